This is an optimization exercise on Yosys and OpenROAD, whose aim is a short achievable clock period and few clock cycles, not a production implementation. Where RTL was checked, it was by simulation tests only, not by an equivalence proof against the original. Order is by start time. A run may have started before the one above it ended, and the first run may already hold edits. Not every run is shown, and edits may drop behaviour that the tests do not exercise. No functional check of the RTL was part of run 1. No activity file was given, so power comes from the tool's default toggle rates.

File: design/flow/run.sh
#!/bin/bash
# synth_recipe.tcl (not shown) runs the flow's synth.tcl, then flattens the netlist and writes it again
# the make line also repeats each setting of config.mk as NAME=value (left out here)
make -C /OpenROAD-flow-scripts/flow DESIGN_CONFIG=/design/flow/config.mk WORK_HOME=/design/flow/orfs CLKGATE_MAP_FILE= SYNTH_SCRIPT=/design/flow/synth_recipe.tcl finish
File: design/flow/config.mk
export PLATFORM = sky130hd
export DESIGN_NAME = cache_top
export DESIGN_NICKNAME = cache_top
export VERILOG_FILES = /design/flow/design.v
export SDC_FILE = /design/flow/constraint.sdc
export NUM_CORES = 4
export LEC_CHECK = 0
export ABC_CLOCK_PERIOD_IN_PS = 2000
export CAP_MARGIN = 20
export CORE_MARGIN = 2
export CORE_UTILIZATION = 45
export SETUP_SLACK_MARGIN = 5
export SLEW_MARGIN = 20
export TNS_END_PERCENT = 10
File: design/flow/constraint.sdc
create_clock -name core_clock -period 8.0 [get_ports {clk}]
set_input_delay 1.6000 -clock core_clock [delete_from_list [all_inputs] [get_ports {clk}]]
set_output_delay 1.6000 -clock core_clock [all_outputs]
set_load 0.01 [all_outputs]
File: design/flow/design.v
`timescale 1ns/100ps
`default_nettype none
module cache_way #(
    parameter int S_INDEX = 3
) (
    input wire logic clk,
    input wire logic rst_n_i,
    input wire logic [S_INDEX-1:0] index_i,
    input wire logic [31-5-S_INDEX:0] req_tag_i,
    input wire logic fill_i,
    input wire logic [255:0] fill_line_i,
    input wire logic fill_dirty_i,
    input wire logic write_i,
    input wire logic [31:0] byte_en_i,
    input wire logic [255:0] wdata_i,
    output logic [255:0] rline_o,
    output logic [31-5-S_INDEX:0] tag_o,
    output logic valid_o,
    output logic dirty_o,
    output logic hit_o
);
    localparam int LINE_BITS = 256;
    localparam int MASK_BITS = LINE_BITS / 8;
    localparam int OFFSET_BITS = 5;
    localparam int TAG_BITS = 32 - OFFSET_BITS - S_INDEX;
    localparam int NUM_SETS = 2 ** S_INDEX;
    logic [LINE_BITS-1:0] data_q [NUM_SETS];
    logic [TAG_BITS-1:0] tag_q [NUM_SETS];
    logic [NUM_SETS-1:0] valid_q;
    logic [NUM_SETS-1:0] dirty_q;
    logic [NUM_SETS-1:0] match;
    logic [NUM_SETS-1:0] set_sel;
    always_comb begin
        for (int s = 0; s < NUM_SETS; s++) begin
            match[s] = valid_q[s] && (tag_q[s] == req_tag_i);
            set_sel[s] = (index_i == S_INDEX'(s));
        end
    end
    assign hit_o = |(match & set_sel);
    always_ff @(posedge clk) begin
        for (int s = 0; s < NUM_SETS; s++) begin
            for (int b = 0; b < MASK_BITS; b++) begin
                if (fill_i && set_sel[s]) begin
                    data_q[s][8*b +: 8] <= fill_line_i[8*b +: 8];
                end else if (write_i && set_sel[s] && byte_en_i[b]) begin
                    data_q[s][8*b +: 8] <= wdata_i[8*b +: 8];
                end
            end
        end
    end
    always_ff @(posedge clk) begin
        if (fill_i) begin
            tag_q[index_i] <= req_tag_i;
        end
    end
    always_ff @(posedge clk or negedge rst_n_i) begin
        if (!rst_n_i) begin
            valid_q <= '0;
            dirty_q <= '0;
        end else if (fill_i) begin
            valid_q[index_i] <= 1'b1;
            dirty_q[index_i] <= fill_dirty_i;
        end else if (write_i) begin
            dirty_q[index_i] <= 1'b1;
        end
    end
    always_comb begin
        rline_o = data_q[index_i];
        tag_o = tag_q[index_i];
        valid_o = valid_q[index_i];
        dirty_o = dirty_q[index_i];
    end
endmodule
`default_nettype wire
`timescale 1ns/100ps
`default_nettype none
module cache_way_select #(
    parameter int S_INDEX = 3
) (
    input wire logic clk,
    input wire logic rst_n_i,
    input wire logic [S_INDEX-1:0] index_i,
    input wire logic [255:0] rline0_i,
    input wire logic [255:0] rline1_i,
    input wire logic [31-5-S_INDEX:0] tag0_i,
    input wire logic [31-5-S_INDEX:0] tag1_i,
    input wire logic [1:0] valid_i,
    input wire logic [1:0] dirty_i,
    input wire logic lru_load_i,
    input wire logic lru_way_i,
    output logic victim_o,
    output logic victim_dirty_o,
    output logic [255:0] mru_line_o,
    output logic [255:0] lru_line_o,
    output logic [31-5:0] victim_line_addr_o
);
    localparam int NUM_SETS = 2 ** S_INDEX;
    logic [NUM_SETS-1:0] lru_q;
    assign victim_o = ~lru_q[index_i];
    assign victim_dirty_o = victim_o ? (valid_i[1] && dirty_i[1]) : (valid_i[0] && dirty_i[0]);
    assign mru_line_o = victim_o ? rline0_i : rline1_i;
    assign lru_line_o = victim_o ? rline1_i : rline0_i;
    assign victim_line_addr_o = {(victim_o ? tag1_i : tag0_i), index_i};
    always_ff @(posedge clk or negedge rst_n_i) begin
        if (!rst_n_i) begin
            lru_q <= '0;
        end else if (lru_load_i) begin
            lru_q[index_i] <= lru_way_i;
        end
    end
endmodule
`default_nettype wire
`timescale 1ns/100ps
`default_nettype none
module cache_control #(
    parameter int S_INDEX = 3
) (
    input wire logic clk,
    input wire logic rst_n_i,
    input wire logic mem_read_i,
    input wire logic mem_write_i,
    input wire logic [31:0] mem_addr_i,
    input wire logic pmem_resp_i,
    input wire logic [255:0] pmem_rdata_i,
    input wire logic [1:0] hit_i,
    input wire logic victim_i,
    input wire logic victim_dirty_i,
    input wire logic [255:0] mru_line_i,
    input wire logic [255:0] lru_line_i,
    input wire logic [31-5:0] victim_line_addr_i,
    output logic [1:0] fill_o,
    output logic [1:0] write_o,
    output logic lru_load_o,
    output logic lru_way_o,
    output logic [255:0] mem_rdata_o,
    output logic mem_resp_o,
    output logic pmem_read_o,
    output logic pmem_write_o,
    output logic [31:0] pmem_address_o,
    output logic [255:0] pmem_wdata_o
);
    localparam int OFFSET_BITS = 5;
    logic resp_q;
    logic other_q;
    logic wb_q;
    logic rd_q;
    logic hit_q;
    logic hit_way_q;
    logic victim_q;
    logic [255:0] rdata_q;
    logic [255:0] wdata_q;
    logic [31-OFFSET_BITS:0] paddr_q;
    logic idle;
    logic req;
    logic hit;
    logic hit_way;
    logic fill;
    assign req = mem_read_i || mem_write_i;
    assign idle = !resp_q && !other_q && !wb_q && !rd_q;
    assign hit = |hit_i;
    assign hit_way = hit_i[1];
    assign fill = rd_q && pmem_resp_i;
    always_ff @(posedge clk or negedge rst_n_i) begin
        if (!rst_n_i) begin
            resp_q <= 1'b0;
            other_q <= 1'b0;
            wb_q <= 1'b0;
            rd_q <= 1'b0;
            hit_q <= 1'b0;
        end else begin
            resp_q <= 1'b0;
            if (idle && req) begin
                if (hit && mem_read_i && (hit_way == victim_i)) other_q <= 1'b1;
                else if (hit) resp_q <= 1'b1;
                else if (victim_dirty_i) wb_q <= 1'b1;
                else rd_q <= 1'b1;
                hit_q <= hit;
            end
            if (other_q) begin
                other_q <= 1'b0;
                resp_q <= 1'b1;
            end
            if (wb_q && pmem_resp_i) begin
                wb_q <= 1'b0;
                rd_q <= 1'b1;
            end
            if (fill) begin
                rd_q <= 1'b0;
                resp_q <= 1'b1;
            end
        end
    end
    always_ff @(posedge clk) begin
        if (idle) begin
            hit_way_q <= hit_way;
            victim_q <= victim_i;
            wdata_q <= lru_line_i;
            paddr_q <= victim_dirty_i ? victim_line_addr_i : mem_addr_i[31:OFFSET_BITS];
        end
        if (wb_q && pmem_resp_i) begin
            paddr_q <= mem_addr_i[31:OFFSET_BITS];
        end
        if (idle) rdata_q <= mru_line_i;
        else if (other_q) rdata_q <= lru_line_i;
        else if (rd_q) rdata_q <= pmem_rdata_i;
    end
    assign fill_o[0] = fill && !victim_q;
    assign fill_o[1] = fill && victim_q;
    assign write_o[0] = resp_q && hit_q && mem_write_i && !hit_way_q;
    assign write_o[1] = resp_q && hit_q && mem_write_i && hit_way_q;
    assign lru_load_o = fill || (resp_q && hit_q);
    assign lru_way_o = fill ? victim_q : hit_way_q;
    assign mem_rdata_o = rdata_q;
    assign mem_resp_o = resp_q;
    assign pmem_read_o = rd_q;
    assign pmem_write_o = wb_q;
    assign pmem_address_o = {paddr_q, OFFSET_BITS'(0)};
    assign pmem_wdata_o = wdata_q;
endmodule
`default_nettype wire
`timescale 1ns/100ps
`default_nettype none
module cache_top #(
    parameter int S_INDEX = 3
) (
    input wire logic clk,
    input wire logic rst_n_i,
    input wire logic mem_read_i,
    input wire logic mem_write_i,
    input wire logic [31:0] mem_addr_i,
    input wire logic [31:0] mem_byte_enable_i,
    input wire logic [255:0] mem_wdata_i,
    output logic [255:0] mem_rdata_o,
    output logic mem_resp_o,
    output logic pmem_read_o,
    output logic pmem_write_o,
    output logic [31:0] pmem_address_o,
    output logic [255:0] pmem_wdata_o,
    input wire logic [255:0] pmem_rdata_i,
    input wire logic pmem_resp_i
);
    localparam int TAG_BITS = 32 - 5 - S_INDEX;
    localparam int MASK_BITS = 32;
    logic [S_INDEX-1:0] index;
    logic [TAG_BITS-1:0] req_tag;
    logic victim;
    logic victim_dirty;
    logic lru_load;
    logic lru_way;
    logic [1:0] fill;
    logic [1:0] write;
    logic [255:0] fill_line;
    logic [255:0] mru_line;
    logic [255:0] lru_line;
    logic [31-5:0] victim_line_addr;
    logic [255:0] rline [2];
    logic [TAG_BITS-1:0] tag [2];
    logic [1:0] valid;
    logic [1:0] dirty;
    logic [1:0] way_hit;
    assign index = mem_addr_i[5 +: S_INDEX];
    assign req_tag = mem_addr_i[31 -: TAG_BITS];
    always_comb begin
        for (int b = 0; b < MASK_BITS; b++) begin
            fill_line[8*b +: 8] = (mem_write_i && mem_byte_enable_i[b]) ? mem_wdata_i[8*b +: 8]
                                                                         : pmem_rdata_i[8*b +: 8];
        end
    end
    cache_control #(.S_INDEX(S_INDEX)) cache_control_i (
        .clk, .rst_n_i,
        .mem_read_i, .mem_write_i, .mem_addr_i, .pmem_resp_i, .pmem_rdata_i,
        .hit_i(way_hit), .victim_i(victim), .victim_dirty_i(victim_dirty),
        .mru_line_i(mru_line), .lru_line_i(lru_line), .victim_line_addr_i(victim_line_addr),
        .fill_o(fill), .write_o(write), .lru_load_o(lru_load), .lru_way_o(lru_way),
        .mem_rdata_o, .mem_resp_o, .pmem_read_o, .pmem_write_o, .pmem_address_o, .pmem_wdata_o
    );
    for (genvar w = 0; w < 2; w++) begin : g_way
        cache_way #(.S_INDEX(S_INDEX)) cache_way_i (
            .clk, .rst_n_i,
            .index_i(index), .req_tag_i(req_tag),
            .fill_i(fill[w]), .fill_line_i(fill_line), .fill_dirty_i(mem_write_i),
            .write_i(write[w]), .byte_en_i(mem_byte_enable_i), .wdata_i(mem_wdata_i),
            .rline_o(rline[w]), .tag_o(tag[w]), .valid_o(valid[w]), .dirty_o(dirty[w]),
            .hit_o(way_hit[w])
        );
    end
    cache_way_select #(.S_INDEX(S_INDEX)) cache_way_select_i (
        .clk, .rst_n_i, .index_i(index),
        .rline0_i(rline[0]), .rline1_i(rline[1]), .tag0_i(tag[0]), .tag1_i(tag[1]),
        .valid_i(valid), .dirty_i(dirty), .lru_load_i(lru_load), .lru_way_i(lru_way),
        .victim_o(victim), .victim_dirty_o(victim_dirty),
        .mru_line_o(mru_line), .lru_line_o(lru_line), .victim_line_addr_o(victim_line_addr)
    );
endmodule
`default_nettype wire
==> results of run 1 <==
registers in the layout, indices dropped and copies added, names as in the netlist, 8 cells and up:
name and count:
cache_control_i.paddr_q 27, cache_control_i.rdata_q 256, cache_control_i.wdata_q 256, cache_way_select_i.lru_q 8, g_way.cache_way_i.data_q 4096, g_way.cache_way_i.dirty_q 16, g_way.cache_way_i.tag_q 384, g_way.cache_way_i.valid_q 16
kinds of logic (layout without fill, tap and decap cells):
kind of cell,after synthesis,in the layout
buffers and inverters,2755,3547
muxes,715,715
AOI/OAI and AO/OA,6981,6981
and+or+nand+nor,7106,7129
adders and majority gates,6,6
xor gates and xnor gates,384,384
other,1,71
DFF,5066,5066
final timing paths:
check	start	end	slack, ns	depth (start not counted)
min in group core_clock	g_way[1].cache_way_i.dirty_q[3]$_DFFE_PN0P_	g_way[1].cache_way_i.dirty_q[3]$_DFFE_PN0P_	0.51	2
worst min register to register	g_way[1].cache_way_i.dirty_q[3]$_DFFE_PN0P_	g_way[1].cache_way_i.dirty_q[3]$_DFFE_PN0P_	0.51	2
worst min-delay path	rst_n_i	cache_control_i.other_q$_DFF_PN0_	0.51	1
worst max register to register	cache_control_i.other_q$_DFF_PN0_	cache_control_i.rdata_q[13]$_DFFE_PP_	4.52	6
worst max-delay path	mem_addr_i[6]	g_way[1].cache_way_i.data_q[7][136]$_DFFE_PP_	4.28	11
max in group asynchronous	rst_n_i	cache_control_i.other_q$_DFF_PN0_	7.04	1
layout make-up:
cell class | instances | area, sq um | share of cell area (%)
sequential | 5066 | 152000 | 51.0
timing repair inverter | 5 | 68.8 | 0.0231
antenna | 66 | 165 | 0.0554
tap | 7208 | 9020 | 3.03
timing repair buffer | 2503 | 28900 | 9.71
multi-input combinational | 15200 | 89700 | 30.1
inverter | 25 | 176 | 0.0592
clock buffer | 709 | 14900 | 4.99
clock inverter | 305 | 3110 | 1.04
Yosys cell counts (all sizes together) (138+ instances only):
cell / count / share of area, %
nand2: 5692 / 8.7
edfxtp: 5021 / 62
o21ai: 4078 / 8.4
clkbuf: 2262 / 3.5
a21oi: 979 / 2.0
a222oi: 843 / 3.5
nor2: 837 / 1.3
mux2i: 667 / 2.7
a22oi: 539 / 1.7
buf: 468 / 0.97
o221a: 200 / 0.92
xnor2: 197 / 0.71
xor2: 187 / 0.67
nand3: 156 / 0.32
nand4: 138 / 0.35
power groups by stage:
stage	clock [uW]	combinational (uW)	sequential [uW]
5_1_grt	27000	18100	33600
3_5_place_dp	0	15400	33900
4_1_cts	25900	17100	33400
2_1_floorplan	0	7280	34300
6_report	26000	17200	33400
3_3_place_gp	0	15200	33900
per-layer routing:
| layer | routed length, microns | track usage [%] | up-vias |
|---|---|---|---|
| li1 | - | - | 85600 |
| met3 | 136000 | 7.70 | 2335 |
| met4 | 57400 | 16.6 | 44 |
| met1 | 368000 | 45.3 | 97300 |
| met5 | 387 | 0 | - |
| met2 | 453000 | 51.4 | 14900 |
what timing repair did:
action                     4_1_cts  5_1_grt
setup buffers                  274      214
cloned                         146      111
gates resized for setup       1333     1854
setup endpoints to repair     9900     7992
pin swaps                      130      172
through the flow:
step | util [%] | cells | power, uW | setup slack (ns)
final | 55.1 | 31100 | 76600 | 4.28
after global routing | 55.1 | 31100 | 78700 | 4.29
after CTS | 54.0 | 30700 | 76400 | 4.28
after detailed placement | 48.4 | 29300 | 49200 | 1.44
after global placement | 48.3 | 29300 | 49100 | 1.22
after floorplan | - | 23000 | 41600 | 2.93
==> run summary, run 1 <==
After synthesis the cells add up to 244000 sq um. The number of H-tree levels was 6. STA classifies the critical path endpoint as a register.

The tightest hold path in the finished design has a slack of 0.506 ns. The tools report the core area as 541000 sq um. The multiplexer fraction of the synthesized cell area is 2.97%. In this run, the clock network consumes 33.9% of the power. Registers are responsible for 43.6% of the overall power.

1128 I/O pins were placed. For the pin with the worst max-slew slack, the measured transition is 1.14 ns. The clock passes through at most 4 buffers.

The top cell family by delay on the critical path is simple AND/OR/NAND/NOR gates. Setup violations remaining at the end of the flow were counted as 0. Walking the worst path, the cells encountered are buf_16 -> buf_12 -> ha_4 -> buf_12 -> buf_16 -> and2_4 -> nand4_1 -> buf_4 -> buf_12 -> buf_16 -> nand2_1. The share of flip-flops with an asynchronous set or reset was 0.888%; the sequential share of the synthesized area was 62.2%. The count of flip-flops with a built-in enable after synthesis was 5021; the share of final-layout standard cells stronger than drive strength 1 was 17.1%. The number of buffers added on ports works out to 1117.

After clock tree synthesis, the clock-pin slew on the worst setup and hold paths is 0.06 ns. The number of global-route vias before repair is 181000. The mean area per synthesized cell is 10.6 sq um, and the internal power contribution is 52800 uW.

The tool flagged a number of max-cap violations equal to 0. The effective utilization at floorplan was 45.2%; the later-pin clock latency in the skew report was 1.12 ns. The sum of buffers and inverters on the critical path works out to 7.

Measured along the y axis, the die boundary spans 741 microns. Headroom to the max-slew limit came out at 24.1%. The floorplan has 270 rows. Net switching is 31.1% of the power. The number of slew-limit violations in the final report came out at 0.

Across all layers, the routed design uses 200000 vias. The detail route stage leaves a number of antenna-violating nets equal to 0. In the layout the commonest cells are nand2_1 (5448), edfxtp_1 (5021), o21ai_0 (3869). In the global route stage, overall resource usage came out at 33.6%. Startpoint kind of the worst setup timing path: an input port.

At the worst endpoint, the required time is 8.71 ns. For the hold violation count in the final report, the log shows 0. TritonCTS built the clock tree. The worst supply voltage drop on vdd came out at 0.305 mV. The most instantiated flip-flop cell in the synthesis netlist is edfxtp_1. The first detailed-routing pass ran for 14 iterations. The clock arrives with 0.0495 ns of skew. For this run, design rule violations remaining after detail routing come to 0. Total power density per cell area: 257 nW/um^2.

In this run the static leakage power is 0.112 uW. The path class of the lowest-slack min-delay path is in2async. After routing the design area is 298000 sq um. The cell with the largest stage delay on the worst path was nand2_1. Summing the areas of all fa, ha and maj instances in the mapped netlist gives 0.0307% of the synthesized area. In this run the clock root is driven by a clkbuf_16.

The fraction of the cycle the final worst path needs came out at 46.5%. The synthesized-area fraction occupied by and/or/nand/nor cells is 11.4%, and the maximum cell stage delay along the critical path is 0.68 ns. The classification of the worst setup path was in2reg. Summing all placed instances gives a cell area of 262000 sq um. The tools report the TritonCTS sink count as 5066. Routability-driven placement finished with a final weighted congestion of 0.875. The first-pass GRT wire length came out at 1340 mm. For the critical path arrival, the log shows 4.43 ns. The synthesized netlist devotes 1.38% of its cell area to XOR and XNOR gates. The number of warnings issued by yosys came out at 7.

By area, the combinational part of the netlist is dominated by compound AO/OA/AOI/OAI gates. Entering global routing, the biggest net connects 147 pins. The switching power is 23800 uW.

Setup repair after global routing could not meet its margin everywhere. The initial antenna violation count was 108. The run finished with no timing, DRC or antenna violations. The post-synthesis to final-layout area growth is 21.9%, and the top achievable clock speed is 269 MHz. For the final routed database, the setup TNS stands at 0 ns. For this block, the initial DRC count from the detailed router was 34200. The width of the die is 741 microns. The run gives 569 as the number of buffers created by CTS.

For this block, the routed nets add up to 1020 mm of wire. The number of nets in the finished design is 24000, and the time the worst path needs with I/O delays and setup is 3.72 ns. Dividing the detail-routed via count by the number of cells gives 6.43. Complex-gate fraction of the synthesized area: 17.5%. The number of storage elements in the synthesis netlist was 5066; the worst-path maximum fanout was 58.

After detailed routing, the average wire length per cell comes to 32.6 microns. Leaving out fill and tap cells, the most frequent cell in the layout is nand2_1. The floorplan die area was 549000 sq um; the remaining global-route overflow was 0. The cell count after synthesis came out at 23000. Half-perimeter wire length of the detailed placement result: 564 mm. Counting distinct cell types in the post-synthesis netlist gives 63. The combinational fraction of design power is 22.5%. After filler insertion, the fill cell instance count of the layout stands at 45000. The run gives 0 as the cts-stage hold buffer count.
==> run 2, diff against run 1 <==
--- a/design/flow/design.v
+++ b/design/flow/design.v
@@ -90,7 +90,6 @@
     input wire logic lru_way_i,
     output logic victim_o,
     output logic victim_dirty_o,
-    output logic [255:0] mru_line_o,
     output logic [255:0] lru_line_o,
     output logic [31-5:0] victim_line_addr_o
 );
@@ -98,7 +97,6 @@
     logic [NUM_SETS-1:0] lru_q;
     assign victim_o = ~lru_q[index_i];
     assign victim_dirty_o = victim_o ? (valid_i[1] && dirty_i[1]) : (valid_i[0] && dirty_i[0]);
-    assign mru_line_o = victim_o ? rline0_i : rline1_i;
     assign lru_line_o = victim_o ? rline1_i : rline0_i;
     assign victim_line_addr_o = {(victim_o ? tag1_i : tag0_i), index_i};
     always_ff @(posedge clk or negedge rst_n_i) begin
@@ -125,7 +123,8 @@
     input wire logic [1:0] hit_i,
     input wire logic victim_i,
     input wire logic victim_dirty_i,
-    input wire logic [255:0] mru_line_i,
+    input wire logic [255:0] rline0_i,
+    input wire logic [255:0] rline1_i,
     input wire logic [255:0] lru_line_i,
     input wire logic [31-5:0] victim_line_addr_i,
     output logic [1:0] fill_o,
@@ -141,7 +140,6 @@
 );
     localparam int OFFSET_BITS = 5;
     logic resp_q;
-    logic other_q;
     logic wb_q;
     logic rd_q;
     logic hit_q;
@@ -156,29 +154,23 @@
     logic hit_way;
     logic fill;
     assign req = mem_read_i || mem_write_i;
-    assign idle = !resp_q && !other_q && !wb_q && !rd_q;
+    assign idle = !resp_q && !wb_q && !rd_q;
     assign hit = |hit_i;
     assign hit_way = hit_i[1];
     assign fill = rd_q && pmem_resp_i;
     always_ff @(posedge clk or negedge rst_n_i) begin
         if (!rst_n_i) begin
             resp_q <= 1'b0;
-            other_q <= 1'b0;
             wb_q <= 1'b0;
             rd_q <= 1'b0;
             hit_q <= 1'b0;
         end else begin
             resp_q <= 1'b0;
             if (idle && req) begin
-                if (hit && mem_read_i && (hit_way == victim_i)) other_q <= 1'b1;
-                else if (hit) resp_q <= 1'b1;
+                if (hit) resp_q <= 1'b1;
                 else if (victim_dirty_i) wb_q <= 1'b1;
                 else rd_q <= 1'b1;
                 hit_q <= hit;
-            end
-            if (other_q) begin
-                other_q <= 1'b0;
-                resp_q <= 1'b1;
             end
             if (wb_q && pmem_resp_i) begin
                 wb_q <= 1'b0;
@@ -200,8 +192,7 @@
         if (wb_q && pmem_resp_i) begin
             paddr_q <= mem_addr_i[31:OFFSET_BITS];
         end
-        if (idle) rdata_q <= mru_line_i;
-        else if (other_q) rdata_q <= lru_line_i;
+        if (idle) rdata_q <= hit_way ? rline1_i : rline0_i;
         else if (rd_q) rdata_q <= pmem_rdata_i;
     end
     assign fill_o[0] = fill && !victim_q;
@@ -250,7 +241,6 @@
     logic [1:0] fill;
     logic [1:0] write;
     logic [255:0] fill_line;
-    logic [255:0] mru_line;
     logic [255:0] lru_line;
     logic [31-5:0] victim_line_addr;
     logic [255:0] rline [2];
@@ -270,7 +260,7 @@
         .clk, .rst_n_i,
         .mem_read_i, .mem_write_i, .mem_addr_i, .pmem_resp_i, .pmem_rdata_i,
         .hit_i(way_hit), .victim_i(victim), .victim_dirty_i(victim_dirty),
-        .mru_line_i(mru_line), .lru_line_i(lru_line), .victim_line_addr_i(victim_line_addr),
+        .rline0_i(rline[0]), .rline1_i(rline[1]), .lru_line_i(lru_line), .victim_line_addr_i(victim_line_addr),
         .fill_o(fill), .write_o(write), .lru_load_o(lru_load), .lru_way_o(lru_way),
         .mem_rdata_o, .mem_resp_o, .pmem_read_o, .pmem_write_o, .pmem_address_o, .pmem_wdata_o
     );
@@ -289,7 +279,7 @@
         .rline0_i(rline[0]), .rline1_i(rline[1]), .tag0_i(tag[0]), .tag1_i(tag[1]),
         .valid_i(valid), .dirty_i(dirty), .lru_load_i(lru_load), .lru_way_i(lru_way),
         .victim_o(victim), .victim_dirty_o(victim_dirty),
-        .mru_line_o(mru_line), .lru_line_o(lru_line), .victim_line_addr_o(victim_line_addr)
+        .lru_line_o(lru_line), .victim_line_addr_o(victim_line_addr)
     );
 endmodule
 `default_nettype wire
==> run summary, run 2 <==
The largest net degree at the start of global routing is 154 (+4.8%), and the core area is 536000 sq um (-0.81%). The signal on the critical path passes through buf_2. The multiplexer fraction of the synthesized cell area is 4.32% (+1.3 points).

The area of the mapped netlist is 242000 sq um (-0.82%), and the static leakage is 0.112 uW (+0.27%). The share of flip-flops with an asynchronous set or reset is 0.869% (-0.020 points), and the number of flip-flops under the largest register name is 4096 (unchanged). Setup repair after global routing could not meet its margin everywhere.

The final weighted congestion in routability-driven placement came out at 0.884 (+1.0%). The later-pin clock latency in the skew report came out at 1.09 ns (-0.03 ns). The half-perimeter wire length of the detailed placement result came out at 539 mm (-4.5%). Final routed wirelength across all metal layers: 955 mm (-5.9%). The total power density per cell area came out at 248 nW/um^2 (-3.5%). The run gives 32.5% (-1.1 points) as the overall track demand over capacity in global routing.

The number of distinct library cell variants in the gate-level netlist after synthesis is 56 (-11%). The mean area per synthesized cell is 10.8 sq um (+1.6%). The commonest cells after synthesis are nand2_1 (5788), edfxtp_1 (5021), o21ai_0 (4329). The least setup slack across all paths after layout is 4.23 ns (-0.0473 ns).

The worst setup path is of the reg2out kind. Cell with the largest stage delay on the worst path: edfxtp_1. The top achievable clock speed was 265 MHz (-1.3%); the total of max-cap violations was 0 (unchanged).

For the floorplan die area, the log shows 544000 sq um (-0.82%). The largest registers in the layout are g_way.cache_way_i.data_q: 4096 flops, g_way.cache_way_i.tag_q: 384 flops. The worst-case headroom to the max-slew limit is 23.1% (-1.1 points).

The number of storage elements in the synthesis netlist was 5065 (-0.020%). The tools report the count of final setup violators as 0 (unchanged). The worst-path maximum fanout was 4 (-93%).

The critical path arrival came out at 2.17 ns (-2.26 ns). The largest family of logic cells by synthesized area is compound AO/OA/AOI/OAI gates. The worst setup path is captured at an output pin. TritonCTS built the clock tree. The tools report the number of buffers created by CTS as 566 (-0.53%). The number of nets in the finished design is 23500 (-2.1%), and the average vias per placed instance is 6.31 (-2.0%).

The die height came out at 738 microns (-0.41%). The tools report the final clock skew as 0.0739 ns (+0.0245 ns). In the layout the commonest cells are nand2_1 (5580), edfxtp_1 (5021), o21ai_0 (4094). The run gives 0 (unchanged) as the hold violation count in the final report. The clock-pin transition on the worst setup and hold timing paths was 0.06 ns (about the same).

The top cell family by delay on the critical path is flip-flops. The count of flip-flops with a built-in enable after synthesis was 5021 (unchanged); the number of top-level pins was 1128 (unchanged). For the count of unresolved DRC violations after routing, the log shows 0 (unchanged). Remaining number of nets flagged by the antenna check after routing: 0 (unchanged).

The number of buffers added on ports was 1117 (unchanged). The TritonCTS sink count came out at 5065 (-0.020%). The complex-gate fraction of the synthesized area came out at 16.7% (-0.84 points).

Sequential share of the synthesized area: 62.7% (+0.51 points). The pin slew with the least headroom to its limit is 1.15 ns (+0.00850 ns). The initial antenna violation count was 76 (-30%); the area share of fa/ha/maj cells after synthesis was 0.0310% (+0.00026 points). The clock tree root buffer cell was clkbuf_16.

The sum of buffers and inverters on the critical path is 1 (-6), and the remaining global-route overflow is 0 (unchanged). The most instantiated flip-flop cell in the synthesis netlist is edfxtp_1. The flow ran to the end and the layout has no timing, DRC or antenna violations. The run gives 6 (unchanged) as the number of H-tree levels.

The number of slew-limit violations in the final report was 0 (unchanged); the maximum cell stage delay along the critical path was 0.82 ns (+0.14 ns). Fraction of the cycle the final worst path needs: 47.1% (+0.59 points). The post-synthesis to final-layout area growth came out at 22.4%. The number of rows created at floorplan was 269 (-0.37%). Most frequent cell after synthesis: nand2_1. The required time at the endpoint of the critical path was 6.40 ns (-2.31 ns); the number of global-route vias before repair was 177000 (-1.8%). The run gives 0 ns (unchanged) as the aggregate negative setup slack. The number of instances in the synthesized netlist was 22500 (-2.4%). Count of TritonRoute iterations in the first routing pass: 14 (unchanged).

The share of the synthesized area in the top cell type works out to 62.2% (+0.51 points). The filler cell count was 44300 (-1.5%); the width of the die was 738 microns (-0.41%). The number of design-rule violations left by the first detailed-router iteration was 32200 (-5.8%). The worst supply voltage drop on vdd came out at 0.343 mV (+12%). The XOR/XNOR share of the synthesized area is 1.39% (+0.011 points), and the final hold slack is 0.468 ns (-0.0378 ns). The path class of the lowest-slack min-delay path is in2async. The detailed-route wire length per cell is 31.3 microns (-4.2%). The share of final-layout standard cells stronger than drive strength 1 works out to 14.9% (-2.2 points).

The total power is 73600 uW (-3.9%), and the time the worst path needs with I/O delays and setup is 3.77 ns (+0.0473 ns). Most common cell after layout, fill and taps aside: nand2_1. The effective utilization at floorplan is 45.2% (about the same). The worst setup slack before clock tree synthesis was 1.86 ns (+0.415 ns); the synthesized-area fraction occupied by and/or/nand/nor cells was 10.6% (-0.80 points). The number of warnings issued by yosys came out at 7 (unchanged). Yosys attributes the largest share of cell area to edfxtp_1 (62%), nand2_1 (9.0%), o21ai_0 (8.9%). The register bank with the most flops was g_way.cache_way_i.data_q. The total number of vias came out at 193000 (-3.8%).

STA classifies the critical path startpoint as a register. The tools report the buffer depth of the longest clock path as 4 (unchanged). The first-pass GRT wire length was 1290 mm (-3.9%). Dominant cell type by area after synthesis: edfxtp_1.
[run 2: kinds of logic after synthesis]
family,after synthesis
buffers and inverters,2679
adder cells (fa/ha/maj),6
multiplexers,1007
flip-flops,5065
AO/OA/AOI/OAI,6682
other,1
AND/OR/NAND/NOR,6642
XOR/XNOR,384
[run 2: layout make-up]
cell class	instances	area, sq um	share of cell area [%]
sequential	5065	152000	51.2
inverter	20	109	0.0367
clock buffer	728	15000	5.04
antenna	49	123	0.0413
multi-input combinational	14700	86900	29.3
clock inverter	285	2490	0.841
tap	7181	8980	3.03
timing repair buffer	2477	31200	10.5
[run 2: timing repair]
action,in CTS,in global routing
gates cloned,190,80
hold buffers,0,0
gates resized for setup,1645,930
hold endpoints to repair,0,0
pin swaps,57,40
setup buffers,267,168
endpoints found under the setup margin,9448,9119
[run 2: per-stage QoR]
step / instances / utilization (%) / area (sq um)
floorplan: 22500 / - / 243000
global placement: 28800 / 48.4 / 260000
detailed placement: 28800 / 48.4 / 260000
finish: 30600 / 55.3 / 297000
global route: 30500 / 55.3 / 297000
CTS: 30300 / 54.3 / 292000
[run 2: final timing paths]
| kind | startpoint | endpoint | slack, ns | depth (start not counted) |
|---|---|---|---|---|
| hold / removal | rst_n_i | g_way[0].cache_way_i.valid_q[7]$_DFFE_PN0P_ | 0.47 | 1 |
| setup / recovery | cache_control_i.rdata_q[5]$_DFFE_PP_ | mem_rdata_o[5] | 4.23 | 1 |
| max in group asynchronous | rst_n_i | cache_way_select_i.lru_q[2]$_DFFE_PN0P_ | 7.01 | 2 |
| setup reg to reg | g_way[1].cache_way_i.tag_q[6][23]$_DFFE_PP_ | cache_control_i.rdata_q[112]$_DFFE_PP_ | 4.72 | 13 |
| hold reg to reg | g_way[1].cache_way_i.dirty_q[3]$_DFFE_PN0P_ | g_way[1].cache_way_i.dirty_q[3]$_DFFE_PN0P_ | 0.50 | 1 |
| min in group core_clock | g_way[1].cache_way_i.dirty_q[3]$_DFFE_PN0P_ | g_way[1].cache_way_i.dirty_q[3]$_DFFE_PN0P_ | 0.50 | 1 |
[run 2: per-layer routing]
metal	routed length, microns	part of all wire, %	GRT usage [%]
met1	347000	36	43.3
met2	430000	45	50.5
met4	60000	6.3	16.9
met5	508	0.053	0
met3	119000	12	6.60
[run 2: report_power, final]
group | internal (uW) | total, uW | switching (uW)
Combinational | 5960 | 15300 | 9330
Clock | 13800 | 25200 | 11400
Sequential | 32200 | 33100 | 847
Total | 52000 | 73600 | 21600
[run 2: worst reg2reg max path, delay by kind of cell, from the launching register on]
family                 cells  cell delay (ns)
multiplexers               1             0.22
XOR/XNOR                   1             0.16
AND/OR/NAND/NOR            3             0.78
AO/OA/AOI/OAI              2             0.35
buffers and inverters      6             0.99
flip-flops                 1             0.44
Testbench counts for the RTL of run 2, summed over its fixed seeds: cycles 146,094.
==> run 3, diff against run 2 <==
--- a/design/flow/design.v
+++ b/design/flow/design.v
@@ -7,9 +7,10 @@
     input wire logic rst_n_i,
     input wire logic [S_INDEX-1:0] index_i,
     input wire logic [31-5-S_INDEX:0] req_tag_i,
-    input wire logic fill_i,
-    input wire logic [255:0] fill_line_i,
-    input wire logic fill_dirty_i,
+    input wire logic [2**S_INDEX-1:0] set_sel_i,
+    input wire logic load_i,
+    input wire logic [255:0] line_i,
+    input wire logic load_dirty_i,
     input wire logic write_i,
     input wire logic [31:0] byte_en_i,
     input wire logic [255:0] wdata_i,
@@ -29,39 +30,45 @@
     logic [NUM_SETS-1:0] valid_q;
     logic [NUM_SETS-1:0] dirty_q;
     logic [NUM_SETS-1:0] match;
-    logic [NUM_SETS-1:0] set_sel;
+    logic [NUM_SETS-1:0] index_sel;
     always_comb begin
         for (int s = 0; s < NUM_SETS; s++) begin
             match[s] = valid_q[s] && (tag_q[s] == req_tag_i);
-            set_sel[s] = (index_i == S_INDEX'(s));
-        end
-    end
-    assign hit_o = |(match & set_sel);
+            index_sel[s] = (index_i == S_INDEX'(s));
+        end
+    end
+    assign hit_o = |(match & index_sel);
     always_ff @(posedge clk) begin
         for (int s = 0; s < NUM_SETS; s++) begin
             for (int b = 0; b < MASK_BITS; b++) begin
-                if (fill_i && set_sel[s]) begin
-                    data_q[s][8*b +: 8] <= fill_line_i[8*b +: 8];
-                end else if (write_i && set_sel[s] && byte_en_i[b]) begin
+                if (load_i && set_sel_i[s]) begin
+                    data_q[s][8*b +: 8] <= line_i[8*b +: 8];
+                end else if (write_i && set_sel_i[s] && byte_en_i[b]) begin
                     data_q[s][8*b +: 8] <= wdata_i[8*b +: 8];
                 end
             end
         end
     end
     always_ff @(posedge clk) begin
-        if (fill_i) begin
-            tag_q[index_i] <= req_tag_i;
+        for (int s = 0; s < NUM_SETS; s++) begin
+            if (load_i && set_sel_i[s]) begin
+                tag_q[s] <= req_tag_i;
+            end
         end
     end
     always_ff @(posedge clk or negedge rst_n_i) begin
         if (!rst_n_i) begin
             valid_q <= '0;
             dirty_q <= '0;
-        end else if (fill_i) begin
-            valid_q[index_i] <= 1'b1;
-            dirty_q[index_i] <= fill_dirty_i;
-        end else if (write_i) begin
-            dirty_q[index_i] <= 1'b1;
+        end else begin
+            for (int s = 0; s < NUM_SETS; s++) begin
+                if (load_i && set_sel_i[s]) begin
+                    valid_q[s] <= 1'b1;
+                    dirty_q[s] <= load_dirty_i;
+                end else if (write_i && set_sel_i[s]) begin
+                    dirty_q[s] <= 1'b1;
+                end
+            end
         end
     end
     always_comb begin
@@ -80,6 +87,7 @@
     input wire logic clk,
     input wire logic rst_n_i,
     input wire logic [S_INDEX-1:0] index_i,
+    input wire logic [2**S_INDEX-1:0] set_sel_i,
     input wire logic [255:0] rline0_i,
     input wire logic [255:0] rline1_i,
     input wire logic [31-5-S_INDEX:0] tag0_i,
@@ -102,8 +110,10 @@
     always_ff @(posedge clk or negedge rst_n_i) begin
         if (!rst_n_i) begin
             lru_q <= '0;
-        end else if (lru_load_i) begin
-            lru_q[index_i] <= lru_way_i;
+        end else begin
+            for (int s = 0; s < NUM_SETS; s++) begin
+                if (lru_load_i && set_sel_i[s]) lru_q[s] <= lru_way_i;
+            end
         end
     end
 endmodule
@@ -119,7 +129,7 @@
     input wire logic mem_write_i,
     input wire logic [31:0] mem_addr_i,
     input wire logic pmem_resp_i,
-    input wire logic [255:0] pmem_rdata_i,
+    input wire logic [255:0] fill_line_i,
     input wire logic [1:0] hit_i,
     input wire logic victim_i,
     input wire logic victim_dirty_i,
@@ -127,7 +137,9 @@
     input wire logic [255:0] rline1_i,
     input wire logic [255:0] lru_line_i,
     input wire logic [31-5:0] victim_line_addr_i,
-    output logic [1:0] fill_o,
+    output logic [2**S_INDEX-1:0] set_sel_o,
+    output logic [1:0] load_o,
+    output logic [255:0] load_line_o,
     output logic [1:0] write_o,
     output logic lru_load_o,
     output logic lru_way_o,
@@ -139,38 +151,52 @@
     output logic [255:0] pmem_wdata_o
 );
     localparam int OFFSET_BITS = 5;
+    localparam int NUM_SETS = 2 ** S_INDEX;
     logic resp_q;
     logic wb_q;
     logic rd_q;
-    logic hit_q;
-    logic hit_way_q;
-    logic victim_q;
+    logic [1:0] load_q;
+    logic [1:0] write_q;
+    logic lru_load_q;
+    logic lru_way_q;
+    logic [NUM_SETS-1:0] set_sel_q;
     logic [255:0] rdata_q;
+    logic [255:0] fill_q;
     logic [255:0] wdata_q;
     logic [31-OFFSET_BITS:0] paddr_q;
     logic idle;
     logic req;
     logic hit;
-    logic hit_way;
     logic fill;
+    logic [S_INDEX-1:0] index;
     assign req = mem_read_i || mem_write_i;
     assign idle = !resp_q && !wb_q && !rd_q;
     assign hit = |hit_i;
-    assign hit_way = hit_i[1];
     assign fill = rd_q && pmem_resp_i;
+    assign index = mem_addr_i[OFFSET_BITS +: S_INDEX];
     always_ff @(posedge clk or negedge rst_n_i) begin
         if (!rst_n_i) begin
             resp_q <= 1'b0;
             wb_q <= 1'b0;
             rd_q <= 1'b0;
-            hit_q <= 1'b0;
+            load_q <= '0;
+            write_q <= '0;
+            lru_load_q <= 1'b0;
         end else begin
             resp_q <= 1'b0;
+            load_q <= '0;
+            write_q <= '0;
+            lru_load_q <= 1'b0;
             if (idle && req) begin
-                if (hit) resp_q <= 1'b1;
-                else if (victim_dirty_i) wb_q <= 1'b1;
-                else rd_q <= 1'b1;
-                hit_q <= hit;
+                if (hit) begin
+                    resp_q <= 1'b1;
+                    lru_load_q <= 1'b1;
+                    write_q <= mem_write_i ? hit_i : 2'b00;
+                end else if (victim_dirty_i) begin
+                    wb_q <= 1'b1;
+                end else begin
+                    rd_q <= 1'b1;
+                end
             end
             if (wb_q && pmem_resp_i) begin
                 wb_q <= 1'b0;
@@ -179,28 +205,26 @@
             if (fill) begin
                 rd_q <= 1'b0;
                 resp_q <= 1'b1;
+                lru_load_q <= 1'b1;
+                load_q <= victim_i ? 2'b10 : 2'b01;
             end
         end
     end
     always_ff @(posedge clk) begin
-        if (idle) begin
-            hit_way_q <= hit_way;
-            victim_q <= victim_i;
-            wdata_q <= lru_line_i;
-            paddr_q <= victim_dirty_i ? victim_line_addr_i : mem_addr_i[31:OFFSET_BITS];
-        end
-        if (wb_q && pmem_resp_i) begin
-            paddr_q <= mem_addr_i[31:OFFSET_BITS];
-        end
-        if (idle) rdata_q <= hit_way ? rline1_i : rline0_i;
-        else if (rd_q) rdata_q <= pmem_rdata_i;
-    end
-    assign fill_o[0] = fill && !victim_q;
-    assign fill_o[1] = fill && victim_q;
-    assign write_o[0] = resp_q && hit_q && mem_write_i && !hit_way_q;
-    assign write_o[1] = resp_q && hit_q && mem_write_i && hit_way_q;
-    assign lru_load_o = fill || (resp_q && hit_q);
-    assign lru_way_o = fill ? victim_q : hit_way_q;
+        for (int s = 0; s < NUM_SETS; s++) set_sel_q[s] <= (index == S_INDEX'(s));
+        lru_way_q <= rd_q ? victim_i : hit_i[1];
+        wdata_q <= lru_line_i;
+        paddr_q <= (victim_dirty_i && !rd_q && !(wb_q && pmem_resp_i)) ? victim_line_addr_i
+                                                                         : mem_addr_i[31:OFFSET_BITS];
+        rdata_q <= rd_q ? fill_line_i : (hit_i[1] ? rline1_i : rline0_i);
+        fill_q <= fill_line_i;
+    end
+    assign set_sel_o = set_sel_q;
+    assign load_o = load_q;
+    assign load_line_o = fill_q;
+    assign write_o = write_q;
+    assign lru_load_o = lru_load_q;
+    assign lru_way_o = lru_way_q;
     assign mem_rdata_o = rdata_q;
     assign mem_resp_o = resp_q;
     assign pmem_read_o = rd_q;
@@ -238,7 +262,9 @@
     logic victim_dirty;
     logic lru_load;
     logic lru_way;
-    logic [1:0] fill;
+    logic [1:0] load;
+    logic [255:0] load_line;
+    logic [2**S_INDEX-1:0] set_sel;
     logic [1:0] write;
     logic [255:0] fill_line;
     logic [255:0] lru_line;
@@ -258,24 +284,26 @@
     end
     cache_control #(.S_INDEX(S_INDEX)) cache_control_i (
         .clk, .rst_n_i,
-        .mem_read_i, .mem_write_i, .mem_addr_i, .pmem_resp_i, .pmem_rdata_i,
+        .mem_read_i, .mem_write_i, .mem_addr_i, .pmem_resp_i, .fill_line_i(fill_line),
         .hit_i(way_hit), .victim_i(victim), .victim_dirty_i(victim_dirty),
-        .rline0_i(rline[0]), .rline1_i(rline[1]), .lru_line_i(lru_line), .victim_line_addr_i(victim_line_addr),
-        .fill_o(fill), .write_o(write), .lru_load_o(lru_load), .lru_way_o(lru_way),
+        .rline0_i(rline[0]), .rline1_i(rline[1]),
+        .lru_line_i(lru_line), .victim_line_addr_i(victim_line_addr),
+        .set_sel_o(set_sel), .load_o(load), .load_line_o(load_line), .write_o(write),
+        .lru_load_o(lru_load), .lru_way_o(lru_way),
         .mem_rdata_o, .mem_resp_o, .pmem_read_o, .pmem_write_o, .pmem_address_o, .pmem_wdata_o
     );
     for (genvar w = 0; w < 2; w++) begin : g_way
         cache_way #(.S_INDEX(S_INDEX)) cache_way_i (
             .clk, .rst_n_i,
-            .index_i(index), .req_tag_i(req_tag),
-            .fill_i(fill[w]), .fill_line_i(fill_line), .fill_dirty_i(mem_write_i),
+            .index_i(index), .req_tag_i(req_tag), .set_sel_i(set_sel),
+            .load_i(load[w]), .line_i(load_line), .load_dirty_i(mem_write_i),
             .write_i(write[w]), .byte_en_i(mem_byte_enable_i), .wdata_i(mem_wdata_i),
             .rline_o(rline[w]), .tag_o(tag[w]), .valid_o(valid[w]), .dirty_o(dirty[w]),
             .hit_o(way_hit[w])
         );
     end
     cache_way_select #(.S_INDEX(S_INDEX)) cache_way_select_i (
-        .clk, .rst_n_i, .index_i(index),
+        .clk, .rst_n_i, .index_i(index), .set_sel_i(set_sel),
         .rline0_i(rline[0]), .rline1_i(rline[1]), .tag0_i(tag[0]), .tag1_i(tag[1]),
         .valid_i(valid), .dirty_i(dirty), .lru_load_i(lru_load), .lru_way_i(lru_way),
         .victim_o(victim), .victim_dirty_o(victim_dirty),
--- a/design/flow/config.mk
+++ b/design/flow/config.mk
@@ -11,4 +11,4 @@
 export CORE_UTILIZATION = 45
 export SETUP_SLACK_MARGIN = 5
 export SLEW_MARGIN = 20
-export TNS_END_PERCENT = 10
+export TNS_END_PERCENT = 100
==> run summary, run 3 <==
The nature of the critical path endpoint is an output pin. Among all stages on the critical path, the largest delay is contributed by dfrtp_4. Final clock skew: 0.0642 ns (-0.00971 ns). In the layout the commonest cells are mux2_2 (4821), edfxtp_1 (4480), nand2_1 (1929). The number of buffers added on ports is 1117 (unchanged), and the number of instances in the synthesized netlist is 18500 (-18%).

In this run the worst hold path is classified as reg2reg. The core area was 568000 sq um (+5.9%). The tools report the final routed wirelength across all metal layers as 1110 mm (+16%).

The register bank with the most flops was g_way.cache_way_i.data_q. The run finished with no timing, DRC or antenna violations. The run gives 16.4% (-6.6 points) as the worst-case headroom to the max-slew limit. The logs give 595 mm (+10%) for the half-perimeter wire length of the detailed placement result and 285 MHz (+7.3%) for the top achievable clock speed. The number of flip-flops under the largest register name is 4096 (unchanged), and the number of top-level pins is 1128 (unchanged). The remaining global-route overflow came out at 0 (unchanged). The mean area per synthesized cell is 13.8 sq um (+28%). Later-pin clock latency in the skew report: 1.16 ns (+0.07 ns).

The TritonCTS sink count was 5331 (+5.3%). The total number of cells along the worst setup path came out at 1 (unchanged). The worst setup path startpoint was cache_control_i.rd_q$_DFFE_PN0P_. The worst setup slack before clock tree synthesis was 2.02 ns (+0.158 ns); the average vias per placed instance was 6.65 (+5.5%). The largest net degree at the start of global routing was 137 (-11%). The required time at the endpoint of the critical path is 6.40 ns (about the same). Count of TritonRoute iterations in the first routing pass: 9 (-5). The number of slew-limit violations in the final report is 0 (unchanged). By area the synthesized netlist is led by edfxtp_1 (52%), mux2_2 (21%), dfxtp_1 (6.3%). The most common cell after layout, fill and taps aside was mux2_2. Effective utilization at floorplan: 45.1% (-0.060 points). The most frequent cell after synthesis is mux2_2. The biggest area contributor in the post-synthesis netlist is edfxtp_1. The top cell family by delay on the critical path is flip-flops. The tools report the combinational fraction of design power as 18.3% (-2.5 points). For the final weighted congestion in routability-driven placement, the log shows 0.878 (-0.63%). The run gives 0.269 mV (-21%) as the worst supply voltage drop on vdd.

The pin slew with the least headroom to its limit came out at 1.25 ns (+0.108 ns). The number of distinct library cell variants in the gate-level netlist after synthesis was 68 (+21%). TritonCTS built the clock tree.

The width of the die is 759 microns (+2.8%). The logs give 0 (unchanged) for the total of max-cap violations and 0 (unchanged) for the count of final setup violators. The switching power was 22100 uW (+2.3%).

The area of the mapped netlist was 256000 sq um (+5.7%). The count of unresolved DRC violations after routing is 0 (unchanged). The beginning of the worst register-to-register path was cache_control_i.load_q[1]$_DFF_PN0_.

The tools report the hold violation count in the final report as 0 (unchanged). The share of final-layout standard cells stronger than drive strength 1 came out at 40.3% (+25 points). The static leakage was 0.104 uW (-7.0%). The clock-pin transition on the worst setup and hold timing paths was 0.06 ns (about the same).

The startpoint identified for the worst hold timing path is g_way[1].cache_way_i.valid_q[4]$_DFFE_PN0P_. The critical path arrival came out at 1.91 ns (-0.26 ns). The total number of vias was 180000 (-6.6%); the aggregate negative setup slack was 0 ns (unchanged). Floorplan die area: 576000 sq um (+5.7%). The share of flip-flops with an asynchronous set or reset is 0.882% (+0.013 points). The remaining number of nets flagged by the antenna check after routing is 0 (unchanged), and the die height is 759 microns (+2.8%). The part of the power in registers came out at 45.4% (+0.4 points). The largest registers in the layout are g_way.cache_way_i.data_q: 4096 flops, g_way.cache_way_i.tag_q: 384 flops. The maximum cell stage delay along the critical path was 0.59 ns (-0.23 ns).

The post-synthesis to final-layout area growth was 17.7%; the time the worst path needs with I/O delays and setup was 3.51 ns (-0.256 ns). Number of nets in the finished design: 19500 (-17%). The first-pass GRT wire length is 1460 mm (+13%), and the number of buffers created by CTS is 597 (+5.5%).

The clock tree root buffer cell is clkbuf_16. The worst-case reg-to-reg path depth was 4 (-9); the filler cell count was 47500 (+7.0%). The fraction of the cycle the final worst path needs works out to 43.9% (-3.2 points). The number of H-tree levels is 6 (unchanged), and the number of global-route vias before repair is 169000 (-4.5%). In the synthesized netlist, the cells that appear most often are mux2_2 (4845), edfxtp_1 (4480), nand2_1 (1973).

STA classifies the critical path startpoint as a register. The detailed-route wire length per cell was 41.1 microns (+31%); the number of warnings issued by yosys was 8 (+1). Number of storage elements in the synthesis netlist: 5331 (+5.3%). The total power density per cell area is 252 nW/um^2 (+1.6%). For this run, the leading register cell type out of synthesis is edfxtp_1. The overall track demand over capacity in global routing was 36.8% (+4.3 points). The internal power contribution is 53900 uW (+3.6%), and the worst hold path cell count is 1.

The sequential share of the synthesized area came out at 59.2% (-3.4 points). The worst-path maximum fanout was 2 (-2); the initial antenna violation count was 109 (+43%). The count of flip-flops with a built-in enable after synthesis is 4480 (-11%), and the number of rows created at floorplan is 277 (+3.0%). The switching part of the total power is 29.1% (-0.27 points), and the share of the synthesized area in the top cell type is 52.5% (-9.7 points). The run gives 0 (unchanged) as the cts-stage hold buffer count. The least setup slack across all paths after layout is 4.49 ns (+0.256 ns). The critical path goes through buf_6. The sum of buffers and inverters on the critical path is 1 (unchanged).

The critical path is of the reg2out type. Setup repair after global routing could not meet its margin everywhere. Share of total power in the clock network: 36.3% (+2.1 points). The logs give 4 (unchanged) for the buffer depth of the longest clock path and 27300 (-15%) for the number of design-rule violations left by the first detailed-router iteration.
run 3: changes by cell type after synthesis, moves of 187 or more:
| cell | change |
|---|---|
| buf_1 | -218 |
| edfxtp_1 | -541 |
| dfxtp_1 | +804 |
| clkbuf_1 | -618 |
| mux2i_1 | -220 |
| nand2_1 | -3815 |
| a222oi_1 | -768 |
| o221ai_1 | +195 |
| o21ai_0 | -3789 |
| mux2_2 | +4575 |
| mux4_2 | +187 |
run 3: power groups by stage:
stage,Combinational [uW],Clock [uW],Sequential [uW]
after floorplan,6320,0,34000
after global placement,12400,0,34500
after detailed placement,12500,0,34500
after CTS,13000,27600,34300
after global routing,14400,28600,34500
final,13900,27600,34500
run 3: final timing paths:
check,end,slack (ns)
max,pmem_read_o,4.49
min,g_way[1].cache_way_i.valid_q[4]$_DFFE_PN0P_,0.51
max reg2reg,g_way[1].cache_way_i.data_q[7][106]$_DFFE_PP_,4.75
min reg2reg,g_way[1].cache_way_i.valid_q[4]$_DFFE_PN0P_,0.51
max in group asynchronous,cache_control_i.rd_q$_DFFE_PN0P_,6.84
min in group asynchronous,cache_way_select_i.lru_q[4]$_DFFE_PN0P_,0.58
run 3: kinds of logic after synthesis:
group,Yosys count,synth area share (%)
compound gates,2618,7.19
xor+xnor,384,1.31
buf+inv,1978,3.09
flops,5331,59.2
mux,5562,25.0
other cells,1,0.00146
simple gates,2632,4.14
run 3: per-layer routing:
layer  track usage, %  part of all wire [%]
met1             49.4                    38
met2             54.3                    43
met3             10.2                    13
met4             19.7                   6.2
met5                0                 0.031
run 3: layout make-up:
class                   count  area (sq um)  share of cell area (%)
repair inverters           15           131                  0.0436
repair buffers           1737         21100                    7.00
inverters                  31           435                   0.144
diodes                     96           240                  0.0797
clock inverters           247          2410                   0.799
flip-flops and latches   5331        153000                    50.6
clock buffers             860         16900                    5.59
multi-input cells       11200         98300                    32.6
well taps                7533          9430                    3.13
run 3: repair_timing:
item / CTS / global route
setup buffers: 182 / 44
endpoints found under the setup margin: 7374 / 1452
cloned: 93 / 28
resized for setup: 3676 / 519
pin swaps: 37 / 16
run 3: stage by stage:
stage / cells / hold slack (ns) / cell area (sq um) / util (%) / power (uW)
6_report: 27100 / 0.507 / 302000 / 53.1 / 76000
3_3_place_gp: 25500 / 0.482 / 273000 / 48.0 / 47000
3_5_place_dp: 25500 / 0.485 / 273000 / 48.0 / 47000
4_1_cts: 26900 / 0.504 / 299000 / 52.6 / 74900
2_1_floorplan: 18500 / 0.457 / 258000 / - / 40300
5_1_grt: 27000 / 0.526 / 301000 / 53.0 / 77600
Testbench counts for the RTL of run 3, summed over its fixed seeds: cycles 146,094.
==> run 4, diff against run 3 <==
--- a/design/flow/design.v
+++ b/design/flow/design.v
@@ -155,6 +155,17 @@
     logic resp_q;
     logic wb_q;
     logic rd_q;
+    logic resp_n_q;
+    logic wb_n_q;
+    logic rd_n_q;
+    logic resp_d;
+    logic wb_d;
+    logic rd_d;
+    logic wb;
+    logic rd;
+    logic [1:0] load_d;
+    logic [1:0] write_d;
+    logic lru_load_d;
     logic [1:0] load_q;
     logic [1:0] write_q;
     logic lru_load_q;
@@ -170,53 +181,71 @@
     logic fill;
     logic [S_INDEX-1:0] index;
     assign req = mem_read_i || mem_write_i;
-    assign idle = !resp_q && !wb_q && !rd_q;
+    assign wb = !wb_n_q;
+    assign rd = !rd_n_q;
+    assign idle = resp_n_q && wb_n_q && rd_n_q;
     assign hit = |hit_i;
-    assign fill = rd_q && pmem_resp_i;
+    assign fill = rd && pmem_resp_i;
     assign index = mem_addr_i[OFFSET_BITS +: S_INDEX];
+    always_comb begin
+        resp_d = 1'b0;
+        wb_d = wb;
+        rd_d = rd;
+        write_d = '0;
+        lru_load_d = 1'b0;
+        load_d = '0;
+        if (idle && req) begin
+            if (hit) begin
+                resp_d = 1'b1;
+                lru_load_d = 1'b1;
+                write_d = mem_write_i ? hit_i : 2'b00;
+            end else if (victim_dirty_i) begin
+                wb_d = 1'b1;
+            end else begin
+                rd_d = 1'b1;
+            end
+        end
+        if (wb && pmem_resp_i) begin
+            wb_d = 1'b0;
+            rd_d = 1'b1;
+        end
+        if (fill) begin
+            rd_d = 1'b0;
+            resp_d = 1'b1;
+            lru_load_d = 1'b1;
+            load_d = victim_i ? 2'b10 : 2'b01;
+        end
+    end
     always_ff @(posedge clk or negedge rst_n_i) begin
         if (!rst_n_i) begin
             resp_q <= 1'b0;
             wb_q <= 1'b0;
             rd_q <= 1'b0;
+            resp_n_q <= 1'b1;
+            wb_n_q <= 1'b1;
+            rd_n_q <= 1'b1;
             load_q <= '0;
             write_q <= '0;
             lru_load_q <= 1'b0;
         end else begin
-            resp_q <= 1'b0;
-            load_q <= '0;
-            write_q <= '0;
-            lru_load_q <= 1'b0;
-            if (idle && req) begin
-                if (hit) begin
-                    resp_q <= 1'b1;
-                    lru_load_q <= 1'b1;
-                    write_q <= mem_write_i ? hit_i : 2'b00;
-                end else if (victim_dirty_i) begin
-                    wb_q <= 1'b1;
-                end else begin
-                    rd_q <= 1'b1;
-                end
-            end
-            if (wb_q && pmem_resp_i) begin
-                wb_q <= 1'b0;
-                rd_q <= 1'b1;
-            end
-            if (fill) begin
-                rd_q <= 1'b0;
-                resp_q <= 1'b1;
-                lru_load_q <= 1'b1;
-                load_q <= victim_i ? 2'b10 : 2'b01;
-            end
+            resp_q <= resp_d;
+            wb_q <= wb_d;
+            rd_q <= rd_d;
+            resp_n_q <= !resp_d;
+            wb_n_q <= !wb_d;
+            rd_n_q <= !rd_d;
+            load_q <= load_d;
+            write_q <= write_d;
+            lru_load_q <= lru_load_d;
         end
     end
     always_ff @(posedge clk) begin
         for (int s = 0; s < NUM_SETS; s++) set_sel_q[s] <= (index == S_INDEX'(s));
-        lru_way_q <= rd_q ? victim_i : hit_i[1];
+        lru_way_q <= rd ? victim_i : hit_i[1];
         wdata_q <= lru_line_i;
-        paddr_q <= (victim_dirty_i && !rd_q && !(wb_q && pmem_resp_i)) ? victim_line_addr_i
+        paddr_q <= (victim_dirty_i && !rd && !(wb && pmem_resp_i)) ? victim_line_addr_i
                                                                          : mem_addr_i[31:OFFSET_BITS];
-        rdata_q <= rd_q ? fill_line_i : (hit_i[1] ? rline1_i : rline0_i);
+        rdata_q <= rd ? fill_line_i : (hit_i[1] ? rline1_i : rline0_i);
         fill_q <= fill_line_i;
     end
     assign set_sel_o = set_sel_q;
==> run summary, run 4 <==
The run finished with no timing, DRC or antenna violations. The number of design-rule violations left by the first detailed-router iteration came out at 26900 (-1.6%). The fraction of the cycle the final worst path needs came out at 43.2% (-0.70 points).

For the final hold slack, the log shows 0.504 ns (-0.00272 ns). Among all cell types in the netlist, the one instantiated most often is mux2_2. The overall track demand over capacity in global routing is 37.3% (+0.47 points).

After synthesis, the cell types taking the most area are edfxtp_1 (53%), mux2_2 (21%), dfxtp_1 (6.3%). STA classifies the critical path endpoint as a register. After synthesis, the most frequently instantiated cells are mux2_2 (4704), edfxtp_1 (4480), clkbuf_1 (1576).

The die height is 756 microns (-0.35%), and the effective utilization at floorplan is 45.1% (about the same). The run gives 59.7% (+0.45 points) as the sequential share of the synthesized area. For the static leakage, the log shows 0.102 uW (-2.3%).

The detailed-route wire length per cell is 41.3 microns (+0.58%), and the number of warnings issued by yosys is 8 (unchanged). Largest net degree at the start of global routing: 121 (-12%). Counting flops per register, the top entry is g_way.cache_way_i.data_q. Hold violation count in the final report: 0 (unchanged).

The most instantiated flip-flop cell in the synthesis netlist is edfxtp_1. The share of the synthesized area in the top cell type works out to 52.9% (+0.37 points). Worst-case reg-to-reg path depth: 12 (+8). The total of max-cap violations was 0 (unchanged). For the post-detailed-placement cell area, the log shows 272000 sq um (-0.38%).

The number of instances in the synthesized netlist was 18500 (-0.15%); the clock-pin transition on the worst setup and hold timing paths was 0.06 ns (about the same). Count of TritonRoute iterations in the first routing pass: 10 (+1). The most common cell after layout, fill and taps aside was mux2_2. The final routed wirelength across all metal layers is 1110 mm (+0.28%). The largest registers in the layout are g_way.cache_way_i.data_q: 4096 flops, g_way.cache_way_i.tag_q: 384 flops.

The cell total after placement was 25400 (-0.42%); the worst-path maximum fanout was 7 (+5). The count of unresolved DRC violations after routing is 0 (unchanged). Among all stages on the critical path, the largest delay is contributed by nor3_4. Number of H-tree levels: 6 (unchanged). The signal on the critical path passes through buf_16 -> buf_6 -> nor2_4 -> nand2_8 -> inv_16 -> nand4_1 -> nor3_4 -> a22oi_2 -> nand4_4 -> buf_12 -> buf_12 -> buf_16 -> buf_12 -> buf_16 -> mux2_4 -> a21oi_2. The worst-case headroom to the max-slew limit is 13.2% (-3.3 points). For the remaining number of nets flagged by the antenna check after routing, the log shows 0 (unchanged). The cts-stage hold buffer count came out at 0 (unchanged).

By startpoint and endpoint, the worst setup path is classified as in2reg. The half-perimeter wire length of the detailed placement result is 581 mm (-2.4%), and the number of nets in the finished design is 19400 (-0.32%). The worst hold path cell count is 1 (unchanged). The pin slew with the least headroom to its limit came out at 1.30 ns (+0.0452 ns). The utilization after layout was 53.6% (+0.50 points); the total number of vias was 181000 (+0.61%).

The final weighted congestion in routability-driven placement came out at 0.883 (+0.60%). The logs give 4.53 ns (+2.62 ns) for the critical path arrival and 106 (-2.8%) for the initial antenna violation count. The tools report the buffer depth of the longest clock path as 4 (unchanged).

The tools report the number of global-route vias before repair as 171000 (+0.78%). edfxtp_1 takes more of the synthesized area than any other cell. For hold timing, the worst endpoint is g_way[0].cache_way_i.valid_q[3]$_DFFE_PN0P_. TritonCTS built the clock tree.

The tools report the internal reg-to-reg setup slack as 4.85 ns (+0.10 ns). The number of flip-flops under the largest register name came out at 4096 (unchanged). The TritonCTS sink count is 5334 (+0.056%). The run gives 27000 (-0.30%) as the final cell count without fillers. Setup repair after global routing could not meet its margin everywhere.

The number of buffers added on ports was 1117 (unchanged). The count of final setup violators came out at 0 (unchanged). The maximum cell stage delay along the critical path was 0.46 ns (-0.13 ns); the time the worst path needs with I/O delays and setup was 3.46 ns (-0.0563 ns).

The total power density per cell area came out at 250 nW/um^2 (-0.61%). The number of rows created at floorplan is 276 (-0.36%), and the number of storage elements in the synthesis netlist is 5334 (+0.056%). Relative to the synthesized area, the layout overhead comes to 18.8%. The logs give 0 (unchanged) for the number of slew-limit violations in the final report and 63 (-7.4%) for the number of distinct library cell variants in the gate-level netlist after synthesis.

The endpoint of the worst-slack reg-to-reg timing path was cache_control_i.rdata_q[114]$_DFF_P_. The tools report the remaining global-route overflow as 0 (unchanged). The mean area per synthesized cell was 13.8 sq um (-0.56%).

The required time at the endpoint of the critical path was 9.08 ns (+2.68 ns); the sum of buffers and inverters on the critical path was 8 (+7). The logs give 1480 mm (+1.0%) for the first-pass GRT wire length and 1.17 ns (about the same) for the later-pin clock latency in the skew report. The min-delay analysis places its worst path in the category reg2reg. The library cells used most frequently in the layout, excluding fill and tap cells, are mux2_2 (4602), edfxtp_1 (4480), nand2_1 (1331). The count of flip-flops with a built-in enable after synthesis was 4480 (unchanged); the number of top-level pins was 1128 (unchanged). The floorplan die area came out at 571000 sq um (-0.70%).

The final clock skew is 0.0593 ns (-0.00492 ns). The core area was 564000 sq um (-0.67%). The number of buffers created by CTS was 602 (+0.84%). The beginning of the worst register-to-register path is g_way[1].cache_way_i.tag_q[0][21]$_DFFE_PP_.

The tools report the startpoint kind of the worst setup timing path as an input port. The share of final-layout standard cells stronger than drive strength 1 was 40.7% (+0.36 points); the average vias per placed instance was 6.71 (+0.92%). The logs give 289 MHz (+1.6%) for the top achievable clock speed and 302000 sq um (+0.28%) for the final standard cell area without fillers. For the aggregate negative setup slack, the log shows 0 ns (unchanged).

Share of flip-flops with an asynchronous set or reset: 0.937% (+0.056 points). The width of the die works out to 756 microns (-0.35%). The startpoint of the worst hold path was g_way[0].cache_way_i.valid_q[3]$_DFFE_PN0P_. The filler cell count was 47000 (-0.89%); the area of the mapped netlist was 254000 sq um (-0.71%). The worst supply voltage drop on vdd is 0.305 mV (+13%). The top cell family by delay on the critical path was buffers and inverters. In this run the clock root is driven by a clkbuf_16.
-- run 4: cell types whose count changed after synthesis, sizes merged, moves of 58 or more --
cell     change
nand2      -597
a21oi      +401
nor2       +248
a221oi     +220
a22o       +183
o22a       -137
mux4       -127
mux2        -89
buf         +84
o2bb2ai     -59
mux2i       -58
-- run 4: worst max path at each step --
stage | startpoint | to | slack [ns] | depth (start not counted)
6_report | mem_addr_i[7] | cache_control_i.rdata_q[114]$_DFF_P_ | 4.54 | 16
5_1_grt | cache_control_i.resp_q$_DFF_PN0_ | mem_resp_o | 4.58 | 1
4_1_cts | cache_control_i.resp_q$_DFF_PN0_ | mem_resp_o | 4.54 | 1
3_5_place_dp | mem_addr_i[5] | cache_control_i.rdata_q[28]$_DFF_P_ | 1.30 | 12
3_3_place_gp | mem_addr_i[5] | cache_control_i.rdata_q[28]$_DFF_P_ | 1.30 | 12
2_1_floorplan | mem_addr_i[5] | cache_control_i.paddr_q[16]$_DFF_P_ | 4.43 | 8
-- run 4: cell families (layout without fill, tap and decap cells) --
kind of cell,after synthesis,after routing,synth area share [%]
other,1,103,0.00147
flip-flops,5334,5334,59.7
AND/OR/NAND/NOR,2294,2305,3.68
XOR/XNOR,383,383,1.32
buffers and inverters,2022,2902,3.23
AO/OA/AOI/OAI,3157,3157,8.62
multiplexers,5288,5290,23.5
-- run 4: what timing repair did --
action | CTS | global route
setup buffers | 186 | 29
gates resized for setup | 3731 | 385
cloned | 132 | 14
pin swaps | 104 | 42
setup endpoints to repair | 7597 | 2233
-- run 4: cell type report --
cell class                      instances  area, sq um  area share [%]
Clock inverter                        258         2520           0.834
Timing Repair Buffer                 1735        22000            7.27
Antenna cell                           98          245          0.0811
Inverter                               33          469           0.155
Clock buffer                          860        17000            5.63
Multi-Input combinational cell      11100        98000            32.4
Sequential cell                      5334       153000            50.5
Tap cell                             7506         9390            3.11
Timing Repair inverter                 16          140          0.0463
-- run 4: report_power, final --
part	internal, uW	switching, uW	leakage, uW
Combinational	5800	7690	0.0446
Sequential	32500	1790	0.0477
Clock	15700	12300	0.00950
Total	54000	21800	0.102
-- run 4: layer usage --
| layer | vias to the layer above | wire length, microns | global-route usage [%] |
|---|---|---|---|
| met4 | 58 | 69700 | 21.3 |
| li1 | 71800 | - | - |
| met1 | 92900 | 417000 | 48.8 |
| met5 | - | 475 | 0.177 |
| met3 | 2775 | 138000 | 10.3 |
| met2 | 13500 | 489000 | 55.8 |
-- run 4: metrics by stage --
stage | power (uW) | setup WS (ns)
final | 75700 | 4.54
after global routing | 77300 | 4.58
after CTS | 74900 | 4.54
after detailed placement | 46500 | 1.30
after global placement | 46500 | 1.30
after floorplan | 40100 | 4.43
Testbench counts for the RTL of run 4, summed over its fixed seeds: cycles 146,094.
==> run 5, diff against run 4 <==
--- a/design/flow/config.mk
+++ b/design/flow/config.mk
@@ -8,7 +8,7 @@
 export ABC_CLOCK_PERIOD_IN_PS = 2000
 export CAP_MARGIN = 20
 export CORE_MARGIN = 2
-export CORE_UTILIZATION = 45
+export CORE_UTILIZATION = 55
 export SETUP_SLACK_MARGIN = 5
 export SLEW_MARGIN = 20
 export TNS_END_PERCENT = 100
==> run summary, run 5 <==
The area of the mapped netlist was 254000 sq um (unchanged); the worst supply voltage drop on vdd was 0.371 mV (+22%). The number of global-route vias before repair is 170000 (-0.55%), and the initial antenna violation count is 99 (-6.6%). Setup repair after global routing could not meet its margin everywhere. Number of rows created at floorplan: 249 (-9.8%). The worst hold path belongs to the class reg2reg. The number of buffers created by CTS is 589 (-2.2%). The count of flip-flops with a built-in enable after synthesis is 4480 (unchanged). The time the worst path needs with I/O delays and setup was 3.40 ns (-0.0519 ns). The startpoint kind of the worst setup timing path is a register. The combined area of the multi-input logic cells is 97600 sq um (-0.33%).

The worst setup slack before clock tree synthesis was 2.22 ns (+0.919 ns). The aggregate negative setup slack came out at 0 ns (unchanged). The detailed-route wire length per cell was 42.0 microns (+1.7%); the average vias per placed instance was 7.12 (+6.1%). The die height came out at 684 microns (-9.5%). Ranked by instance count, the synthesized netlist is headed by mux2_2 (4704), edfxtp_1 (4480), clkbuf_1 (1576). The nature of the critical path endpoint was a register. The count of TritonRoute iterations in the first routing pass is 8 (-2), and the worst-path maximum fanout is 18 (+11). The run gives 0.912 (+3.2%) as the final weighted congestion in routability-driven placement.

The most frequent cell after synthesis is mux2_2. Met2 track demand over resource in global routing: 64.8% (+9.0 points). The remaining number of nets flagged by the antenna check after routing is 0 (unchanged). The remaining global-route overflow came out at 0 (unchanged). The sequential share of the synthesized area is 59.7% (unchanged). The top achievable clock speed is 294 MHz (+1.5%), and the number of storage elements in the synthesis netlist is 5334 (unchanged).

In the layout the commonest cells are mux2_2 (4602), edfxtp_1 (4480), nand2_1 (1333). Among all flip-flop cells after synthesis, the most frequent one is edfxtp_1. The overall track demand over capacity in global routing is 44.0% (+6.6 points).

The classification of the worst setup path was reg2reg. The total of max-cap violations was 0 (unchanged); the first-pass GRT wire length was 1430 mm (-3.1%). The tools report the required time at the endpoint of the critical path as 8.74 ns (-0.34 ns).

The tools report the storage element area as 153000 sq um (about the same). The register bank with the most flops is g_way.cache_way_i.data_q. The number of flip-flops under the largest register name was 4096 (unchanged); the total power density per cell area was 249 nW/um^2 (-0.59%). The buffer depth of the longest clock path is 4 (unchanged), and the static leakage is 0.100 uW (-1.4%). The worst-case reg-to-reg path depth works out to 4 (-8). The run gives 0.0401 ns (-0.0192 ns) as the final clock skew. The flow ran to the end and the layout has no timing, DRC or antenna violations.

The fraction of the cycle the final worst path needs was 42.6% (-0.65 points). After synthesis, the cell types taking the most area are edfxtp_1 (53%), mux2_2 (21%), dfxtp_1 (6.3%). For the utilization after layout, the log shows 64.6% (+11 points).

Worst-case headroom to the max-slew limit: 19.5% (+6.3 points). The logs give 4.14 ns (-0.39 ns) for the critical path arrival and 114 (-5.8%) for the largest net degree at the start of global routing. For the least setup slack across all paths after layout, the log shows 4.60 ns (+0.0519 ns). Clock tree root buffer cell: clkbuf_16. TritonCTS built the clock tree. The pin slew with the least headroom to its limit is 1.20 ns (-0.0942 ns).

The share of the synthesized area in the top cell type works out to 52.9% (unchanged). The number of top-level pins is 1128 (unchanged). The most common cell after layout, fill and taps aside was mux2_2. The run gives 182000 (+0.34%) as the total number of vias.

The clock-pin transition on the worst setup and hold timing paths is 0.07 ns (about the same). The effective utilization at floorplan was 55.3% (+10 points). The share of final-layout standard cells stronger than drive strength 1 came out at 39.6% (-1.1 points). The total power was 74000 uW (-2.2%); the number of distinct library cell variants in the gate-level netlist after synthesis was 63 (unchanged). The tools report the count of final setup violators as 0 (unchanged). For the hold violation count in the final report, the log shows 0 (unchanged).

The run gives 5334 (unchanged) as the TritonCTS sink count. The mean area per synthesized cell works out to 13.8 sq um (unchanged). For the global-route track usage on met1, the log shows 57.7% (+8.8 points). The post-synthesis to final-layout area growth was 16.9%; the number of buffers added on ports was 1117 (unchanged). The later-pin clock latency in the skew report is 1.14 ns (-0.03 ns).

The run gives 19300 (-0.51%) as the number of nets in the finished design. The share of flip-flops with an asynchronous set or reset came out at 0.937% (unchanged). The number of instances in the synthesized netlist is 18500 (unchanged), and the final routed wirelength across all metal layers is 1070 mm (-3.8%). The filler cell count was 34800 (-26%); the count of unresolved DRC violations after routing was 0 (unchanged). The logs give 11.5% (+1.2 points) for the global routing met3 resource utilization and 0 (unchanged) for the number of slew-limit violations in the final report. The largest total area in the synthesized netlist belongs to edfxtp_1.

The tools report the number of design-rule violations left by the first detailed-router iteration as 29300 (+8.8%). The largest registers in the layout are g_way.cache_way_i.data_q: 4096 flops, g_way.cache_way_i.tag_q: 384 flops. The number of warnings issued by yosys is 8 (unchanged). Floorplan die area: 468000 sq um (-18%). The number of H-tree levels came out at 6 (unchanged). The half-perimeter wire length of the detailed placement result came out at 561 mm (-3.5%). The worst hold path cell count is 1 (unchanged).

The width of the die came out at 684 microns (-9.5%). The final cell count without fillers was 25500 (-5.4%); the cell total after placement was 24000 (-5.4%). The core area is 460000 sq um (-18%). Layer with the highest usage: met2. The run gives 0 (unchanged) as the cts-stage hold buffer count.
==> run 5: repair_timing <==
item,CTS,global route
cloned,108,19
resized for setup,3463,426
setup buffers,138,28
setup endpoints to repair,7013,2147
pin swaps,46,64
==> run 5: cell type report <==
| cell class | instances | share of cell area, % |
|---|---|---|
| inverter | 33 | 0.147 |
| multi-input combinational | 11100 | 32.8 |
| sequential | 5334 | 51.3 |
| tap | 6149 | 2.59 |
| antenna | 129 | 0.109 |
| timing repair buffer | 1653 | 6.87 |
| clock inverter | 155 | 0.343 |
| clock buffer | 915 | 5.78 |
| timing repair inverter | 14 | 0.0412 |
==> run 5: path summary, 6_finish.rpt <==
path	startpoint	slack [ns]	end
max in group asynchronous	rst_n_i	6.70	cache_control_i.load_q[1]$_DFF_PN0_
min	g_way[1].cache_way_i.valid_q[0]$_DFFE_PN0P_	0.50	g_way[1].cache_way_i.valid_q[0]$_DFFE_PN0P_
min reg2reg	g_way[1].cache_way_i.valid_q[0]$_DFFE_PN0P_	0.50	g_way[1].cache_way_i.valid_q[0]$_DFFE_PN0P_
max reg2reg	cache_control_i.write_q[1]$_DFF_PN0_	4.60	g_way[1].cache_way_i.data_q[3][43]$_DFFE_PP_
max	cache_control_i.write_q[1]$_DFF_PN0_	4.60	g_way[1].cache_way_i.data_q[3][43]$_DFFE_PP_
min in group asynchronous	rst_n_i	0.66	g_way[1].cache_way_i.valid_q[1]$_DFFE_PN0P_
==> run 5: logic make-up (layout without fill, tap and decap cells) <==
| logic type | after synthesis | in the layout | synth area share [%] |
|---|---|---|---|
| compound gates | 3157 | 3157 | 8.62 |
| other cells | 1 | 134 | 0.00147 |
| mux | 5288 | 5290 | 23.5 |
| flops | 5334 | 5334 | 59.7 |
| buf+inv | 2022 | 2770 | 3.23 |
| xor+xnor | 383 | 383 | 1.32 |
| simple gates | 2294 | 2303 | 3.68 |
==> run 5: metrics by stage <==
stage          instance area, sq um  hold slack [ns]
3_3_place_gp                 270000            0.482
5_1_grt                      297000            0.525
2_1_floorplan                257000            0.456
3_5_place_dp                 270000            0.484
6_report                     297000            0.502
4_1_cts                      295000            0.497
==> run 5: critical path, cell delays in order, from the launching register on <==
cell and delay [ns]:
dfrtp_1 0.85, and2_4 0.86, buf_6 0.55, nand2_1 0.10, nand2_1 0.58
==> run 5: power by group <==
group	switching, uW	internal, uW
Combinational	7560	5640
Sequential	1800	32500
Clock	11500	15100
Total	20800	53200
==> run 5: metal layers <==
layer	vias to the layer above	routed length, microns
li1	71600	-
met1	92100	387000
met4	42	77100
met2	14900	467000
met5	-	390
met3	3024	141000
==> run 6, diff against run 5 <==
--- a/design/flow/design.v
+++ b/design/flow/design.v
@@ -245,7 +245,7 @@
         wdata_q <= lru_line_i;
         paddr_q <= (victim_dirty_i && !rd && !(wb && pmem_resp_i)) ? victim_line_addr_i
                                                                          : mem_addr_i[31:OFFSET_BITS];
-        rdata_q <= rd ? fill_line_i : (hit_i[1] ? rline1_i : rline0_i);
+        rdata_q <= hit_i[1] ? rline1_i : (rd ? fill_line_i : rline0_i);
         fill_q <= fill_line_i;
     end
     assign set_sel_o = set_sel_q;
==> run summary, run 6 <==
The run finished with no timing, DRC or antenna violations. The buffer depth of the longest clock path is 4 (unchanged). The path class of the lowest-slack min-delay path was reg2reg. The maximum cell stage delay along the critical path is 0.50 ns (-0.36 ns).

The logs give 0.333 mV (-10%) for the worst supply voltage drop on vdd and 299000 sq um (+0.50%) for the final standard cell area without fillers. The tools report the number of buffers created by CTS as 581 (-1.4%). The share of flip-flops with an asynchronous set or reset came out at 0.937% (unchanged). The run gives 6.40 ns (-2.34 ns) as the required time at the endpoint of the critical path. The number of global-route vias before repair is 172000 (+1.4%). The internal reg-to-reg setup slack is 4.77 ns (+0.17 ns). The signal on the critical path passes through buf_6. The time the worst path needs with I/O delays and setup came out at 3.38 ns (-0.0249 ns). The tools report the global routing met3 resource utilization as 12.7% (+1.1 points).

The area of the mapped netlist came out at 254000 sq um (-0.24%). The number of distinct library cell variants in the gate-level netlist after synthesis was 66 (+4.8%). The width of the die came out at 683 microns (-0.12%).

The tools report the storage element area as 153000 sq um (about the same). The share of final-layout standard cells stronger than drive strength 1 was 38.3% (-1.3 points). The endpoint of the worst-slack reg-to-reg timing path is g_way[0].cache_way_i.data_q[5][237]$_DFFE_PP_.

The run gives 6 (unchanged) as the number of H-tree levels. The count of TritonRoute iterations in the first routing pass was 8 (unchanged). The tools report the final routed wirelength across all metal layers as 1120 mm (+4.1%). TritonCTS built the clock tree. Setup repair after global routing could not meet its margin everywhere.

Worst-path maximum fanout: 1 (-17). The tree is rooted in a clkbuf_16. The most critical setup path has its endpoint at pmem_write_o. Post-synthesis to final-layout area growth: 17.7%. In the post-synthesis netlist, the biggest area contributors are edfxtp_1 (53%), mux2_2 (20%), dfxtp_1 (6.3%). First-pass GRT wire length: 1450 mm (+1.3%). The sum of buffers and inverters on the critical path was 1 (unchanged); the final clock skew was 0.0372 ns (-0.00294 ns). Worst-case headroom to the max-slew limit: 5.70% (-14 points).

The largest net degree at the start of global routing is 139 (+22%). The floorplan die area was 467000 sq um (-0.23%); the die height was 683 microns (-0.12%). The half-perimeter wire length of the detailed placement result is 570 mm (+1.6%), and the sequential share of the synthesized area is 59.8% (+0.14 points). Most common cell after layout, fill and taps aside: mux2_2. The total power density per cell area is 252 nW/um^2 (+1.3%). The run gives 0 (unchanged) as the hold violation count in the final report. The core area came out at 460000 sq um (about the same). The largest individual stage delay along the critical path comes from the cell dfrtp_2.

The share of the synthesized area in the top cell type was 53.0% (+0.13 points). The tools report the number of warnings issued by yosys as 8 (unchanged). The average vias per placed instance is 7.21 (+1.2%), and the final hold slack is 0.511 ns (+0.00856 ns). The mean area per synthesized cell was 13.7 sq um (-0.77%); the static leakage was 0.102 uW (+1.7%). Dominant cell type by area after synthesis: edfxtp_1.

For the remaining number of nets flagged by the antenna check after routing, the log shows 0 (unchanged). The run gives 0 (unchanged) as the total of max-cap violations. The layer with the highest usage was met2.

The run gives 186000 (+2.2%) as the total number of vias. The TritonCTS sink count was 5334 (unchanged). Aggregate negative setup slack: 0 ns (unchanged). The global-route track usage on met1 is 58.6% (+0.93 points), and the critical path arrival is 1.78 ns (-2.36 ns). The worst setup path startpoint was cache_control_i.wb_q$_DFF_PN0_. Most frequent cell after synthesis: mux2_2.

In this run the critical register-to-register path is launched from cache_control_i.load_q[0]$_DFF_PN0_. The total number of cells along the worst setup path was 1 (-3). STA classifies the critical path endpoint as an output pin. The tools report the number of design-rule violations left by the first detailed-router iteration as 30800 (+5.1%).

The pin slew with the least headroom to its limit was 1.41 ns (+0.210 ns). The number of storage elements in the synthesis netlist works out to 5334 (unchanged). The tools report the met2 track demand over resource in global routing as 65.1% (+0.28 points). The overall track demand over capacity in global routing was 44.6% (+0.66 points). The count of unresolved DRC violations after routing was 0 (unchanged). The number of buffers added on ports is 1117 (unchanged). The tools report the effective utilization at floorplan as 55.2% (-0.093 points). The filler cell count is 34600 (-0.43%). The remaining global-route overflow was 0 (unchanged); the count of flip-flops with a built-in enable after synthesis was 4480 (unchanged).

The run gives 0.872 (-4.3%) as the final weighted congestion in routability-driven placement. The largest registers in the layout are g_way.cache_way_i.data_q: 4096 flops, g_way.cache_way_i.tag_q: 384 flops. The logs give 19600 (+1.4%) for the number of nets in the finished design and 1128 (unchanged) for the number of top-level pins. More flip-flops sit in one register than any other, and that register is g_way.cache_way_i.data_q. The run gives 1.14 ns (about the same) as the later-pin clock latency in the skew report.

The number of slew-limit violations in the final report is 0 (unchanged). Post-detailed-placement cell area: 268000 sq um (-0.69%). In the synthesized netlist the dominant register cell turns out to be edfxtp_1. The number of flip-flops under the largest register name was 4096 (unchanged); the fraction of the cycle the final worst path needs was 42.2% (-0.31 points). The number of rows created at floorplan is 249 (unchanged). The worst-case reg-to-reg path depth came out at 4 (unchanged). The critical path is of the reg2out type. The top cell types in the final layout, fill and taps aside, are mux2_2 (4491), edfxtp_1 (4480), nand2_1 (1689). Number of instances in the synthesized netlist: 18600 (+0.54%). Among cell families on the critical path, the largest total delay comes from flip-flops.

For the combined area of the multi-input logic cells, the log shows 95800 sq um (-1.8%). The detailed-route wire length per cell is 43.3 microns (+3.2%). The clock-pin transition on the worst setup and hold timing paths was 0.06 ns (about the same). The startpoint kind of the worst setup timing path is a register. Count of final setup violators: 0 (unchanged). The run gives 296 MHz (+0.74%) as the top achievable clock speed.

The initial antenna violation count was 105 (+6.1%). Counting instances in the post-synthesis netlist gives the leading cell types as mux2_2 (4495), edfxtp_1 (4480), nand2_1 (1726).
[run 6: changes by cell type after synthesis, sizes merged, moves of 195 or more]
cell	previous run	this run
o21ai	519	815
nand2	1377	1727
nor2	606	143
o22ai	165	379
o211ai	7	256
a22oi	455	650
a21oi	701	378
mux2	4779	4509
[run 6: cell families (layout without fill, tap and decap cells)]
| logic type | count (synthesis) | after routing | synth area share (%) |
|---|---|---|---|
| simple gates | 2217 | 2229 | 3.62 |
| xor+xnor | 384 | 384 | 1.32 |
| flops | 5334 | 5334 | 59.8 |
| compound gates | 3534 | 3534 | 9.59 |
| mux | 5047 | 5048 | 22.4 |
| buf+inv | 2062 | 2975 | 3.27 |
| other cells | 1 | 111 | 0.00148 |
[run 6: where the power goes]
group | switching (uW) | internal [uW] | total (uW)
Combinational | 7760 | 5980 | 13700
Clock | 11500 | 15400 | 26900
Sequential | 2110 | 32600 | 34700
Total | 21400 | 54000 | 75400
[run 6: through the flow]
stage               total power [uW]  cells  worst slack, ns  util (%)
floorplan                      40300  18600             4.55         -
global placement               46800  24100             2.12      58.3
detailed placement             46900  24100             2.07      58.3
CTS                            73900  25400             4.61      63.8
global route                   76700  25700             4.60      65.0
finish                         75400  25800             4.62      65.0
[run 6: layout make-up]
cell class              instances  share of cell area [%]
diodes                        106                  0.0887
clock inverters               163                   0.429
flip-flops and latches       5334                    51.1
clock buffers                 900                    5.77
repair buffers               1856                    7.77
repair inverters               19                  0.0573
inverters                      37                   0.166
multi-input cells           11200                    32.1
well taps                    6149                    2.57
[run 6: timing repair]
item                       4_1_cts  5_1_grt
pin swaps                       37       51
setup endpoints to repair     6654     2634
setup buffers                  154      133
hold buffers                     0        0
cloned                         121       75
gates resized for setup       3529      556
[run 6: metal layers]
layer	vias to the layer above	share of wire, %
met1	94200	35
li1	72600	-
met2	15400	43
met3	3381	14
met5	-	0.041
met4	44	7.6
[run 6: how the worst min path moves through the flow]
stage | from | end | depth (start not counted)
finish | cache_way_select_i.lru_q[3]$_DFFE_PN0P_ | cache_way_select_i.lru_q[3]$_DFFE_PN0P_ | 1
global route | cache_way_select_i.lru_q[3]$_DFFE_PN0P_ | cache_way_select_i.lru_q[3]$_DFFE_PN0P_ | 1
CTS | cache_way_select_i.lru_q[0]$_DFFE_PN0P_ | cache_way_select_i.lru_q[0]$_DFFE_PN0P_ | 1
detailed placement | cache_way_select_i.lru_q[0]$_DFFE_PN0P_ | cache_way_select_i.lru_q[0]$_DFFE_PN0P_ | 1
global placement | cache_way_select_i.lru_q[6]$_DFFE_PN0P_ | cache_way_select_i.lru_q[6]$_DFFE_PN0P_ | 1
floorplan | g_way[0].cache_way_i.valid_q[0]$_DFFE_PN0P_ | g_way[0].cache_way_i.valid_q[0]$_DFFE_PN0P_ | 1
Testbench counts for the RTL of run 6, summed over its fixed seeds: cycles 146,094.
==> run 7, diff against run 6 <==
--- a/design/flow/design.v
+++ b/design/flow/design.v
@@ -7,11 +7,10 @@
     input wire logic rst_n_i,
     input wire logic [S_INDEX-1:0] index_i,
     input wire logic [31-5-S_INDEX:0] req_tag_i,
-    input wire logic [2**S_INDEX-1:0] set_sel_i,
-    input wire logic load_i,
+    input wire logic [2**S_INDEX-1:0] load_i,
     input wire logic [255:0] line_i,
     input wire logic load_dirty_i,
-    input wire logic write_i,
+    input wire logic [2**S_INDEX-1:0] write_i,
     input wire logic [31:0] byte_en_i,
     input wire logic [255:0] wdata_i,
     output logic [255:0] rline_o,
@@ -41,9 +40,9 @@
     always_ff @(posedge clk) begin
         for (int s = 0; s < NUM_SETS; s++) begin
             for (int b = 0; b < MASK_BITS; b++) begin
-                if (load_i && set_sel_i[s]) begin
+                if (load_i[s]) begin
                     data_q[s][8*b +: 8] <= line_i[8*b +: 8];
-                end else if (write_i && set_sel_i[s] && byte_en_i[b]) begin
+                end else if (write_i[s] && byte_en_i[b]) begin
                     data_q[s][8*b +: 8] <= wdata_i[8*b +: 8];
                 end
             end
@@ -51,7 +50,7 @@
     end
     always_ff @(posedge clk) begin
         for (int s = 0; s < NUM_SETS; s++) begin
-            if (load_i && set_sel_i[s]) begin
+            if (load_i[s]) begin
                 tag_q[s] <= req_tag_i;
             end
         end
@@ -62,10 +61,10 @@
             dirty_q <= '0;
         end else begin
             for (int s = 0; s < NUM_SETS; s++) begin
-                if (load_i && set_sel_i[s]) begin
+                if (load_i[s]) begin
                     valid_q[s] <= 1'b1;
                     dirty_q[s] <= load_dirty_i;
-                end else if (write_i && set_sel_i[s]) begin
+                end else if (write_i[s]) begin
                     dirty_q[s] <= 1'b1;
                 end
             end
@@ -138,9 +137,9 @@
     input wire logic [255:0] lru_line_i,
     input wire logic [31-5:0] victim_line_addr_i,
     output logic [2**S_INDEX-1:0] set_sel_o,
-    output logic [1:0] load_o,
+    output logic [2*2**S_INDEX-1:0] load_o,
     output logic [255:0] load_line_o,
-    output logic [1:0] write_o,
+    output logic [2*2**S_INDEX-1:0] write_o,
     output logic lru_load_o,
     output logic lru_way_o,
     output logic [255:0] mem_rdata_o,
@@ -166,8 +165,8 @@
     logic [1:0] load_d;
     logic [1:0] write_d;
     logic lru_load_d;
-    logic [1:0] load_q;
-    logic [1:0] write_q;
+    logic [2*NUM_SETS-1:0] load_q;
+    logic [2*NUM_SETS-1:0] write_q;
     logic lru_load_q;
     logic lru_way_q;
     logic [NUM_SETS-1:0] set_sel_q;
@@ -234,8 +233,12 @@
             resp_n_q <= !resp_d;
             wb_n_q <= !wb_d;
             rd_n_q <= !rd_d;
-            load_q <= load_d;
-            write_q <= write_d;
+            for (int w = 0; w < 2; w++) begin
+                for (int s = 0; s < NUM_SETS; s++) begin
+                    load_q[w*NUM_SETS+s] <= load_d[w] && (index == S_INDEX'(s));
+                    write_q[w*NUM_SETS+s] <= write_d[w] && (index == S_INDEX'(s));
+                end
+            end
             lru_load_q <= lru_load_d;
         end
     end
@@ -291,10 +294,10 @@
     logic victim_dirty;
     logic lru_load;
     logic lru_way;
-    logic [1:0] load;
+    logic [2*2**S_INDEX-1:0] load;
     logic [255:0] load_line;
     logic [2**S_INDEX-1:0] set_sel;
-    logic [1:0] write;
+    logic [2*2**S_INDEX-1:0] write;
     logic [255:0] fill_line;
     logic [255:0] lru_line;
     logic [31-5:0] victim_line_addr;
@@ -324,9 +327,9 @@
     for (genvar w = 0; w < 2; w++) begin : g_way
         cache_way #(.S_INDEX(S_INDEX)) cache_way_i (
             .clk, .rst_n_i,
-            .index_i(index), .req_tag_i(req_tag), .set_sel_i(set_sel),
-            .load_i(load[w]), .line_i(load_line), .load_dirty_i(mem_write_i),
-            .write_i(write[w]), .byte_en_i(mem_byte_enable_i), .wdata_i(mem_wdata_i),
+            .index_i(index), .req_tag_i(req_tag),
+            .load_i(load[w*2**S_INDEX +: 2**S_INDEX]), .line_i(load_line), .load_dirty_i(mem_write_i),
+            .write_i(write[w*2**S_INDEX +: 2**S_INDEX]), .byte_en_i(mem_byte_enable_i), .wdata_i(mem_wdata_i),
             .rline_o(rline[w]), .tag_o(tag[w]), .valid_o(valid[w]), .dirty_o(dirty[w]),
             .hit_o(way_hit[w])
         );
==> run summary, run 7 <==
Worst supply voltage drop on vdd: 0.329 mV (-1.3%). The run gives 6 (unchanged) as the number of H-tree levels. Die height: 687 microns (+0.59%). The pin slew with the least headroom to its limit is 1.29 ns (-0.126 ns).

The detailed-route wire length per cell is 41.6 microns (-4.0%), and the worst-path maximum fanout is 1 (unchanged). The remaining global-route overflow was 0 (unchanged); the number of nets in the finished design was 19300 (-1.8%). The run gives 5362 (+0.52%) as the TritonCTS sink count. The number of storage elements in the synthesis netlist was 5362 (+0.52%).

The effective utilization at floorplan is 55.3% (+0.10 points), and the total of max-cap violations is 0 (unchanged). The total power is 76400 uW (+1.4%). The count of final setup violators was 0 (unchanged).

The number of rows created at floorplan was 250 (+0.40%); the average vias per placed instance was 7.08 (-1.7%). For the buffer depth of the longest clock path, the log shows 4 (unchanged). The run gives 557 mm (-2.2%) as the half-perimeter wire length of the detailed placement result.

TritonCTS built the clock tree. The startpoint kind of the worst setup timing path was a register. The top cell types in the final layout, fill and taps aside, are mux2_2 (4530), edfxtp_1 (4480), nand2_1 (754). Ranked by instance count, the synthesized netlist is headed by mux2_2 (4543), edfxtp_1 (4480), clkbuf_1 (1587).

Walking the worst path, the cells encountered are buf_6. The run gives 299 MHz (+1.0%) as the top achievable clock speed. The slowest stage of the critical path belongs to the cell dfrtp_2. The number of design-rule violations left by the first detailed-router iteration came out at 25600 (-17%). The number of flip-flops under the largest register name works out to 4096 (unchanged). The count of unresolved DRC violations after routing is 0 (unchanged), and the maximum cell stage delay along the critical path is 0.48 ns (-0.02 ns). The run gives 1.93 ns (-0.135 ns) as the worst setup slack before clock tree synthesis.

The sum of buffers and inverters on the critical path was 1 (unchanged); the final cell count without fillers was 25500 (-1.2%). The overall track demand over capacity in global routing came out at 42.3% (-2.3 points). The number of buffers created by CTS is 590 (+1.5%), and the number of instances in the synthesized netlist is 18300 (-1.5%). The run gives 6.40 ns (about the same) as the required time at the endpoint of the critical path. The final clock skew came out at 0.0430 ns (+0.00586 ns). The number of slew-limit violations in the final report is 0 (unchanged), and the post-synthesis to final-layout area growth is 16.9%. The biggest area contributor in the post-synthesis netlist is edfxtp_1. The width of the die is 687 microns (+0.59%), and the total number of vias is 180000 (-2.9%).

The share of flip-flops with an asynchronous set or reset is 1.45% (+0.52 points), and the mean area per synthesized cell is 14.0 sq um (+2.8%). By instance count, the leading cell after synthesis is mux2_2. The logs give 0.866 (-0.71%) for the final weighted congestion in routability-driven placement and 1128 (unchanged) for the number of top-level pins. The tools report the cell total after placement as 23900 (-1.0%). Least setup slack across all paths after layout: 4.66 ns (+0.0351 ns). Setup repair after global routing could not meet its margin everywhere. The sequential share of the synthesized area is 59.4% (-0.44 points). The worst-case headroom to the max-slew limit is 14.1% (+8.4 points), and the count of TritonRoute iterations in the first routing pass is 6 (-2). The later-pin clock latency in the skew report was 1.11 ns (-0.03 ns); the share of the synthesized area in the top cell type was 52.4% (-0.63 points).

The tools report the area of the mapped netlist as 257000 sq um (+1.2%). The count of flip-flops with a built-in enable after synthesis was 4480 (unchanged); the aggregate negative setup slack was 0 ns (unchanged). Most common cell after layout, fill and taps aside: mux2_2.

The first-pass GRT wire length is 1400 mm (-3.7%), and the final routed wirelength across all metal layers is 1060 mm (-5.1%). The number of buffers added on ports is 1117 (unchanged). The clock tree root buffer cell is clkbuf_16. The flow ran to the end and the layout has no timing, DRC or antenna violations. The fraction of the cycle the final worst path needs is 41.8% (-0.44 points). By area the synthesized netlist is led by edfxtp_1 (52%), mux2_2 (20%), dfxtp_1 (6.3%). The number of distinct library cell variants in the gate-level netlist after synthesis was 63 (-4.5%); the largest net degree at the start of global routing was 123 (-12%). The share of final-layout standard cells stronger than drive strength 1 was 39.4% (+1.2 points). STA classifies the critical path endpoint as an output pin. The core area is 465000 sq um (+1.0%), and the total power density per cell area is 254 nW/um^2 (+0.91%). The run gives 169000 (-1.9%) as the number of global-route vias before repair. The hold violation count in the final report is 0 (unchanged). The floorplan die area came out at 473000 sq um (+1.2%). Path class of the lowest-slack min-delay path: in2async. The most used flip-flop cell after synthesis is edfxtp_1. In the final layout, the registers with the most flip-flops are g_way.cache_way_i.data_q: 4096 flops, g_way.cache_way_i.tag_q: 384 flops. The static leakage came out at 0.104 uW (+2.2%).

By startpoint and endpoint, the worst setup path is classified as reg2out. For the number of warnings issued by yosys, the log shows 8 (unchanged). The critical path arrival came out at 1.74 ns (-0.04 ns).

The remaining number of nets flagged by the antenna check after routing is 0 (unchanged), and the time the worst path needs with I/O delays and setup is 3.34 ns (-0.0351 ns). The register bank with the most flops was g_way.cache_way_i.data_q. Initial antenna violation count: 106 (+0.95%). Utilization after layout: 64.6% (-0.35 points).

The clock-pin transition on the worst setup and hold timing paths is 0.07 ns (about the same). The top cell family by delay on the critical path was flip-flops.
## run 7: what timing repair did
item	CTS	global route
gates resized for setup	3427	526
pin swaps	26	58
hold buffers	0	0
cloned	94	64
endpoints found under the setup margin	1436	1044
setup buffers	148	88
## run 7: layout make-up
class	count	area (sq um)
Sequential cell	5362	154000
Antenna cell	112	280
Timing Repair Buffer	1794	22000
Timing Repair inverter	6	52.6
Multi-Input combinational cell	10900	97400
Inverter	31	268
Clock buffer	933	17900
Clock inverter	143	1160
Fill cell	34800	164000
Tap cell	6174	7720
## run 7: where the power goes
part	internal [uW]	switching [uW]
logic	6130	8020
clock network	15900	11600
registers	32700	2090
## run 7: cells by family after synthesis
logic type / after synthesis / synth area share [%]
other: 1 / 0.00146
buffers and inverters: 2055 / 3.33
DFF: 5362 / 59.4
xor gates and xnor gates: 384 / 1.31
muxes: 5273 / 23.4
AOI/OAI and AO/OA: 3687 / 9.92
and+or+nand+nor: 1533 / 2.67
## run 7: metrics by stage
step                cell area (sq um)  hold WS (ns)
finish                         300000         0.470
global route                   300000         0.506
CTS                            296000         0.429
detailed placement             271000         0.490
global placement               271000         0.484
floorplan                      258000         0.452
## run 7: worst paths after layout
path                                                                 endpoint  cells after the start  slack, ns                               startpoint
worst min register to register        cache_way_select_i.lru_q[2]$_DFFE_PN0P_                      1       0.51  cache_way_select_i.lru_q[2]$_DFFE_PN0P_
worst min-delay path              g_way[1].cache_way_i.valid_q[3]$_DFFE_PN0P_                      1       0.47                                  rst_n_i
min in group core_clock               cache_way_select_i.lru_q[2]$_DFFE_PN0P_                      1       0.51  cache_way_select_i.lru_q[2]$_DFFE_PN0P_
worst max register to register  g_way[1].cache_way_i.data_q[4][191]$_DFFE_PP_                      3       4.93     cache_control_i.load_q[12]$_DFF_PN0_
worst max-delay path                                              pmem_read_o                      1       4.66           cache_control_i.rd_q$_DFF_PN0_
max in group asynchronous                 cache_control_i.load_q[6]$_DFF_PN0_                      2       6.47                                  rst_n_i
## run 7: metal layers
metal	vias up	track usage (%)	share of wire (%)
met5	-	0	0.041
met4	66	24.5	6.3
met3	2607	12.0	13
met2	13400	62.1	44
met1	92400	56.2	37
li1	71800	-	-
## run 7: worst register-to-register path, stage by stage (launching register included)
cell	delay, ns
dfrtp_4	0.82
buf_4	0.65
buf_4	0.65
a21o_1	0.56
Testbench counts for the RTL of run 7, summed over its fixed seeds: cycles 146,094.
==> run 8, diff against run 7 <==
--- a/design/flow/config.mk
+++ b/design/flow/config.mk
@@ -8,7 +8,8 @@
 export ABC_CLOCK_PERIOD_IN_PS = 2000
 export CAP_MARGIN = 20
 export CORE_MARGIN = 2
-export CORE_UTILIZATION = 55
+export CORE_UTILIZATION = 62
+export PLACE_DENSITY = 0.72
 export SETUP_SLACK_MARGIN = 5
 export SLEW_MARGIN = 20
 export TNS_END_PERCENT = 100
==> run summary, run 8 <==
Final clock skew: 0.0426 ns (-0.000464 ns). The share of total power in the clock network was 35.4% (-0.5 points); the die height was 648 microns (-5.8%). The tools report the part of the power in registers as 46.0% (+0.5 points).

After global routing, the most crowded layer is met2. In the synthesized netlist, the cells that appear most often are mux2_2 (4543), edfxtp_1 (4480), clkbuf_1 (1587). The half-perimeter wire length of the detailed placement result is 531 mm (-4.7%).

The largest total area in the synthesized netlist belongs to edfxtp_1. The register bank with the most flops was g_way.cache_way_i.data_q. In the final layout, the registers with the most flip-flops are g_way.cache_way_i.data_q: 4096 flops, g_way.cache_way_i.tag_q: 384 flops.

The post-synthesis to final-layout area growth was 16.5%. The run gives 18.1% (+4.1 points) as the worst-case headroom to the max-slew limit. The count of flip-flops with a built-in enable after synthesis is 4480 (unchanged), and the number of warnings issued by yosys is 8 (unchanged). The pin slew with the least headroom to its limit is 1.23 ns (-0.0609 ns). The aggregate negative setup slack came out at 0 ns (unchanged). The total of max-cap violations is 0 (unchanged). The number of storage elements in the synthesis netlist was 5362 (unchanged); the count of final setup violators was 0 (unchanged). The tools report the number of nets in the finished design as 19300 (-0.021%). The reasons given for failing layout checks are antenna violations. The clock-pin transition on the worst setup and hold timing paths was 0.06 ns (about the same); the static leakage was 0.104 uW (-0.13%). The tools report the sequential share of the synthesized area as 59.4% (unchanged). The hold violation count in the final report was 0 (unchanged). The detailed-route wire length per cell was 40.6 microns (-2.4%). After synthesis, the cell types taking the most area are edfxtp_1 (52%), mux2_2 (20%), dfxtp_1 (6.3%). The core area was 413000 sq um (-11%); the count of unresolved DRC violations after routing was 0 (unchanged). The number of distinct library cell variants in the gate-level netlist after synthesis is 63 (unchanged).

The cell with the largest stage delay on the worst path is dfrtp_4. The total power was 75400 uW (-1.3%). STA classifies the critical path startpoint as a register. The root buffer cell chosen for the clock tree is clkbuf_16. The number of flip-flops under the largest register name was 4096 (unchanged); the remaining global-route overflow was 0 (unchanged). The final weighted congestion in routability-driven placement is 0.918 (+6.0%), and the final routed wirelength across all metal layers is 1000 mm (-5.2%). The top cell types in the final layout, fill and taps aside, are mux2_2 (4530), edfxtp_1 (4480), nand2_1 (760). The remaining number of nets flagged by the antenna check after routing is 1 (+1). The number of instances in the synthesized netlist came out at 18300 (unchanged). The maximum cell stage delay along the critical path is 0.54 ns (+0.06 ns).

The switching part of the total power is 28.2% (-0.17 points). The met2 track demand over resource in global routing came out at 65.2% (+3.1 points). Setup repair after global routing could not meet its margin everywhere.

First-pass GRT wire length: 1340 mm (-3.8%). The tools report the number of global-route vias before repair as 171000 (+1.2%). The largest net degree at the start of global routing was 131 (+6.5%). TritonCTS built the clock tree.

For the number of top-level pins, the log shows 1128 (unchanged). The TritonCTS sink count is 5362 (unchanged). In this run the worst hold path is classified as in2async. The worst-path maximum fanout came out at 2 (+1).

The number of design-rule violations left by the first detailed-router iteration was 29900 (+17%); the initial antenna violation count was 107 (+0.94%). The critical path goes through buf_6. The mean area per synthesized cell was 14.0 sq um (unchanged); the floorplan die area was 420000 sq um (-11%). The required time at the endpoint of the critical path is 6.40 ns (about the same). The tools report the total number of vias as 183000 (+1.4%). The switching power was 21300 uW (-1.9%).

The share of the synthesized area in the top cell type works out to 52.4% (unchanged). The global-route track usage on met1 was 59.6% (+3.4 points). The share of flip-flops with an asynchronous set or reset is 1.45% (unchanged). The fraction of the cycle the final worst path needs works out to 42.2% (+0.40 points).

By startpoint and endpoint, the worst setup path is classified as reg2out. The later-pin clock latency in the skew report came out at 1.10 ns (about the same). The tools report the combinational fraction of design power as 18.6% (about the same). The number of slew-limit violations in the final report was 0 (unchanged).

The worst setup path is captured at an output pin. The time the worst path needs with I/O delays and setup was 3.38 ns (+0.0322 ns). The tools report the critical path arrival as 1.78 ns (+0.04 ns). The most common cell after layout, fill and taps aside is mux2_2.

Buffer depth of the longest clock path: 4 (unchanged). The number of buffers created by CTS was 569 (-3.6%); the average vias per placed instance was 7.39 (+4.3%). By instance count, the leading cell after synthesis is mux2_2. The area of the mapped netlist came out at 257000 sq um (unchanged).

The worst supply voltage drop on vdd came out at 0.266 mV (-19%). The width of the die was 648 microns (-5.8%). The top achievable clock speed is 296 MHz (-0.95%), and the total power density per cell area is 252 nW/um^2 (-0.97%). The share of final-layout standard cells stronger than drive strength 1 was 39.8% (+0.36 points). Effective utilization at floorplan: 62.2% (+6.9 points). Among all flip-flop cells after synthesis, the most frequent one is edfxtp_1. The logs give 14.1% (+2.1 points) for the global routing met3 resource utilization and 54200 uW (-1.1%) for the internal power contribution. The number of rows created at floorplan is 236 (-5.6%), and the overall track demand over capacity in global routing is 45.6% (+3.3 points). The number of buffers added on ports is 1117 (unchanged). For the count of TritonRoute iterations in the first routing pass, the log shows 8 (+2). The run finished, with violations left.

The top cell family by delay on the critical path was flip-flops. The number of H-tree levels came out at 6 (unchanged). Sum of buffers and inverters on the critical path: 1 (unchanged).
-- run 8: cell count changes in the layout (fill, tap and decap cells not counted), sizes merged, moves of 3 or more --
cell      previous run  this run
buf               1152      1171
bufinv              18        22
clkbuf             985       884
clkinv             117       162
clkinvlp             0         8
diode              112       104
inv                 45        57
nand2              777       774
-- run 8: final cells by class --
| type | count | area [sq um] |
|---|---|---|
| clock inverter | 207 | 1590 |
| antenna | 104 | 260 |
| multi-input combinational | 10900 | 97800 |
| timing repair buffer | 1809 | 22100 |
| sequential | 5362 | 153000 |
| timing repair inverter | 11 | 96.3 |
| fill | 27200 | 114000 |
| clock buffer | 836 | 16900 |
| inverter | 31 | 278 |
| tap | 5474 | 6850 |
-- run 8: through the flow --
step | area, sq um | worst slack (ns) | hold slack [ns] | std cells | util, %
floorplan | 258000 | 4.46 | 0.452 | 18300 | -
global placement | 270000 | 1.87 | 0.485 | 23100 | 65.4
detailed placement | 270000 | 1.91 | 0.494 | 23100 | 65.4
CTS | 295000 | 4.60 | 0.304 | 24500 | 71.5
global route | 299000 | 4.65 | 0.347 | 24600 | 72.5
finish | 299000 | 4.62 | 0.332 | 24700 | 72.5
-- run 8: final timing paths --
check                      slack (ns)                                           end  depth (start not counted)                                     from
hold / removal                   0.33   g_way[0].cache_way_i.dirty_q[4]$_DFFE_PN0P_                          1                                  rst_n_i
min in group core_clock          0.51       cache_way_select_i.lru_q[2]$_DFFE_PN0P_                          1  cache_way_select_i.lru_q[2]$_DFFE_PN0P_
setup reg to reg                 4.88  g_way[1].cache_way_i.data_q[6][84]$_DFFE_PP_                          3     cache_control_i.load_q[14]$_DFF_PN0_
max in group asynchronous        6.39          cache_control_i.write_q[5]$_DFF_PN0_                          2                                  rst_n_i
hold reg to reg                  0.51       cache_way_select_i.lru_q[2]$_DFFE_PN0P_                          1  cache_way_select_i.lru_q[2]$_DFFE_PN0P_
setup / recovery                 4.62                                    mem_resp_o                          1     cache_control_i.lru_load_q$_DFF_PN0_
-- run 8: cells by family (layout without fill, tap and decap cells) --
logic type / Yosys count / after routing / synth area share, %
buffers and inverters: 2055 / 2894 / 3.33
flip-flops: 5362 / 5362 / 59.4
other: 1 / 109 / 0.00146
multiplexers: 5273 / 5275 / 23.4
AND/OR/NAND/NOR: 1533 / 1541 / 2.67
AO/OA/AOI/OAI: 3687 / 3687 / 9.92
XOR/XNOR: 384 / 384 / 1.31
-- run 8: timing repair --
action	4_1_cts	5_1_grt
gates resized for setup	3403	550
cloned	109	50
setup buffers	181	94
setup endpoints to repair	1451	997
hold buffers	0	0
pin swaps	35	58
-- run 8: layer usage --
metal	up-vias	routed length (microns)
li1	71700	-
met1	91800	346000
met2	15800	429000
met3	3279	148000
met4	64	80200
met5	-	618
-- run 8: power groups by stage --
stage | logic, uW | clock network [uW] | registers, uW
final | 14000 | 26700 | 34700
after global routing | 14400 | 27600 | 34700
after CTS | 13000 | 26500 | 34400
after detailed placement | 12200 | 0 | 34700
after global placement | 12000 | 0 | 34700
after floorplan | 6330 | 0 | 34100

-- what the ideal ports hide --
The results above use ideal ports. As a check the final layouts listed here were re-extracted and re-timed, cells and wires unchanged.
Step 1, drivers: a clkbuf_16 drives clk and a buf_2 each remaining input, both assumed.
Step 2 adds t to the input delays and takes it off the output delays; t is the mean of the earliest and latest rising clock arrival at the registers after step 1. Input paths then give back, and output paths get back, about the clock's delay inside the block.
Three values: ideal ports, drivers, drivers and shift; two values: the first two.
run | t (ns) | slack for setup (ns) | hold slack, ns | worst setup path after step 2 | latest minus earliest clock arrival (ns)
run 1 | 1.242 | 4.279 / 4.161 / 2.937 | 0.506 / 0.508 / 0.508 | input to register | 0.073 / 0.073
run 2 | 1.191 | 4.232 / 4.100 / 3.021 | 0.468 / 0.392 / 0.504 | input to register | 0.084 / 0.084
run 3 | 1.283 | 4.487 / 4.343 / 3.122 | 0.507 / 0.507 / 0.507 | input to register | 0.080 / 0.079
run 4 | 1.280 | 4.543 / 4.462 / 3.220 | 0.504 / 0.465 / 0.504 | input to register | 0.064 / 0.065
run 5 | 1.257 | 4.595 / 4.398 / 3.140 | 0.502 / 0.502 / 0.502 | input to register | 0.047 / 0.047
run 6 | 1.257 | 4.620 / 4.316 / 3.059 | 0.511 / 0.494 / 0.511 | input to register | 0.042 / 0.042
run 7 | 1.230 | 4.655 / 4.482 / 3.252 | 0.470 / 0.503 / 0.508 | input to register | 0.046 / 0.046
run 8 | 1.214 | 4.623 / 4.486 / 3.313 | 0.332 / 0.276 / 0.513 | input to register | 0.051 / 0.051
For run 6, which loses most, drivers alone change the setup slack by -0.304 ns; drivers and shift together by -1.561 ns.
